This design comes from an exercise in tuning for small area and a short achievable clock period on the open sky130 flow, not from production work. RTL that was checked went through simulation tests only; none was proved equivalent to the original. The runs stand in the order in which they began. Some may have run side by side, so a run need not build on the results above it, and the first need not be the original design. Some runs may be left out. An edit can pass the tests and still lose a function that they never use. The RTL of run 2 was laid out without a check of its function. No driver is modelled on the clock port, so clocking that relies on it looks cheaper here than on a real chip. Power is estimated from default activity; no workload was simulated.

## flow/config.mk

```make
export PLATFORM = sky130hd
export DESIGN_NAME = mmcm_drp_ps_responder
export DESIGN_NICKNAME = mmcm_drp_ps_responder
export VERILOG_FILES = /design/flow/design.v
export SDC_FILE = /design/flow/constraint.sdc
export NUM_CORES = 4
export LEC_CHECK = 0
export CAP_MARGIN = 20
export CORE_MARGIN = 2
export CORE_UTILIZATION = 30
export SLEW_MARGIN = 20
```

## flow/constraint.sdc

```tcl
create_clock -name core_clock -period 6.5 [get_ports {clk_usb_i}]
set_input_delay 1.3000 -clock core_clock [delete_from_list [all_inputs] [get_ports {clk_usb_i}]]
set_output_delay 1.3000 -clock core_clock [all_outputs]
set_load 0.01 [all_outputs]
```

## flow/design.v

```verilog
package clk_mgmt_pkg;
  localparam int DRP_ADDR_W      = 7;
  localparam int DRP_DATA_W      = 16;
  localparam int DRP_DEPTH       = 128;
  localparam int PS_PHASE_W      = 9;
  localparam int DEF_DRP_LATENCY = 4;
  localparam int DEF_PS_LATENCY  = 12;
  localparam int DEF_PS_PERIOD   = 448;    
  localparam int DEF_LOCK_CYCLES = 64;
  typedef enum logic {
    DRP_IDLE = 1'b0,
    DRP_BUSY = 1'b1
  } drp_state_e;
  typedef enum logic {
    PS_IDLE = 1'b0,
    PS_BUSY = 1'b1
  } ps_state_e;
  function automatic logic [PS_PHASE_W-1:0] ps_next_phase(
    input logic [PS_PHASE_W-1:0] phase,
    input logic                  inc,
    input int                    period
  );
    logic [PS_PHASE_W-1:0] last;
    last = PS_PHASE_W'(period - 1);
    if (inc) ps_next_phase = (phase == last) ? '0 : phase + 1'b1;
    else     ps_next_phase = (phase == '0)   ? last : phase - 1'b1;
  endfunction
endpackage
module mmcm_ps_engine
#(
  parameter int pPS_LATENCY = clk_mgmt_pkg::DEF_PS_LATENCY,
  parameter int pPS_PERIOD  = clk_mgmt_pkg::DEF_PS_PERIOD
) (
  input  logic                  clk_i,
  input  logic                  rst_n_i,
  input  logic                  ps_en_i,
  input  logic                  ps_incdec_i,
  input  logic                  locked_i,
  input  logic                  abort_i,
  output logic                  ps_done_o,
  output logic [clk_mgmt_pkg::PS_PHASE_W-1:0] ps_phase_o,
  output logic                  ps_err_o
);
  localparam int CW = 5;   
  clk_mgmt_pkg::ps_state_e             state_q;
  logic [CW-1:0]         cnt_q;
  logic                  inc_q;
  logic                  done_q;
  logic                  err_q;
  logic [clk_mgmt_pkg::PS_PHASE_W-1:0] phase_q;
  always_ff @(posedge clk_i) begin
    if (!rst_n_i) begin
      state_q <= clk_mgmt_pkg::PS_IDLE;
      cnt_q   <= '0;
      inc_q   <= 1'b0;
      done_q  <= 1'b0;
      err_q   <= 1'b0;
      phase_q <= '0;
    end else begin
      done_q <= 1'b0;
      if (abort_i) begin
        state_q <= clk_mgmt_pkg::PS_IDLE;
        cnt_q   <= '0;
        phase_q <= '0;
        if (ps_en_i) err_q <= 1'b1;
      end else begin
        case (state_q)
          clk_mgmt_pkg::PS_IDLE: begin
            if (ps_en_i) begin
              if (!locked_i) begin
                err_q <= 1'b1;
              end else if (pPS_LATENCY == 1) begin
                done_q  <= 1'b1;
                phase_q <= clk_mgmt_pkg::ps_next_phase(phase_q, ps_incdec_i, pPS_PERIOD);
              end else begin
                inc_q   <= ps_incdec_i;
                cnt_q   <= CW'(pPS_LATENCY - 1);
                state_q <= clk_mgmt_pkg::PS_BUSY;
              end
            end
          end
          clk_mgmt_pkg::PS_BUSY: begin
            if (ps_en_i) err_q <= 1'b1;
            if (cnt_q == CW'(1)) begin
              done_q  <= 1'b1;
              phase_q <= clk_mgmt_pkg::ps_next_phase(phase_q, inc_q, pPS_PERIOD);
              state_q <= clk_mgmt_pkg::PS_IDLE;
            end else begin
              cnt_q <= cnt_q - 1'b1;
            end
          end
          default: state_q <= clk_mgmt_pkg::PS_IDLE;
        endcase
      end
    end
  end
  assign ps_done_o  = done_q;
  assign ps_phase_o = phase_q;
  assign ps_err_o   = err_q;
endmodule
module mmcm_drp_ps_responder
#(
  parameter int pDRP_LATENCY = clk_mgmt_pkg::DEF_DRP_LATENCY,
  parameter int pPS_LATENCY  = clk_mgmt_pkg::DEF_PS_LATENCY,
  parameter int pPS_PERIOD   = clk_mgmt_pkg::DEF_PS_PERIOD,
  parameter int pLOCK_CYCLES = clk_mgmt_pkg::DEF_LOCK_CYCLES
) (
  input  logic                  clk_usb_i,
  input  logic                  reset_n_i,
  input  logic [clk_mgmt_pkg::DRP_ADDR_W-1:0] drp_addr_i,
  input  logic                  drp_den_i,
  input  logic                  drp_dwe_i,
  input  logic [clk_mgmt_pkg::DRP_DATA_W-1:0] drp_din_i,
  output logic [clk_mgmt_pkg::DRP_DATA_W-1:0] drp_dout_o,
  output logic                  drp_drdy_o,
  input  logic                  ps_en_i,
  input  logic                  ps_incdec_i,
  output logic                  ps_done_o,
  output logic [clk_mgmt_pkg::PS_PHASE_W-1:0] ps_phase_o,
  input  logic                  lock_reset_i,
  output logic                  locked_o,
  output logic                  drp_err_o,
  output logic                  ps_err_o
);
  localparam int DCW = 4;                           
  localparam int LCW = $clog2(pLOCK_CYCLES + 1);
  clk_mgmt_pkg::drp_state_e                            drp_state_q;
  logic [DCW-1:0]                        drp_cnt_q;
  logic [clk_mgmt_pkg::DRP_DEPTH-1:0][clk_mgmt_pkg::DRP_DATA_W-1:0]  image_q;
  logic [clk_mgmt_pkg::DRP_DATA_W-1:0]                 rd_dat_q;
  logic [clk_mgmt_pkg::DRP_DATA_W-1:0]                 dout_q;
  logic                                  drdy_q;
  logic                                  drp_err_q;
  always_ff @(posedge clk_usb_i) begin
    if (!reset_n_i) begin
      drp_state_q <= clk_mgmt_pkg::DRP_IDLE;
      drp_cnt_q   <= '0;
      image_q     <= '0;
      rd_dat_q    <= '0;
      dout_q      <= '0;
      drdy_q      <= 1'b0;
      drp_err_q   <= 1'b0;
    end else begin
      drdy_q <= 1'b0;
      dout_q <= '0;
      case (drp_state_q)
        clk_mgmt_pkg::DRP_IDLE: begin
          if (drp_den_i) begin
            if (drp_dwe_i) image_q[drp_addr_i] <= drp_din_i;
            if (pDRP_LATENCY == 1) begin
              drdy_q <= 1'b1;
              dout_q <= drp_dwe_i ? '0 : image_q[drp_addr_i];
            end else begin
              rd_dat_q    <= drp_dwe_i ? '0 : image_q[drp_addr_i];
              drp_cnt_q   <= DCW'(pDRP_LATENCY - 1);
              drp_state_q <= clk_mgmt_pkg::DRP_BUSY;
            end
          end
        end
        clk_mgmt_pkg::DRP_BUSY: begin
          if (drp_den_i) drp_err_q <= 1'b1;
          if (drp_cnt_q == DCW'(1)) begin
            drdy_q      <= 1'b1;
            dout_q      <= rd_dat_q;
            drp_state_q <= clk_mgmt_pkg::DRP_IDLE;
          end else begin
            drp_cnt_q <= drp_cnt_q - 1'b1;
          end
        end
        default: drp_state_q <= clk_mgmt_pkg::DRP_IDLE;
      endcase
    end
  end
  logic [LCW-1:0] lock_cnt_q, lock_cnt_d;
  logic           locked_q, locked_d;
  always_comb begin
    lock_cnt_d = lock_cnt_q;
    locked_d   = locked_q;
    if (lock_reset_i) begin
      lock_cnt_d = '0;
      locked_d   = 1'b0;
    end else if (!locked_q) begin
      if (lock_cnt_q == LCW'(pLOCK_CYCLES - 1)) locked_d   = 1'b1;
      else                                      lock_cnt_d = lock_cnt_q + 1'b1;
    end
  end
  always_ff @(posedge clk_usb_i) begin
    if (!reset_n_i) begin
      lock_cnt_q <= '0;
      locked_q   <= 1'b0;
    end else begin
      lock_cnt_q <= lock_cnt_d;
      locked_q   <= locked_d;
    end
  end
  mmcm_ps_engine #(
    .pPS_LATENCY (pPS_LATENCY),
    .pPS_PERIOD  (pPS_PERIOD)
  ) u_ps (
    .clk_i       (clk_usb_i),
    .rst_n_i     (reset_n_i),
    .ps_en_i     (ps_en_i),
    .ps_incdec_i (ps_incdec_i),
    .locked_i    (locked_q),
    .abort_i     (lock_reset_i),
    .ps_done_o   (ps_done_o),
    .ps_phase_o  (ps_phase_o),
    .ps_err_o    (ps_err_o)
  );
  assign drp_dout_o = dout_q;
  assign drp_drdy_o = drdy_q;
  assign drp_err_o  = drp_err_q;
  assign locked_o   = locked_q;
endmodule
```

## flow/run.sh

```bash
#!/bin/bash
# synth_recipe.tcl (not shown) runs the flow's synth.tcl, then flattens the netlist and writes it again
# the make line also repeats each setting of config.mk as NAME=value (left out here)
make -C /OpenROAD-flow-scripts/flow DESIGN_CONFIG=/design/flow/config.mk WORK_HOME=/design/flow/orfs CLKGATE_MAP_FILE= SYNTH_SCRIPT=/design/flow/synth_recipe.tcl finish
```

==> results.py, run 1 <==
metrics = {
    "detailed_routing": {
        "wirelength_mm": 326,
        "vias": 74400,
        "wire_per_inst_um": 24.1,
        "vias_per_cell": 5.49,
        "first_pass_iters": 6,
        "drc": 0,
        "drt_iter0_drc": 8704,
        "ant_nets": 0,
    },
    "logic_synthesis": {
        "synth.area.mux_share": 0.151,
        "syn_inst": 9982,
        "syn_area_per_cell_sq_um": 8.98,
        "ys_seq_elements": 2113,
        "netlist_area_sq_um": 89600,
        "synth-simple-area-share": 0.161,
        "yosysSeqAreaShare": 0.472,
        "synth.distinct_cells": 84,
        "synth_edf_count": 0,
        "synth_comb_area_leader": "compound AO/OA/AOI/OAI gates",
        "synth_compound_area_frac": 0.161,
        "synthAdderAreaFrac": 0.00126,
        "ys.flop_type": "dfxtp_1",
        "synth_nets": 10000,
        "synth-xor-area-share": 0.00166,
        "async_flop_share": 0,
        "ys_warn_count": 2,
    },
    "floorplanning": {
        "die_w_um": 551,
        "start_util": 0.302,
        "die_y_um": 551,
        "die-area_sq_um": 303000,
        "io_pins": 60,
        "rows": 200,
        "core_sq_um": 297000,
    },
    "global_routing": {
        "grt_max_degree": 206,
        "antenna_found_initial": 19,
        "grt_pass1_vias": 68800,
        "grt_overflow": 0,
        "grt_pass1_wl_mm": 476,
        "grt_util_all_layers": 0.208,
    },
    "cts": {
        "cts.clk_slew.worst_paths_ns": 0.06,
        "cts-root-buf": "clkbuf_16",
        "cts.sinks": 2113,
        "cts_buffers": 215,
        "clk_path_buf_depth": 3,
        "htree_levels": 4,
        "clk_latency_ns": 0.88,
        "hold_buffers": 0,
        "post_cts_resized": 0,
        "postCtsSetupBuffers": 0,
        "cts_tree": "done",
    },
    "place": {
        "dp_hpwl_mm": 200,
        "dp_slack_ns": 1.22,
        "gp_congestion": 0.938,
        "post-place-cells": 13100,
        "io_buffers": 59,
    },
    "hold_path": {
        "min_path_cells": 1,
        "min_path_type": "reg -> reg",
    },
    "critical_path": {
        "start_kind": "input pin",
        "worstSetupEndpointType": "register",
        "worst-path-max-fanout": 35,
        "critPathArrivalTime_ns": 5.29,
        "worstPathRequired_ns": 7.27,
        "path_class": "in -> reg",
        "startpoint": "drp_addr_i[0]",
        "r2r_setup_slack_ns": 2.96,
        "regToRegEndpoint": "image_q[434]$_SDFFE_PN0P_",
        "rr_worst_depth": 6,
        "worstReg2RegStart": "drp_state_q$_SDFF_PN0_",
        "crit_path_end": "image_q[1200]$_SDFFE_PN0P_",
    },
    "timing": {
        "rsz0062_at_grt": "no",
        "fin_ws_ns": 1.98,
        "hold_viol_final": 0,
        "holdWs_ns": 0.446,
        "setup_viol": 0,
        "period_share": 0.695,
        "slew_headroom": 0.196,
        "skew_ns": 0.0417,
        "tightest_slew_ns": 1.21,
        "tns_ns": 0,
        "slew_viol_final": 0,
        "clock.fmax_mhz": 221,
        "period_needed_ns": 4.52,
    },
    "layout": {
        "nNetsFinal": 9467,
        "instances_no_fill": 13500,
        "layout-drive-gt1-share": 0.132,
        "area_delta_synth_final_pct": 12.0,
    },
    "power": {
        "powerDensity_nw_per_um2": 270,
        "power.leakage_nw": 33.3,
        "vdd_ir_drop_max_v": 0.000307,
    },
    "job": {
        "max_cap_violations": 0,
    },
    "run_status": {
        "status": "complete, no violations",
    },
}
==> layer usage <==
metal  track usage  routed length [um]  vias to the layer above
met5             0                  27                        -
met4         0.111               19200                        4
met3        0.0377               29600                      734
met2         0.322              144000                     3387
met1         0.276              134000                    36100
li1              -                   -                    34200
==> critical path: stages <==
cell,delay (ns)
buf_8,0.36
inv_1,0.10
ha_1,0.34
nand2b_1,0.16
nor3_1,0.07
ha_1,0.32
nor3b_2,0.44
nand3_2,0.69
buf_4,0.51
nor2_2,0.58
nand2_1,0.13
a21oi_1,0.16
==> cells in the mapped netlist (all sizes together) (5+ instances only) <==
library cell / n / share of area
a221o: 6 / 0.00067
o211ai: 32 / 0.0027
a2111oi: 14 / 0.0014
ha: 9 / 0.0013
or3: 11 / 0.00082
a211oi: 32 / 0.0027
dfxtp: 2113 / 0.47
nor4: 8 / 0.00089
nor2: 436 / 0.019
nand2b: 14 / 0.00098
mux4: 339 / 0.085
o31ai: 7 / 0.00064
nor3: 53 / 0.0045
a22o: 25 / 0.0024
o32ai: 9 / 0.00088
clkbuf: 769 / 0.032
o21ai: 1597 / 0.089
inv: 17 / 0.00071
a211o: 14 / 0.0014
o22ai: 21 / 0.0015
nand2: 1607 / 0.067
xnor2: 7 / 0.00068
a31o: 129 / 0.013
or4: 10 / 0.00088
nand4: 28 / 0.0020
buf: 336 / 0.020
mux2: 18 / 0.0023
a22oi: 204 / 0.017
a221oi: 25 / 0.0024
and2: 39 / 0.0027
mux2i: 565 / 0.063
nand3: 1004 / 0.056
a21oi: 357 / 0.020
a31oi: 15 / 0.0010
o311ai: 6 / 0.00059
and3: 12 / 0.00084
and3b: 5 / 0.00049
a41o: 12 / 0.0013
nor2b: 20 / 0.0014
xor2: 10 / 0.00098
==> through the flow <==
step | util | total power, mW | instance area [sq um]
finish | 0.338 | 27.1 | 100000
global route | 0.338 | 27.8 | 100000
CTS | 0.338 | 27.1 | 100000
detailed placement | 0.314 | 14.8 | 93200
global placement | 0.314 | 14.8 | 93200
floorplan | - | 14.2 | 89600
==> cells by family after synthesis <==
logic type,Yosys count
AOI/OAI and AO/OA,2526
xor gates and xnor gates,17
adders and majority gates,9
buffers and inverters,1122
DFF,2113
muxes,922
and+or+nand+nor,3273
==> state kept, by name, indices dropped and copies added, names as in the netlist, 4 cells and up <==
signal / count
drp_cnt_q: 4
rd_dat_q: 16
image_q: 2048
dout_q: 16
u_ps.cnt_q: 5
u_ps.phase_q: 9
lock_cnt_q: 7
==> cell type report <==
| type | count | area, sq um |
|---|---|---|
| diodes | 4 | 10.0 |
| clock buffers | 328 | 6400 |
| clock inverters | 65 | 689 |
| fillers | 30300 | 197000 |
| inverters | 17 | 71.3 |
| multi-input cells | 6747 | 43200 |
| flip-flops and latches | 2113 | 42300 |
| well taps | 3939 | 4930 |
| repair buffers | 334 | 2830 |
==> power breakdown <==
group          leakage, nW  internal, mW  switching [mW]  total [mW]
clock                 3.48          7.06            5.45        12.5
combinational         12.8         0.321            1.28        1.60
sequential            17.0          13.0          0.0186        13.0
total                 33.3          20.3            6.75        27.1
==> layout by cell type (no fill, tap or decap), drive strengths merged, types with 15 or more instances in the layout <==
| master | n |
|---|---|
| dfxtp | 2113 |
| nand2 | 1607 |
| o21ai | 1597 |
| nand3 | 1004 |
| mux2i | 565 |
| nor2 | 436 |
| a21oi | 357 |
| mux4 | 339 |
| clkbuf | 328 |
| buf | 296 |
| a22oi | 204 |
| a31o | 129 |
| nor3 | 53 |
| clkinv | 44 |
| and2 | 39 |
| clkdlybuf4s50 | 37 |
| o211ai | 32 |
| a211oi | 32 |
| nand4 | 28 |
| a22o | 25 |
| a221oi | 25 |
| inv | 23 |
| o22ai | 21 |
| nor2b | 20 |
| mux2 | 18 |
| a31oi | 15 |
==> worst min path at each step <==
stage,start,to,slack (ns)
2_1_floorplan,rd_dat_q[0]$_SDFFE_PN0P_,dout_q[0]$_SDFF_PN0_,0.43
3_3_place_gp,lock_cnt_q[6]$_SDFFE_PP0P_,lock_cnt_q[6]$_SDFFE_PP0P_,0.43
3_5_place_dp,lock_cnt_q[6]$_SDFFE_PP0P_,lock_cnt_q[6]$_SDFFE_PP0P_,0.44
4_1_cts,lock_cnt_q[6]$_SDFFE_PP0P_,lock_cnt_q[6]$_SDFFE_PP0P_,0.45
5_1_grt,lock_cnt_q[6]$_SDFFE_PP0P_,lock_cnt_q[6]$_SDFFE_PP0P_,0.47
6_report,lock_cnt_q[6]$_SDFFE_PP0P_,lock_cnt_q[6]$_SDFFE_PP0P_,0.45
==> run 2: changes to the inputs <==
==> flow/design.v (replaced) <==
package clk_mgmt_pkg;
  localparam int DRP_ADDR_W      = 7;
  localparam int DRP_DATA_W      = 16;
  localparam int DRP_DEPTH       = 128;
  localparam int PS_PHASE_W      = 9;
  localparam int DEF_DRP_LATENCY = 4;
  localparam int DEF_PS_LATENCY  = 12;
  localparam int DEF_PS_PERIOD   = 448;    
  localparam int DEF_LOCK_CYCLES = 64;
  typedef enum logic {
    DRP_IDLE = 1'b0,
    DRP_BUSY = 1'b1
  } drp_state_e;
  typedef enum logic {
    PS_IDLE = 1'b0,
    PS_BUSY = 1'b1
  } ps_state_e;
  function automatic logic [PS_PHASE_W-1:0] ps_next_phase(
    input logic [PS_PHASE_W-1:0] phase,
    input logic                  inc,
    input int                    period
  );
    logic [PS_PHASE_W-1:0] last;
    last = PS_PHASE_W'(period - 1);
    if (inc) ps_next_phase = (phase == last) ? '0 : phase + 1'b1;
    else     ps_next_phase = (phase == '0)   ? last : phase - 1'b1;
  endfunction
endpackage
module mmcm_ps_engine (
  input  logic                  clk_i,
  input  logic                  rst_n_i,
  input  logic                  ps_en_i,
  input  logic                  ps_incdec_i,
  input  logic                  locked_i,
  input  logic                  abort_i,
  output logic                  ps_done_o,
  output logic [clk_mgmt_pkg::PS_PHASE_W-1:0] ps_phase_o,
  output logic                  ps_err_o
);
  localparam int PW = clk_mgmt_pkg::PS_PHASE_W;
  logic          busy_q;
  logic [3:0]    cnt_q;      
  logic          inc_q;
  logic          done_q;
  logic          err_q;
  logic [PW-1:0] phase_q;
  logic          fin;
  logic          kill;
  assign kill = ~rst_n_i | abort_i;
  assign fin  = busy_q & (cnt_q == 4'd10);
  always_ff @(posedge clk_i) begin
    cnt_q  <= busy_q ? cnt_q + 1'b1 : 4'd0;
    if (!busy_q) inc_q <= ps_incdec_i;
    busy_q <= ~kill & (busy_q ? ~fin : (ps_en_i & locked_i));
    done_q <= ~kill & fin;
    err_q  <= rst_n_i & (err_q | (ps_en_i & (abort_i | busy_q | ~locked_i)));
    if (kill)     phase_q <= '0;
    else if (fin) phase_q <= clk_mgmt_pkg::ps_next_phase(phase_q, inc_q, clk_mgmt_pkg::DEF_PS_PERIOD);
  end
  assign ps_done_o  = done_q;
  assign ps_phase_o = phase_q;
  assign ps_err_o   = err_q;
endmodule
module mmcm_drp_ps_responder (
  input  logic                  clk_usb_i,
  input  logic                  reset_n_i,
  input  logic [clk_mgmt_pkg::DRP_ADDR_W-1:0] drp_addr_i,
  input  logic                  drp_den_i,
  input  logic                  drp_dwe_i,
  input  logic [clk_mgmt_pkg::DRP_DATA_W-1:0] drp_din_i,
  output logic [clk_mgmt_pkg::DRP_DATA_W-1:0] drp_dout_o,
  output logic                  drp_drdy_o,
  input  logic                  ps_en_i,
  input  logic                  ps_incdec_i,
  output logic                  ps_done_o,
  output logic [clk_mgmt_pkg::PS_PHASE_W-1:0] ps_phase_o,
  input  logic                  lock_reset_i,
  output logic                  locked_o,
  output logic                  drp_err_o,
  output logic                  ps_err_o
);
  localparam int AW = clk_mgmt_pkg::DRP_ADDR_W;
  localparam int DW = clk_mgmt_pkg::DRP_DATA_W;
  localparam int ND = clk_mgmt_pkg::DRP_DEPTH;
  localparam int RD_GROUPS = 4;                  
  localparam int GW = $clog2(RD_GROUPS);
  localparam int LW = AW - GW;                   
  logic          s1_q, s2_q, s3_q;               
  logic          busy;
  logic          accept;
  logic [AW-1:0] addr_q;
  logic          we_q;
  logic [DW-1:0] din_q;
  logic          rst_q;
  logic [DW-1:0] dout_q;
  logic          drdy_q;
  logic          drp_err_q;
  assign busy   = s1_q | s2_q | s3_q;
  assign accept = reset_n_i & drp_den_i & ~busy;
  always_ff @(posedge clk_usb_i) begin
    s1_q      <= accept;
    s2_q      <= reset_n_i & s1_q;
    s3_q      <= reset_n_i & s2_q;
    drdy_q    <= reset_n_i & s3_q;
    drp_err_q <= reset_n_i & (drp_err_q | (drp_den_i & busy));
    rst_q     <= ~reset_n_i;
    din_q     <= drp_din_i;
    if (!busy) begin
      addr_q <= drp_addr_i;
      we_q   <= drp_dwe_i;
    end
  end
  logic [ND-1:0][DW-1:0] image_q;
  logic [DW-1:0]         wdat;
  logic                  wr;
  assign wr   = s1_q & we_q;
  assign wdat = rst_q ? '0 : din_q;
  always_ff @(posedge clk_usb_i) begin
    for (int w = 0; w < ND; w++) begin
      if (rst_q || (wr && addr_q == AW'(w))) image_q[w] <= wdat;
    end
  end
  logic [RD_GROUPS-1:0][DW-1:0] part_q;
  always_ff @(posedge clk_usb_i) begin
    for (int g = 0; g < RD_GROUPS; g++) begin
      part_q[g] <= image_q[g * (ND / RD_GROUPS) + int'(addr_q[LW-1:0])];
    end
  end
  logic [DW-1:0] rd;
  generate
    if (RD_GROUPS == 1) begin : g_one
      assign rd = part_q[0];
    end else begin : g_sel
      assign rd = part_q[addr_q[AW-1:LW]];
    end
  endgenerate
  always_ff @(posedge clk_usb_i) begin
    dout_q <= (reset_n_i & s3_q & ~we_q) ? rd : '0;
  end
  logic [5:0] lock_cnt_q;
  logic       locked_q;
  logic       lock_clr;
  logic       lock_full;
  assign lock_clr  = ~reset_n_i | lock_reset_i;
  assign lock_full = &lock_cnt_q;
  always_ff @(posedge clk_usb_i) begin
    if (lock_clr) begin
      lock_cnt_q <= '0;
      locked_q   <= 1'b0;
    end else begin
      if (!lock_full) lock_cnt_q <= lock_cnt_q + 1'b1;
      locked_q <= lock_full;
    end
  end
  mmcm_ps_engine u_ps (
    .clk_i       (clk_usb_i),
    .rst_n_i     (reset_n_i),
    .ps_en_i     (ps_en_i),
    .ps_incdec_i (ps_incdec_i),
    .locked_i    (locked_q),
    .abort_i     (lock_reset_i),
    .ps_done_o   (ps_done_o),
    .ps_phase_o  (ps_phase_o),
    .ps_err_o    (ps_err_o)
  );
  assign drp_dout_o = dout_q;
  assign drp_drdy_o = drdy_q;
  assign drp_err_o  = drp_err_q;
  assign locked_o   = locked_q;
endmodule
==> results.py, run 2 <==
metrics = {
    "critical_path": {
        "worst-path-max-fanout": 114,
        "rr_worst_depth": 5,
        "critPathArrivalTime_ns": 4.62,
        "startpoint": "addr_q[1]$_DFFE_PP_",
        "r2r_setup_slack_ns": 2.32,
        "path_class": "reg -> reg",
        "worstSetupEndpointType": "register",
        "regToRegEndpoint": "image_q[1006]$_DFFE_PP_",
        "worstPathRequired_ns": 6.94,
        "start_kind": "register",
        "worstReg2RegStart": "addr_q[1]$_DFFE_PP_",
    },
    "logic_synthesis": {
        "ys_seq_elements": 2182,
        "synth_nets": 4153,
        "synth.area.top_cells": "edfxtp_1 (74%), mux4_2 (9.5%), mux2i_1 (5.2%)",
        "netlist_area_sq_um": 83600,
        "netlist.area_leader.share": 0.739,
        "synth_most_common_cell": "edfxtp_1",
        "syn_inst": 4118,
        "syn_area_per_cell_sq_um": 20.3,
        "synth_edf_count": 2057,
        "async_flop_share": 0,
        "ys_warn_count": 2,
        "yosysSeqAreaShare": 0.769,
        "netlist_top_cells_count": "edfxtp_1 (2057), mux2i_1 (438), mux4_2 (354)",
        "ys.flop_type": "edfxtp_1",
        "synth.distinct_cells": 59,
        "synth_top_cell_by_area": "edfxtp_1",
    },
    "floorplanning": {
        "die_w_um": 532,
        "die_y_um": 532,
        "die-area_sq_um": 283000,
        "rows": 193,
        "start_util": 0.302,
        "io_pins": 60,
        "core_sq_um": 277000,
    },
    "cts": {
        "cts.clk_slew.worst_paths_ns": 0.07,
        "hold_buffers": 0,
        "clk_path_buf_depth": 3,
        "htree_levels": 4,
        "cts-root-buf": "clkbuf_16",
        "post_cts_resized": 0,
        "postCtsSetupBuffers": 0,
        "cts_buffers": 211,
        "cts.sinks": 2182,
        "clk_latency_ns": 0.86,
        "cts_tree": "done",
    },
    "power": {
        "power.leakage_nw": 32.2,
        "powerDensity_nw_per_um2": 340,
        "vdd_ir_drop_max_v": 0.000254,
        "power.total_mw": 32.6,
    },
    "hold_path": {
        "min_path_type": "reg -> reg",
        "min_path_cells": 1,
        "min_to": "u_ps.cnt_q[0]$_SDFF_PN0_",
        "hp-start": "u_ps.cnt_q[0]$_SDFF_PN0_",
    },
    "detailed_routing": {
        "first_pass_iters": 5,
        "drc": 0,
        "vias_per_cell": 5.10,
        "drt_iter0_drc": 5276,
        "ant_nets": 0,
        "vias": 41500,
        "wirelength_mm": 222,
        "wire_per_inst_um": 27.2,
    },
    "global_routing": {
        "grt_max_degree": 139,
        "grt_pass1_wl_mm": 314,
        "grt_pass1_vias": 40600,
        "antenna_found_initial": 13,
        "grt_overflow": 0,
        "grt_util_all_layers": 0.153,
    },
    "timing": {
        "rsz0062_at_grt": "no",
        "tns_ns": 0,
        "period_share": 0.643,
        "setup_viol": 0,
        "slew_viol_final": 0,
        "slew_headroom": 0.226,
        "hold_viol_final": 0,
        "period_needed_ns": 4.18,
        "tightest_slew_ns": 1.16,
        "skew_ns": 0.0643,
        "clock.fmax_mhz": 239,
    },
    "run_status": {
        "status": "complete, no violations",
    },
    "layout": {
        "final_common_cell": "edfxtp_1",
        "reg_top3": "image_q x2048, part_q x64",
        "largest_reg_flops": 2048,
        "layout-drive-gt1-share": 0.201,
        "area_delta_synth_final_pct": 14.8,
        "instances_no_fill": 8142,
        "final_cell_mix": "edfxtp_1 (2057), mux2i_1 (438), mux4_2 (354)",
        "regMostFlops": "image_q",
        "nNetsFinal": 4284,
    },
    "place": {
        "dp_hpwl_mm": 129,
        "gp_congestion": 0.805,
        "io_buffers": 59,
        "post-place-cells": 7740,
    },
    "job": {
        "max_cap_violations": 0,
    },
}
-- run 2: critical path, cell delays in order, from the launching register on --
cell,delay [ns]
edfxtp_1,0.40
buf_12,0.62
nand2b_1,0.57
or2_2,0.53
nor2_2,0.82
a21o_1,0.78
-- run 2: area by class of cell --
type / instances / area (sq um)
fill: 25700 / 181000
sequential: 2182 / 64300
multi-input combinational: 1676 / 18300
clock buffer: 265 / 5610
tap: 3705 / 4640
timing repair buffer: 169 / 1580
clock inverter: 131 / 1490
inverter: 9 / 33.8
antenna: 5 / 12.5
-- run 2: kinds of logic after synthesis --
logic type | share of synthesized area
adder cells (fa/ha/maj) | 0.000748
buffers and inverters | 0.0158
multiplexers | 0.153
AND/OR/NAND/NOR | 0.0218
flip-flops | 0.769
AO/OA/AOI/OAI | 0.0384
XOR/XNOR | 0.00105
-- run 2: metrics by stage --
stage                     hold WS, ns  cell area, sq um  utilization  worst slack (ns)
after floorplan                 0.430             83600            -              1.87
after global placement          0.441             88800        0.321              1.93
after detailed placement        0.465             88800        0.321              2.24
after CTS                       0.480             95900        0.347              2.27
after global routing            0.523             96000        0.347              2.32
final                           0.482             96000        0.347              2.32
-- run 2: how the worst max path moves through the flow --
stage,slack (ns),to,cells after the start
CTS,2.27,part_q[37]$_DFF_P_,8
detailed placement,2.24,part_q[37]$_DFF_P_,8
finish,2.32,image_q[1006]$_DFFE_PP_,5
global placement,1.93,part_q[37]$_DFF_P_,8
global route,2.32,image_q[1450]$_DFFE_PP_,5
floorplan,1.87,image_q[1000]$_DFFE_PP_,3
-- run 2: routing by layer --
metal	share of wire	global-route usage	wire length [um]
met1	0.43	0.219	94800
met2	0.47	0.244	105000
met3	0.076	0.0249	16900
met4	0.022	0.0356	4940
met5	0.00015	0	33
-- run 2: power breakdown --
group | switching, mW | internal, mW
registers | 0.419 | 16.7
logic | 1.92 | 1.15
clock network | 5.43 | 7.02
==> run 3: changes to the inputs <==
--- a/flow/design.v
+++ b/flow/design.v
@@ -82,9 +82,6 @@
   localparam int AW = clk_mgmt_pkg::DRP_ADDR_W;
   localparam int DW = clk_mgmt_pkg::DRP_DATA_W;
   localparam int ND = clk_mgmt_pkg::DRP_DEPTH;
-  localparam int RD_GROUPS = 4;                  
-  localparam int GW = $clog2(RD_GROUPS);
-  localparam int LW = AW - GW;                   
   logic          s1_q, s2_q, s3_q;               
   logic          busy;
   logic          accept;
@@ -110,30 +107,60 @@
       we_q   <= drp_dwe_i;
     end
   end
+  logic [7:0]  lo_hit;
+  logic [15:0] hi_hit;
+  always_comb begin
+    for (int i = 0; i < 8; i++)  lo_hit[i] = (addr_q[2:0] == 3'(i));
+    for (int j = 0; j < 16; j++) hi_hit[j] = (addr_q[6:3] == 4'(j));
+  end
   logic [ND-1:0][DW-1:0] image_q;
   logic [DW-1:0]         wdat;
-  logic                  wr;
-  assign wr   = s1_q & we_q;
-  assign wdat = rst_q ? '0 : din_q;
+  logic                  wr_acc;
+  logic [7:0]            wlo_n_q;                
+  logic [15:0]           whi_n_q;                
+  logic [ND-1:0]         wen;
+  assign wr_acc = accept & drp_dwe_i;
+  assign wdat   = rst_q ? '0 : din_q;
+  always_ff @(posedge clk_usb_i) begin
+    for (int i = 0; i < 8; i++)
+      wlo_n_q[i] <= reset_n_i & (drp_addr_i[2:0] != 3'(i));
+    for (int j = 0; j < 16; j++)
+      whi_n_q[j] <= reset_n_i & ~(wr_acc & (drp_addr_i[6:3] == 4'(j)));
+  end
+  always_comb begin
+    for (int w = 0; w < ND; w++) wen[w] = ~(wlo_n_q[w % 8] | whi_n_q[w / 8]);
+  end
   always_ff @(posedge clk_usb_i) begin
     for (int w = 0; w < ND; w++) begin
-      if (rst_q || (wr && addr_q == AW'(w))) image_q[w] <= wdat;
-    end
-  end
-  logic [RD_GROUPS-1:0][DW-1:0] part_q;
-  always_ff @(posedge clk_usb_i) begin
-    for (int g = 0; g < RD_GROUPS; g++) begin
-      part_q[g] <= image_q[g * (ND / RD_GROUPS) + int'(addr_q[LW-1:0])];
-    end
-  end
+      if (wen[w]) image_q[w] <= wdat;
+    end
+  end
+  logic [7:0]    lo_n_q;
+  logic [15:0]   hi_n_q;
+  logic [ND-1:0] sel;
   logic [DW-1:0] rd;
+  always_ff @(posedge clk_usb_i) begin
+    lo_n_q <= ~lo_hit;
+    hi_n_q <= ~hi_hit;
+  end
+  always_comb begin
+    for (int w = 0; w < ND; w++) sel[w] = ~(lo_n_q[w % 8] | hi_n_q[w / 8]);
+  end
+  localparam int NH = ND / 2;
+  logic [1:0][DW-1:0] part_d, part_q;
   generate
-    if (RD_GROUPS == 1) begin : g_one
-      assign rd = part_q[0];
-    end else begin : g_sel
-      assign rd = part_q[addr_q[AW-1:LW]];
+    for (genvar h = 0; h < 2; h++) begin : g_half
+      for (genvar b = 0; b < DW; b++) begin : g_bit
+        logic [NH-1:0] col;
+        for (genvar w = 0; w < NH; w++) begin : g_w
+          assign col[w] = image_q[h * NH + w][b];
+        end
+        drp_rd_col #(.N(NH)) u_col (.sel_i(sel[h * NH +: NH]), .dat_i(col), .bit_o(part_d[h][b]));
+      end
     end
   endgenerate
+  always_ff @(posedge clk_usb_i) part_q <= part_d;
+  assign rd = addr_q[AW-1] ? part_q[1] : part_q[0];
   always_ff @(posedge clk_usb_i) begin
     dout_q <= (reset_n_i & s3_q & ~we_q) ? rd : '0;
   end
@@ -168,3 +195,39 @@
   assign drp_err_o  = drp_err_q;
   assign locked_o   = locked_q;
 endmodule
+module drp_rd_col #(
+  parameter int N = 128
+) (
+  input  logic [N-1:0] sel_i,
+  input  logic [N-1:0] dat_i,
+  output logic         bit_o
+);
+  localparam int N3 = N / 3;
+  localparam int NL = N3 + ((N % 3) != 0 ? 1 : 0);
+  logic [NL-1:0] leaf_n;
+  generate
+    for (genvar k = 0; k < N3; k++) begin : g_aoi3
+      drp_rd_aoi3 u_aoi (.sel_i(sel_i[3*k +: 3]), .dat_i(dat_i[3*k +: 3]), .y_no(leaf_n[k]));
+    end
+    if (N % 3 == 2) begin : g_aoi2
+      drp_rd_aoi2 u_aoi (.sel_i(sel_i[N-1 -: 2]), .dat_i(dat_i[N-1 -: 2]), .y_no(leaf_n[N3]));
+    end else if (N % 3 == 1) begin : g_nand
+      assign leaf_n[N3] = ~(sel_i[N-1] & dat_i[N-1]);
+    end
+  endgenerate
+  assign bit_o = ~&leaf_n;
+endmodule
+module drp_rd_aoi3 (
+  input  logic [2:0] sel_i,
+  input  logic [2:0] dat_i,
+  output logic       y_no
+);
+  assign y_no = ~|(sel_i & dat_i);
+endmodule
+module drp_rd_aoi2 (
+  input  logic [1:0] sel_i,
+  input  logic [1:0] dat_i,
+  output logic       y_no
+);
+  assign y_no = ~|(sel_i & dat_i);
+endmodule
--- a/flow/config.mk
+++ b/flow/config.mk
@@ -7,5 +7,11 @@
 export LEC_CHECK = 0
 export CAP_MARGIN = 20
 export CORE_MARGIN = 2
-export CORE_UTILIZATION = 30
+export CORE_UTILIZATION = 60
+export CTS_BUF_LIST = sky130_fd_sc_hd__clkbuf_16
+export CTS_CLUSTER_DIAMETER = 200
+export CTS_CLUSTER_SIZE = 26
+export PLACE_DENSITY = 0.7
+export SETUP_SLACK_MARGIN = 3.9
 export SLEW_MARGIN = 20
+export SYNTH_HIERARCHICAL = 1
==> results.py, run 3 <==
metrics = {
    "run_status": {
        "status": "complete, no violations",
    },
    "logic_synthesis": {
        "synth_most_common_cell": "edfxtp_1",
        "syn_inst": 3756,
        "async_flop_share": 0,
        "ys_seq_elements": 2198,
        "synth_top_cell_by_area": "edfxtp_1",
        "ys.flop_type": "edfxtp_1",
        "syn_area_per_cell_sq_um": 20.2,
        "synth.distinct_cells": 57,
        "yosysSeqAreaShare": 0.850,
        "ys_warn_count": 8,
        "synth.area.top_cells": "edfxtp_1 (81%), a222oi_1 (8.9%), dfxtp_1 (3.7%)",
        "netlist.area_leader.share": 0.813,
        "netlist_top_cells_count": "edfxtp_1 (2057), a222oi_1 (672), nor2_1 (293)",
        "synth_nets": 3791,
        "synth_edf_count": 2057,
        "netlist_area_sq_um": 76000,
    },
    "place": {
        "gp_congestion": 0.859,
        "io_buffers": 59,
        "dp_hpwl_mm": 122,
        "dp_slack_ns": 2.86,
    },
    "layout": {
        "final_cell_mix": "edfxtp_1 (2057), a222oi_1 (672), buf_4 (286)",
        "reg_top3": "image_q x2048, part_q x32",
        "area_delta_synth_final_pct": 11.4,
        "seq_area_sq_um": 64700,
        "final_common_cell": "edfxtp_1",
        "largest_reg_flops": 2048,
        "nFillCells": 8036,
        "multi_input_area_sq_um": 11700,
        "regMostFlops": "image_q",
        "nNetsFinal": 4219,
        "layout-drive-gt1-share": 0.151,
        "diodes": 0,
        "final_core_util": 0.674,
    },
    "critical_path": {
        "start_kind": "register",
        "r2r_setup_slack_ns": 3.74,
        "worstSetupEndpointType": "register",
        "worstPathRequired_ns": 7.10,
        "regToRegEndpoint": "part_q[26]$_DFF_P_",
        "path_class": "reg -> reg",
        "critPathArrivalTime_ns": 3.35,
        "worst-path-max-fanout": 8,
        "rr_worst_depth": 7,
        "worstReg2RegStart": "lo_n_q[6]$_DFF_P_",
    },
    "cts": {
        "cts.sinks": 2198,
        "cts_buffers": 94,
        "cts_tree": "done",
        "clk_latency_ns": 0.74,
        "htree_levels": 3,
        "clk_path_buf_depth": 3,
        "cts.clk_slew.worst_paths_ns": 0.10,
        "hold_buffers": 0,
        "cts-root-buf": "clkbuf_16",
    },
    "power": {
        "vdd_ir_drop_max_v": 0.000291,
        "power.leakage_nw": 26.6,
        "powerDensity_nw_per_um2": 301,
    },
    "global_routing": {
        "antenna_found_initial": 7,
        "grt_max_degree": 100,
        "grt_pass1_wl_mm": 285,
        "grt_overflow": 0,
        "grt_pass1_vias": 40000,
        "grt_util_all_layers": 0.306,
    },
    "detailed_routing": {
        "wirelength_mm": 202,
        "drt_iter0_drc": 9496,
        "vias": 42700,
        "vias_per_cell": 7.25,
        "drc": 0,
        "ant_nets": 0,
        "first_pass_iters": 9,
        "wire_per_inst_um": 34.4,
    },
    "hold_path": {
        "min_path_type": "reg -> reg",
        "hp-start": "image_q[2045]$_DFFE_PN_",
        "min_to": "part_q[29]$_DFF_P_",
        "min_path_cells": 2,
    },
    "timing": {
        "skew_ns": 0.0425,
        "tightest_slew_ns": 1.14,
        "slew_viol_final": 0,
        "period_needed_ns": 2.76,
        "slew_headroom": 0.239,
        "hold_viol_final": 0,
        "fin_ws_ns": 3.74,
        "clock.fmax_mhz": 363,
        "setup_viol": 0,
        "tns_ns": 0,
        "rsz0062_at_grt": "yes",
        "period_share": 0.424,
    },
    "floorplanning": {
        "io_pins": 60,
        "die_y_um": 360,
        "die_w_um": 360,
        "start_util": 0.605,
        "rows": 130,
        "core_sq_um": 126000,
        "die-area_sq_um": 129000,
    },
    "job": {
        "max_cap_violations": 0,
    },
}
[run 3: worst max-delay path by stage]
| stage | startpoint | endpoint | slack (ns) | depth (start not counted) |
|---|---|---|---|---|
| global placement | hi_n_q[15]$_DFF_P_ | part_q[18]$_DFF_P_ | 2.75 | 6 |
| CTS | u_ps.phase_q[7]$_SDFFE_PP0P_ | ps_phase_o[7] | 3.79 | 1 |
| finish | lo_n_q[6]$_DFF_P_ | part_q[26]$_DFF_P_ | 3.74 | 7 |
| global route | lo_n_q[6]$_DFF_P_ | part_q[26]$_DFF_P_ | 3.78 | 7 |
| detailed placement | hi_n_q[15]$_DFF_P_ | part_q[18]$_DFF_P_ | 2.86 | 6 |
| floorplan | rst_q$_DFF_P_ | image_q[1000]$_DFFE_PN_ | 3.37 | 2 |
[run 3: logic make-up (layout without fill, tap and decap cells)]
kind of cell	after synthesis	in the layout	synth area share
fa+ha+maj	5	5	0.000824
buf+inv	96	568	0.00578
compound gates	770	770	0.0971
simple gates	664	673	0.0430
flops	2198	2198	0.850
mux	18	18	0.00237
xor+xnor	5	5	0.000577
[run 3: area by class of cell]
class	instances	area share
clock buffers	96	0.0284
clock inverters	53	0.00282
inverters	12	0.000532
multi-input cells	1471	0.138
flip-flops and latches	2198	0.765
well taps	1650	0.0244
repair buffers	407	0.0406
[run 3: what timing repair did]
item / 4_1_cts / 5_1_grt
gates resized for setup: 282 / 40
pin swaps: 66 / 59
gates cloned: 9 / 4
endpoints found under the setup margin: 794 / 374
setup buffers: 50 / 21
[run 3: power breakdown]
part	leakage, nW	total (mW)	internal (mW)	switching (mW)
logic	5.80	1.50	0.370	1.13
clock network	1.47	6.77	2.70	4.07
registers	19.4	17.2	16.7	0.434
[run 3: modules after synthesis (local to each module, per instance), excerpt]
module                 copies in the design  cells inside  flops+latches  cell area, sq um
mmcm_drp_ps_responder                     1          2665           2181             66500
mmcm_ps_engine                            1           131             17              1110
drp_rd_aoi3                             672             1              0              10.0
[run 3: per-stage QoR]
step                hold slack [ns]  std cells  cell area [sq um]  total power, mW
global route                  0.478       5887              84600             26.1
floorplan                     0.430       3756              76000             17.9
global placement              0.445       5647              80400             18.7
CTS                           0.436       5862              84200             25.4
finish                        0.457       5887              84600             25.4
detailed placement            0.452       5654              80500             18.8
[run 3: layer usage]
metal / routed length, um / track usage / vias to the layer above / share of wire
met5: 25 / 0 / - / 0.00012
met4: 8460 / 0.117 / 4 / 0.042
met3: 25600 / 0.0560 / 350 / 0.13
met2: 95100 / 0.477 / 3037 / 0.47
met1: 73300 / 0.438 / 21800 / 0.36
li1: - / - / 17600 / -
[run 3: worst max-delay path, stage by stage (launching register included)]
cell and delay [ns]:
dfxtp_2 0.37, buf_12 0.15, nor2_4 0.04, buf_6 0.14
a222oi_1 0.79, nand4_1 0.58, nor4_4 0.44, nand2_1 0.09
==> run 4: changes to the inputs <==
--- a/flow/config.mk
+++ b/flow/config.mk
@@ -7,11 +7,11 @@
 export LEC_CHECK = 0
 export CAP_MARGIN = 20
 export CORE_MARGIN = 2
-export CORE_UTILIZATION = 60
+export CORE_UTILIZATION = 65
 export CTS_BUF_LIST = sky130_fd_sc_hd__clkbuf_16
 export CTS_CLUSTER_DIAMETER = 200
-export CTS_CLUSTER_SIZE = 26
-export PLACE_DENSITY = 0.7
-export SETUP_SLACK_MARGIN = 3.9
+export CTS_CLUSTER_SIZE = 22
+export PLACE_DENSITY = 0.75
+export SETUP_SLACK_MARGIN = 4.0
 export SLEW_MARGIN = 20
 export SYNTH_HIERARCHICAL = 1
==> results.py, run 4 <==
metrics = {
    "layout": {
        "nNetsFinal": 4286,
        "regMostFlops": "image_q",
        "reg_top3": "image_q x2048, part_q x32",
        "final_common_cell": "edfxtp_1",
        "layout-drive-gt1-share": 0.165,
        "diodes": 0,
        "instances_no_fill": 5856,
        "area_delta_synth_final_pct": 12.7,
        "final_cell_mix": "edfxtp_1 (2057), a222oi_1 (672), buf_4 (331)",
        "largest_reg_flops": 2048,
    },
    "place": {
        "post-place-cells": 5530,
        "dp_slack_ns": 3.04,
        "dp_hpwl_mm": 121,
        "io_buffers": 59,
        "gp_congestion": 0.909,
    },
    "global_routing": {
        "grt_pass1_wl_mm": 287,
        "grt_pass1_vias": 40800,
        "grt_util_all_layers": 0.334,
        "grt_max_degree": 93,
        "antenna_found_initial": 4,
        "grt_overflow": 0,
    },
    "logic_synthesis": {
        "synth-xor-area-share": 0.000577,
        "synth-simple-area-share": 0.0430,
        "netlist_area_sq_um": 76000,
        "yosysSeqAreaShare": 0.850,
        "synth.area.mux_share": 0.00237,
        "synth.distinct_cells": 57,
        "ys.flop_type": "edfxtp_1",
        "synth_compound_area_frac": 0.0971,
        "ys_seq_elements": 2198,
        "async_flop_share": 0,
        "syn_inst": 3756,
        "synthAdderAreaFrac": 0.000824,
        "ys_warn_count": 8,
        "synth_most_common_cell": "edfxtp_1",
        "syn_area_per_cell_sq_um": 20.2,
        "synth_comb_area_leader": "compound AO/OA/AOI/OAI gates",
        "synth_nets": 3791,
        "netlist.area_leader.share": 0.813,
        "netlist_top_cells_count": "edfxtp_1 (2057), a222oi_1 (672), nor2_1 (293)",
        "synth.area.top_cells": "edfxtp_1 (81%), a222oi_1 (8.9%), dfxtp_1 (3.7%)",
        "synth_edf_count": 2057,
        "synth_top_cell_by_area": "edfxtp_1",
    },
    "cts": {
        "cts_buffers": 109,
        "cts-root-buf": "clkbuf_16",
        "cts.sinks": 2198,
        "cts_tree": "done",
        "clk_latency_ns": 0.73,
        "hold_buffers": 0,
        "clk_path_buf_depth": 3,
        "htree_levels": 3,
        "cts.clk_slew.worst_paths_ns": 0.09,
    },
    "timing": {
        "tightest_slew_ns": 1.19,
        "rsz0062_at_grt": "yes",
        "slew_headroom": 0.205,
        "hold_viol_final": 0,
        "clock.fmax_mhz": 360,
        "tns_ns": 0,
        "period_needed_ns": 2.78,
        "period_share": 0.428,
        "fin_ws_ns": 3.72,
        "slew_viol_final": 0,
        "setup_viol": 0,
        "skew_ns": 0.0242,
    },
    "power": {
        "combPwrFrac": 0.059,
        "switching_share": 0.219,
        "internal_power_mw": 20.3,
        "seqPwrFrac": 0.662,
        "vdd_ir_drop_max_v": 0.000216,
        "power_switching_mw": 5.70,
        "powerDensity_nw_per_um2": 303,
        "power.leakage_nw": 27.3,
        "clock_power_share": 0.279,
    },
    "critical_path": {
        "worst-path-max-fanout": 3,
        "worstPathRequired_ns": 7.11,
        "worstReg2RegStart": "lo_n_q[0]$_DFF_P_",
        "start_kind": "register",
        "startpoint": "lo_n_q[0]$_DFF_P_",
        "path_class": "reg -> reg",
        "critPathArrivalTime_ns": 3.39,
        "worstSetupEndpointType": "register",
    },
    "floorplanning": {
        "rows": 125,
        "core_sq_um": 116000,
        "die-area_sq_um": 120000,
        "start_util": 0.655,
        "die_y_um": 346,
        "io_pins": 60,
        "die_w_um": 346,
    },
    "detailed_routing": {
        "first_pass_iters": 12,
        "drt_iter0_drc": 10600,
        "wire_per_inst_um": 35.0,
        "wirelength_mm": 205,
        "ant_nets": 0,
        "vias_per_cell": 7.47,
        "vias": 43800,
        "drc": 0,
    },
    "hold_path": {
        "min_path_type": "reg -> reg",
        "hp-start": "u_ps.cnt_q[0]$_SDFF_PN0_",
    },
    "run_status": {
        "status": "complete, no violations",
    },
    "job": {
        "max_cap_violations": 0,
    },
}
[run 4: path summary, 6_finish.rpt]
check / endpoint / slack, ns / cells past startpoint
max: part_q[2]$_DFF_P_ / 3.72 / 8
min: u_ps.cnt_q[0]$_SDFF_PN0_ / 0.47 / 1
max reg2reg: part_q[2]$_DFF_P_ / 3.72 / 8
min reg2reg: u_ps.cnt_q[0]$_SDFF_PN0_ / 0.47 / 1
[run 4: critical path, cell delays in order, from the launching register on]
cell,delay [ns]
dfxtp_4,0.39
buf_12,0.11
buf_12,0.12
nor2_4,0.04
buf_6,0.12
a222oi_1,0.86
nand3_2,0.34
nor4_4,0.56
nand2_1,0.11
[run 4: logic make-up after synthesis]
kind of cell / Yosys count
XOR/XNOR: 5
flip-flops: 2198
multiplexers: 18
AND/OR/NAND/NOR: 664
adder cells (fa/ha/maj): 5
AO/OA/AOI/OAI: 770
buffers and inverters: 96
[run 4: per-stage QoR]
step	util	power, mW	cell area, sq um	hold WS [ns]
6_report	0.737	26.0	85600	0.474
5_1_grt	0.737	26.6	85600	0.492
4_1_cts	0.730	25.9	84800	0.471
3_5_place_dp	0.693	18.8	80400	0.458
3_3_place_gp	0.691	18.7	80200	0.443
2_1_floorplan	-	17.9	76000	0.430
[run 4: layer usage]
metal,vias to the layer above,GRT usage,routed length [um],share of wire
met5,-,0,19,0.000093
met4,4,0.133,10100,0.049
met3,470,0.0656,30500,0.15
met2,3904,0.507,94100,0.46
met1,21700,0.486,70300,0.34
li1,17700,-,-,-
[run 4: per-module statistics from Yosys (local to each module, per instance), excerpt]
module | cell area, sq um | cells | flops+latches | times used
drp_rd_aoi3 | 10.0 | 1 | 0 | 672
mmcm_drp_ps_responder | 66500 | 2665 | 2181 | 1
mmcm_ps_engine | 1110 | 131 | 17 | 1
[run 4: power by group through the flow]
stage	Sequential (mW)	Combinational, mW	Clock [mW]
after CTS	17.2	1.45	7.27
final	17.2	1.53	7.25
after global routing	17.3	1.57	7.78
after detailed placement	17.5	1.34	0
after global placement	17.4	1.29	0
after floorplan	17.3	0.639	0
[run 4: final cells by class]
| type | count | area [sq um] |
|---|---|---|
| clock buffer | 113 | 2830 |
| clock inverter | 79 | 297 |
| fill | 6364 | 30500 |
| inverter | 12 | 45.0 |
| multi-input combinational | 1467 | 11700 |
| sequential | 2198 | 64700 |
| tap | 1524 | 1910 |
| timing repair buffer | 463 | 4100 |
[run 4: what timing repair did]
| item | CTS | global route |
|---|---|---|
| setup endpoints to repair | 616 | 760 |
| pin swaps | 70 | 80 |
| resized for setup | 307 | 73 |
| cloned | 3 | 8 |
| setup buffers | 73 | 48 |
==> run 5: changes to the inputs <==
--- a/flow/design.v
+++ b/flow/design.v
@@ -88,7 +88,6 @@
   logic [AW-1:0] addr_q;
   logic          we_q;
   logic [DW-1:0] din_q;
-  logic          rst_q;
   logic [DW-1:0] dout_q;
   logic          drdy_q;
   logic          drp_err_q;
@@ -100,8 +99,7 @@
     s3_q      <= reset_n_i & s2_q;
     drdy_q    <= reset_n_i & s3_q;
     drp_err_q <= reset_n_i & (drp_err_q | (drp_den_i & busy));
-    rst_q     <= ~reset_n_i;
-    din_q     <= drp_din_i;
+    din_q     <= reset_n_i ? drp_din_i : '0;    
     if (!busy) begin
       addr_q <= drp_addr_i;
       we_q   <= drp_dwe_i;
@@ -120,7 +118,7 @@
   logic [15:0]           whi_n_q;                
   logic [ND-1:0]         wen;
   assign wr_acc = accept & drp_dwe_i;
-  assign wdat   = rst_q ? '0 : din_q;
+  assign wdat   = din_q;
   always_ff @(posedge clk_usb_i) begin
     for (int i = 0; i < 8; i++)
       wlo_n_q[i] <= reset_n_i & (drp_addr_i[2:0] != 3'(i));
@@ -146,10 +144,11 @@
   always_comb begin
     for (int w = 0; w < ND; w++) sel[w] = ~(lo_n_q[w % 8] | hi_n_q[w / 8]);
   end
-  localparam int NH = ND / 2;
-  logic [1:0][DW-1:0] part_d, part_q;
+  localparam int NQ = 4;
+  localparam int NH = ND / NQ;
+  logic [NQ-1:0][DW-1:0] part_d, part_q;
   generate
-    for (genvar h = 0; h < 2; h++) begin : g_half
+    for (genvar h = 0; h < NQ; h++) begin : g_part
       for (genvar b = 0; b < DW; b++) begin : g_bit
         logic [NH-1:0] col;
         for (genvar w = 0; w < NH; w++) begin : g_w
@@ -160,7 +159,7 @@
     end
   endgenerate
   always_ff @(posedge clk_usb_i) part_q <= part_d;
-  assign rd = addr_q[AW-1] ? part_q[1] : part_q[0];
+  assign rd = part_q[addr_q[AW-1 -: 2]];
   always_ff @(posedge clk_usb_i) begin
     dout_q <= (reset_n_i & s3_q & ~we_q) ? rd : '0;
   end
@@ -196,23 +195,21 @@
   assign locked_o   = locked_q;
 endmodule
 module drp_rd_col #(
-  parameter int N = 128
+  parameter int N = 32
 ) (
   input  logic [N-1:0] sel_i,
   input  logic [N-1:0] dat_i,
   output logic         bit_o
 );
   localparam int N3 = N / 3;
-  localparam int NL = N3 + ((N % 3) != 0 ? 1 : 0);
-  logic [NL-1:0] leaf_n;
+  localparam int NR = N % 3;
+  logic [N3+NR-1:0] leaf_n;
   generate
     for (genvar k = 0; k < N3; k++) begin : g_aoi3
       drp_rd_aoi3 u_aoi (.sel_i(sel_i[3*k +: 3]), .dat_i(dat_i[3*k +: 3]), .y_no(leaf_n[k]));
     end
-    if (N % 3 == 2) begin : g_aoi2
-      drp_rd_aoi2 u_aoi (.sel_i(sel_i[N-1 -: 2]), .dat_i(dat_i[N-1 -: 2]), .y_no(leaf_n[N3]));
-    end else if (N % 3 == 1) begin : g_nand
-      assign leaf_n[N3] = ~(sel_i[N-1] & dat_i[N-1]);
+    for (genvar r = 0; r < NR; r++) begin : g_rest
+      assign leaf_n[N3 + r] = ~(sel_i[3*N3 + r] & dat_i[3*N3 + r]);
     end
   endgenerate
   assign bit_o = ~&leaf_n;
@@ -224,10 +221,3 @@
 );
   assign y_no = ~|(sel_i & dat_i);
 endmodule
-module drp_rd_aoi2 (
-  input  logic [1:0] sel_i,
-  input  logic [1:0] dat_i,
-  output logic       y_no
-);
-  assign y_no = ~|(sel_i & dat_i);
-endmodule
--- a/flow/config.mk
+++ b/flow/config.mk
@@ -7,11 +7,11 @@
 export LEC_CHECK = 0
 export CAP_MARGIN = 20
 export CORE_MARGIN = 2
-export CORE_UTILIZATION = 65
+export CORE_UTILIZATION = 60
 export CTS_BUF_LIST = sky130_fd_sc_hd__clkbuf_16
 export CTS_CLUSTER_DIAMETER = 200
-export CTS_CLUSTER_SIZE = 22
-export PLACE_DENSITY = 0.75
-export SETUP_SLACK_MARGIN = 4.0
+export CTS_CLUSTER_SIZE = 26
+export PLACE_DENSITY = 0.7
+export SETUP_SLACK_MARGIN = 3.9
 export SLEW_MARGIN = 20
 export SYNTH_HIERARCHICAL = 1
==> results.py, run 5 <==
metrics = {
    "critical_path": {
        "critPathArrivalTime_ns": 3.26,
        "critPathTopFamily": "simple AND/OR/NAND/NOR gates",
        "max_stage_delay_ns": 0.72,
        "start_kind": "register",
        "rr_worst_depth": 5,
        "slowest_stage": "a222oi_1",
        "worstPathCellList": "nor2_1, buf_4, a222oi_1, nand4_1, or4_4",
        "worst-path-max-fanout": 16,
        "regToRegEndpoint": "part_q[15]$_DFF_P_",
        "r2r_setup_slack_ns": 3.84,
        "crit_buf_inv": 1,
        "worstSetupEndpointType": "register",
        "worstPathRequired_ns": 7.10,
        "worstReg2RegStart": "hi_n_q[3]$_DFF_P_",
        "path_class": "reg -> reg",
    },
    "layout": {
        "largest_reg_flops": 2048,
        "final_core_util": 0.663,
        "nNetsFinal": 4169,
        "final_cell_mix": "edfxtp_1 (2057), a222oi_1 (640), buf_4 (259)",
        "regMostFlops": "image_q",
        "area_delta_synth_final_pct": 9.59,
        "reg_top3": "image_q x2048, part_q x64",
        "layout-drive-gt1-share": 0.139,
        "final_common_cell": "edfxtp_1",
    },
    "global_routing": {
        "grt_pass1_wl_mm": 284,
        "grt_pass1_vias": 39600,
        "grt_overflow": 0,
        "grt_util_all_layers": 0.303,
        "grt_max_degree": 97,
        "antenna_found_initial": 7,
    },
    "place": {
        "gp_congestion": 0.872,
        "io_buffers": 59,
        "dp_hpwl_mm": 125,
    },
    "cts": {
        "clk_path_buf_depth": 3,
        "htree_levels": 3,
        "cts.sinks": 2229,
        "cts-root-buf": "clkbuf_16",
        "cts_buffers": 95,
        "cts.clk_slew.worst_paths_ns": 0.10,
        "clk_latency_ns": 0.74,
        "cts_tree": "done",
    },
    "timing": {
        "holdWs_ns": 0.462,
        "tightest_slew_ns": 1.19,
        "slew_headroom": 0.205,
        "hold_viol_final": 0,
        "period_share": 0.409,
        "skew_ns": 0.0479,
        "period_needed_ns": 2.66,
        "setup_viol": 0,
        "rsz0062_at_grt": "no",
        "slew_viol_final": 0,
        "clock.fmax_mhz": 376,
        "tns_ns": 0,
    },
    "logic_synthesis": {
        "async_flop_share": 0,
        "yosysSeqAreaShare": 0.845,
        "synth_top_cell_by_area": "edfxtp_1",
        "synth.distinct_cells": 57,
        "synth_most_common_cell": "edfxtp_1",
        "ys.flop_type": "edfxtp_1",
        "syn_area_per_cell_sq_um": 20.4,
        "netlist_area_sq_um": 77200,
        "synth.area.top_cells": "edfxtp_1 (80%), a222oi_1 (8.3%), dfxtp_1 (4.5%)",
        "ys_warn_count": 8,
        "ys_seq_elements": 2229,
        "synth_nets": 3824,
        "netlist.area_leader.share": 0.800,
        "synth_edf_count": 2057,
        "netlist_top_cells_count": "edfxtp_1 (2057), a222oi_1 (640), nor2_1 (278)",
        "syn_inst": 3789,
    },
    "floorplanning": {
        "die-area_sq_um": 132000,
        "rows": 131,
        "io_pins": 60,
        "die_y_um": 363,
        "core_sq_um": 128000,
        "die_w_um": 363,
        "start_util": 0.605,
    },
    "detailed_routing": {
        "wire_per_inst_um": 34.2,
        "drt_iter0_drc": 9004,
        "wirelength_mm": 201,
        "vias": 42300,
        "drc": 0,
        "vias_per_cell": 7.20,
        "ant_nets": 0,
        "first_pass_iters": 12,
    },
    "job": {
        "max_cap_violations": 0,
    },
    "hold_path": {
        "hp-start": "s2_q$_DFF_P_",
        "min_to": "s3_q$_DFF_P_",
        "min_path_type": "reg -> reg",
        "min_path_cells": 1,
    },
    "power": {
        "vdd_ir_drop_max_v": 0.000206,
        "powerDensity_nw_per_um2": 304,
        "power.leakage_nw": 26.6,
    },
    "run_status": {
        "status": "complete, no violations",
    },
}
-- run 5: cell types whose count changed after synthesis, moves of 31 or more --
cell | before | now
a22o_1 | 0 | 64
or4_4 | 0 | 64
a211oi_1 | 32 | 0
a222oi_1 | 672 | 640
nor4_1 | 33 | 1
dfxtp_1 | 141 | 172
-- run 5: report_power, final --
part           internal [mW]  switching (mW)  leakage, nW  total (mW)
Clock                   2.80            4.13         1.64        6.93
Combinational          0.368           0.837         5.35        1.21
Sequential              16.9           0.609         19.6        17.5
-- run 5: layout make-up --
class / count / area, sq um
sequential: 2229 / 65400
inverter: 11 / 41.3
tap: 1662 / 2080
multi-input combinational: 1464 / 11600
clock buffer: 99 / 2480
timing repair buffer: 333 / 2670
clock inverter: 79 / 323
antenna: 6 / 15.0
fill: 8241 / 42900
-- run 5: worst max path at each step --
| stage | start | endpoint | cells after the start |
|---|---|---|---|
| 6_report | hi_n_q[3]$_DFF_P_ | part_q[15]$_DFF_P_ | 5 |
| 3_5_place_dp | lock_reset_i | u_ps.phase_q[5]$_SDFFE_PP0P_ | 5 |
| 5_1_grt | dout_q[15]$_SDFF_PN0_ | drp_dout_o[15] | 1 |
| 2_1_floorplan | lock_reset_i | u_ps.phase_q[5]$_SDFFE_PP0P_ | 5 |
| 4_1_cts | u_ps.phase_q[5]$_SDFFE_PP0P_ | ps_phase_o[5] | 1 |
| 3_3_place_gp | lock_reset_i | u_ps.phase_q[5]$_SDFFE_PP0P_ | 5 |
-- run 5: per-stage QoR --
step	power, mW	instance area (sq um)	worst slack (ns)	cells
2_1_floorplan	18.2	77200	3.96	3789
3_3_place_gp	18.9	81400	3.31	5676
3_5_place_dp	19.0	81400	3.31	5677
4_1_cts	25.7	84300	3.83	5866
5_1_grt	26.3	84600	3.90	5877
6_report	25.7	84600	3.84	5883
-- run 5: Yosys stat by module (local to each module, per instance), a selection --
module	cells	area, sq um
mmcm_drp_ps_responder	2698	67300
mmcm_ps_engine	131	1110
drp_rd_aoi3	1	10.0
-- run 5: cells by family after synthesis --
| group | count (synthesis) | share of synthesized area |
|---|---|---|
| muxes | 18 | 0.00493 |
| xor gates and xnor gates | 5 | 0.000568 |
| DFF | 2229 | 0.845 |
| AOI/OAI and AO/OA | 769 | 0.0954 |
| adders and majority gates | 5 | 0.000811 |
| buffers and inverters | 96 | 0.00580 |
| and+or+nand+nor | 667 | 0.0474 |
-- run 5: worst reg2reg max path: stages, from the launching register on --
cell      delay [ns]
dfxtp_2         0.50
nor2_1          0.08
buf_4           0.21
a222oi_1        0.73
nand4_1         0.42
or4_4           0.58
-- run 5: metal layers --
metal / global-route usage / part of all wire
met4: 0.0858 / 0.029
met2: 0.473 / 0.47
met5: 0 / 0.00017
met3: 0.0656 / 0.13
met1: 0.437 / 0.37
-- run 5: repair_timing --
| item | 4_1_cts | 5_1_grt |
|---|---|---|
| resized for setup | 178 | 18 |
| cloned | 0 | 1 |
| pin swaps | 17 | 19 |
| setup endpoints to repair | 93 | 43 |
| setup buffers | 11 | 9 |
| hold buffers | 0 | 0 |
==> run 6: changes to the inputs <==
--- a/flow/config.mk
+++ b/flow/config.mk
@@ -12,6 +12,6 @@
 export CTS_CLUSTER_DIAMETER = 200
 export CTS_CLUSTER_SIZE = 26
 export PLACE_DENSITY = 0.7
-export SETUP_SLACK_MARGIN = 3.9
+export SETUP_SLACK_MARGIN = 4.1
 export SLEW_MARGIN = 20
 export SYNTH_HIERARCHICAL = 1
==> results.py, run 6 <==
metrics = {
    "detailed_routing": {
        "vias_per_cell": 7.07,
        "wire_per_inst_um": 32.2,
        "wirelength_mm": 191,
        "vias": 41900,
        "ant_nets": 0,
        "first_pass_iters": 7,
        "drt_iter0_drc": 8330,
        "drc": 0,
    },
    "run_status": {
        "status": "complete, no violations",
    },
    "cts": {
        "cts-root-buf": "clkbuf_16",
        "cts_buffers": 95,
        "cts.sinks": 2229,
        "htree_levels": 3,
        "cts_tree": "done",
        "clk_path_buf_depth": 3,
        "cts.clk_slew.worst_paths_ns": 0.10,
        "clk_latency_ns": 0.73,
    },
    "timing": {
        "clock.fmax_mhz": 391,
        "period_needed_ns": 2.56,
        "period_share": 0.394,
        "slew_viol_final": 0,
        "holdWs_ns": 0.461,
        "setup_viol": 0,
        "skew_ns": 0.0330,
        "tns_ns": 0,
        "hold_viol_final": 0,
        "tightest_slew_ns": 1.14,
        "rsz0062_at_grt": "yes",
        "fin_ws_ns": 3.94,
        "slew_headroom": 0.243,
    },
    "logic_synthesis": {
        "synth.distinct_cells": 57,
        "netlist_top_cells_count": "edfxtp_1 (2057), a222oi_1 (640), nor2_1 (278)",
        "netlist.area_leader.share": 0.800,
        "synth_top_cell_by_area": "edfxtp_1",
        "synth.area.top_cells": "edfxtp_1 (80%), a222oi_1 (8.3%), dfxtp_1 (4.5%)",
        "synth_edf_count": 2057,
        "syn_area_per_cell_sq_um": 20.4,
        "synth_most_common_cell": "edfxtp_1",
        "async_flop_share": 0,
        "ys_warn_count": 8,
        "synth_nets": 3824,
        "ys.flop_type": "edfxtp_1",
        "yosysSeqAreaShare": 0.845,
        "syn_inst": 3789,
        "netlist_area_sq_um": 77200,
        "ys_seq_elements": 2229,
    },
    "global_routing": {
        "grt_pass1_wl_mm": 269,
        "grt_util_all_layers": 0.285,
        "grt_pass1_vias": 38500,
        "grt_overflow": 0,
        "grt_max_degree": 92,
        "antenna_found_initial": 9,
    },
    "layout": {
        "layout-drive-gt1-share": 0.158,
        "seq_area_sq_um": 65400,
        "final_cell_mix": "edfxtp_1 (2057), a222oi_1 (640), buf_4 (285)",
        "nNetsFinal": 4223,
        "reg_top3": "image_q x2048, part_q x64",
        "nFillCells": 8248,
        "multi_input_area_sq_um": 11700,
        "largest_reg_flops": 2048,
        "regMostFlops": "image_q",
        "final_common_cell": "edfxtp_1",
        "stdcell_area_sq_um": 85300,
        "area_delta_synth_final_pct": 10.6,
    },
    "critical_path": {
        "worstReg2RegStart": "lo_n_q[0]$_DFF_P_",
        "crit_buf_inv": 1,
        "crit_path_end": "drp_dout_o[10]",
        "startpoint": "dout_q[10]$_SDFF_PN0_",
        "path_class": "reg -> out",
        "worstPathRequired_ns": 5.20,
        "slowest_stage": "dfxtp_4",
        "regToRegEndpoint": "part_q[33]$_DFF_P_",
        "critPathTopFamily": "flip-flops",
        "r2r_setup_slack_ns": 3.97,
        "max_stage_delay_ns": 0.41,
        "cp.depth": 1,
        "worst-path-max-fanout": 1,
        "start_kind": "register",
        "worstSetupEndpointType": "output port",
        "critPathArrivalTime_ns": 1.26,
        "rr_worst_depth": 5,
        "worstPathCellList": "buf_6",
    },
    "hold_path": {
        "min_path_type": "reg -> reg",
    },
    "floorplanning": {
        "die-area_sq_um": 132000,
        "io_pins": 60,
        "rows": 131,
        "die_y_um": 363,
        "start_util": 0.605,
        "core_sq_um": 128000,
        "die_w_um": 363,
    },
    "place": {
        "gp_congestion": 0.836,
        "placed_cell_area_sq_um": 81400,
        "io_buffers": 59,
        "dp_slack_ns": 2.66,
        "dp_hpwl_mm": 115,
    },
    "power": {
        "powerDensity_nw_per_um2": 300,
        "power.leakage_nw": 26.9,
        "power.total_mw": 25.6,
        "vdd_ir_drop_max_v": 0.000258,
    },
    "job": {
        "max_cap_violations": 0,
    },
}
## run 6: cell counts after synthesis
No cell type changed its count.
## run 6: cell families after synthesis
logic type	after synthesis	synth area share
flip-flops	2229	0.845
AO/OA/AOI/OAI	769	0.0954
AND/OR/NAND/NOR	667	0.0474
buffers and inverters	96	0.00580
multiplexers	18	0.00493
XOR/XNOR	5	0.000568
adder cells (fa/ha/maj)	5	0.000811
## run 6: modules after synthesis (local to each module, per instance), a selection
module,flops+latches,area (sq um),copies in the design,cells
mmcm_ps_engine,17,1110,1,131
drp_rd_aoi3,0,10.0,640,1
mmcm_drp_ps_responder,2212,67300,1,2698
## run 6: timing repair
item                       4_1_cts  5_1_grt
setup endpoints to repair      136       81
hold buffers                     0        0
cloned                           0        5
pin swaps                       32       36
resized for setup              232       46
setup buffers                   33       51
## run 6: area by class of cell
| class | instances | share of cell area |
|---|---|---|
| Antenna cell | 1 | 0.0000293 |
| Clock buffer | 99 | 0.0290 |
| Clock inverter | 72 | 0.00340 |
| Inverter | 11 | 0.000484 |
| Multi-Input combinational cell | 1464 | 0.137 |
| Sequential cell | 2229 | 0.766 |
| Tap cell | 1662 | 0.0244 |
| Timing Repair Buffer | 387 | 0.0394 |
## run 6: per-stage QoR
step,utilization,instances
after floorplan,-,3789
after global placement,0.638,5663
after detailed placement,0.638,5664
after CTS,0.664,5868
after global routing,0.669,5924
final,0.669,5925
## run 6: routing by layer
metal	track usage	vias up	wire, um
met5	0	-	61
met4	0.0753	10	5090
met3	0.0515	275	23300
met2	0.438	2704	89000
met1	0.429	21300	73300
li1	-	17600	-
## run 6: where the power goes
group | total (mW) | leakage (nW) | internal [mW] | switching, mW
Combinational | 1.23 | 5.70 | 0.391 | 0.837
Sequential | 17.5 | 19.6 | 16.9 | 0.567
Clock | 6.84 | 1.60 | 2.79 | 4.06
## run 6: worst min path at each step
stage | start | end | cells past startpoint
floorplan | s2_q$_DFF_P_ | s3_q$_DFF_P_ | 1
global route | s1_q$_DFF_P_ | s2_q$_DFF_P_ | 1
detailed placement | s2_q$_DFF_P_ | s3_q$_DFF_P_ | 1
global placement | s2_q$_DFF_P_ | s3_q$_DFF_P_ | 1
finish | s2_q$_DFF_P_ | s3_q$_DFF_P_ | 1
CTS | s1_q$_DFF_P_ | s2_q$_DFF_P_ | 1
==> run 7: changes to the inputs <==
==> flow/flow/run.sh (new file) <==
#!/bin/bash
# Own layout flow: the standard ORFS flow (standard.sh), with one change:
# the clock tree is built by flow/clock_tree.tcl (run by ORFS's CTS step
# through its PRE_CTS_TCL hook), a balanced two-level tree (4 quadrant roots,
# then leaf buffers of at most 24 flip-flops each); TritonCTS then skips the
# nets it built. Everything else, including synthesis, is standard.sh's.
# make's full output goes to standard.log in the work folder; ORFS writes
# each step's own log under orfs/logs/.
set -euo pipefail
export PRE_CTS_TCL="$PWD/flow/clock_tree.tcl"
bash standard.sh > standard.log 2>&1
==> flow/flow/clock_tree.tcl (new file) <==
# Balanced two-level clock tree, built before ORFS's CTS step (PRE_CTS_TCL).
# The clock port feeds one root buffer per quadrant of the sinks; each root
# drives the leaf buffers of its quadrant; each leaf drives a compact group of
# at most LEAF_MAX flip-flop clock pins. Every sink sees the same two buffer
# levels. TritonCTS is then told to skip the nets built here.
set LEAF_MAX 24
set BUF sky130_fd_sc_hd__clkbuf_16

set block [ord::get_db_block]
set db [ord::get_db]
set master [$db findMaster $BUF]
set clk_net [$block findNet clk_usb_i]

# sinks: every ITerm on the clock net except the port itself
set sinks {}
foreach it [$clk_net getITerms] {
  set inst [$it getInst]
  set bb [$inst getBBox]
  set x [expr {([$bb xMin] + [$bb xMax]) / 2}]
  set y [expr {([$bb yMin] + [$bb yMax]) / 2}]
  lappend sinks [list $it $x $y]
}
set n [llength $sinks]
puts "clock_tree: $n sinks"

# quadrant split at the median x, then the median y of each half
set sx [lsort -integer -index 1 $sinks]
set h [expr {$n / 2}]
set halves [list [lrange $sx 0 [expr {$h - 1}]] [lrange $sx $h end]]
set quads {}
foreach half $halves {
  set sy [lsort -integer -index 2 $half]
  set m [expr {[llength $sy] / 2}]
  lappend quads [lrange $sy 0 [expr {$m - 1}]] [lrange $sy $m end]
}

proc centroid {pts} {
  set sx 0; set sy 0
  foreach p $pts { set sx [expr {$sx + [lindex $p 1]}]; set sy [expr {$sy + [lindex $p 2]}] }
  set k [llength $pts]
  return [list [expr {$sx / $k}] [expr {$sy / $k}]]
}

proc make_buf {block master name xy} {
  set inst [odb::dbInst_create $block $master $name]
  $inst setLocation [lindex $xy 0] [lindex $xy 1]
  $inst setPlacementStatus PLACED
  return $inst
}

set skip {}
set qi 0
foreach q $quads {
  set qn [llength $q]
  set k [expr {($qn + $LEAF_MAX - 1) / $LEAF_MAX}]
  set strips [expr {max(1, int(round(sqrt($k))))}]
  # split the quadrant into horizontal strips of equal count, each strip into
  # runs along x of at most LEAF_MAX sinks
  set sq [lsort -integer -index 2 $q]
  set groups {}
  for {set s 0} {$s < $strips} {incr s} {
    set a [expr {$s * $qn / $strips}]
    set b [expr {($s + 1) * $qn / $strips - 1}]
    set strip [lsort -integer -index 1 [lrange $sq $a $b]]
    set sn [llength $strip]
    set g [expr {($sn + $LEAF_MAX - 1) / $LEAF_MAX}]
    for {set j 0} {$j < $g} {incr j} {
      set c [expr {$j * $sn / $g}]
      set d [expr {($j + 1) * $sn / $g - 1}]
      lappend groups [lrange $strip $c $d]
    }
  }
  set leaf_xy {}
  foreach g $groups { lappend leaf_xy [centroid [lmap p $g {list x {*}[lrange $p 1 2]}]] }
  set root_xy [centroid [lmap p $leaf_xy {list x {*}$p}]]
  set rname "clkroot_$qi"
  set root [make_buf $block $master $rname $root_xy]
  [$root findITerm A] connect $clk_net
  set rnet [odb::dbNet_create $block "clknet_root_$qi"]
  $rnet setSigType CLOCK
  [$root findITerm X] connect $rnet
  lappend skip "clknet_root_$qi"
  set li 0
  foreach g $groups xy $leaf_xy {
    set lname "clkleaf_${qi}_$li"
    set leaf [make_buf $block $master $lname $xy]
    [$leaf findITerm A] connect $rnet
    set lnet [odb::dbNet_create $block "clknet_leaf_${qi}_$li"]
    $lnet setSigType CLOCK
    [$leaf findITerm X] connect $lnet
    foreach p $g {
      set it [lindex $p 0]
      $it disconnect
      $it connect $lnet
    }
    lappend skip "clknet_leaf_${qi}_$li"
    incr li
  }
  puts "clock_tree: quadrant $qi: $qn sinks, [llength $groups] leaves"
  incr qi
}
lappend skip clk_usb_i
set_cts_config -skip_nets $skip
set_propagated_clock [all_clocks]
==> flow/standard.sh (new file) <==
#!/bin/bash
# synth_recipe.tcl (not shown) runs the flow's synth.tcl, then flattens the netlist and writes it again
# the make line also repeats each setting of config.mk as NAME=value (left out here)
make -C /OpenROAD-flow-scripts/flow DESIGN_CONFIG=/design/flow/config.mk WORK_HOME=/design/flow/orfs CLKGATE_MAP_FILE= SYNTH_SCRIPT=/design/flow/synth_recipe.tcl "${@:-finish}"
--- a/flow/config.mk
+++ b/flow/config.mk
@@ -8,10 +8,7 @@
 export CAP_MARGIN = 20
 export CORE_MARGIN = 2
 export CORE_UTILIZATION = 60
-export CTS_BUF_LIST = sky130_fd_sc_hd__clkbuf_16
-export CTS_CLUSTER_DIAMETER = 200
-export CTS_CLUSTER_SIZE = 26
 export PLACE_DENSITY = 0.7
-export SETUP_SLACK_MARGIN = 4.1
+export SETUP_SLACK_MARGIN = 4.2
 export SLEW_MARGIN = 20
 export SYNTH_HIERARCHICAL = 1
removed: flow/run.sh
==> results.py, run 7 <==
metrics = {
    "timing": {
        "setup_viol": 0,
        "slew_viol_final": 0,
        "rsz0062_at_grt": "yes",
        "tightest_slew_ns": 1.15,
        "period_needed_ns": 2.47,
        "slew_headroom": 0.231,
        "holdWs_ns": 0.471,
        "skew_ns": 0.0183,
        "hold_viol_final": 0,
        "period_share": 0.381,
        "clock.fmax_mhz": 404,
        "tns_ns": 0,
    },
    "detailed_routing": {
        "wirelength_mm": 197,
        "drc": 0,
        "wire_per_inst_um": 33.0,
        "vias_per_cell": 7.15,
        "first_pass_iters": 10,
        "ant_nets": 0,
        "vias": 42600,
        "drt_iter0_drc": 8278,
    },
    "floorplanning": {
        "start_util": 0.605,
        "io_pins": 60,
        "die-area_sq_um": 132000,
        "core_sq_um": 128000,
        "die_w_um": 363,
        "rows": 131,
        "die_y_um": 363,
    },
    "logic_synthesis": {
        "netlist.area_leader.share": 0.800,
        "synth_compound_area_frac": 0.0954,
        "ys_seq_elements": 2229,
        "synth.area.mux_share": 0.00493,
        "synth_nets": 3824,
        "synth_most_common_cell": "edfxtp_1",
        "netlist_top_cells_count": "edfxtp_1 (2057), a222oi_1 (640), nor2_1 (278)",
        "async_flop_share": 0,
        "syn_inst": 3789,
        "synth-xor-area-share": 0.000567,
        "synth_top_cell_by_area": "edfxtp_1",
        "ys.flop_type": "edfxtp_1",
        "synthAdderAreaFrac": 0.000811,
        "ys_warn_count": 8,
        "synth_edf_count": 2057,
        "synth-simple-area-share": 0.0474,
        "synth.area.top_cells": "edfxtp_1 (80%), a222oi_1 (8.3%), dfxtp_1 (4.5%)",
        "yosysSeqAreaShare": 0.845,
        "synth.distinct_cells": 57,
        "synth_comb_area_leader": "compound AO/OA/AOI/OAI gates",
        "syn_area_per_cell_sq_um": 20.4,
        "netlist_area_sq_um": 77200,
    },
    "global_routing": {
        "grt_pass1_vias": 39400,
        "grt_pass1_wl_mm": 274,
        "antenna_found_initial": 9,
        "grt_max_degree": 94,
        "grt_overflow": 0,
        "grt_util_all_layers": 0.288,
    },
    "power": {
        "clock_power_share": 0.265,
        "switching_share": 0.210,
        "vdd_ir_drop_max_v": 0.000250,
        "combPwrFrac": 0.050,
        "power.leakage_nw": 27.3,
        "power.total_mw": 25.5,
        "powerDensity_nw_per_um2": 295,
        "seqPwrFrac": 0.685,
        "power_switching_mw": 5.37,
        "internal_power_mw": 20.2,
    },
    "cts": {
        "cts.clk_slew.worst_paths_ns": 0.09,
        "clk_latency_ns": 0.61,
        "hold_buffers": 0,
    },
    "critical_path": {
        "start_kind": "register",
        "worstSetupEndpointType": "register",
        "path_class": "reg -> reg",
        "critPathArrivalTime_ns": 2.95,
        "worst-path-max-fanout": 7,
        "worstPathRequired_ns": 6.98,
    },
    "layout": {
        "nNetsFinal": 4334,
        "largest_reg_flops": 2048,
        "area_delta_synth_final_pct": 12.3,
        "final_common_cell": "edfxtp_1",
        "reg_top3": "image_q x2048, part_q x64",
        "regMostFlops": "image_q",
        "layout-drive-gt1-share": 0.186,
        "final_cell_mix": "edfxtp_1 (2057), a222oi_1 (640), buf_4 (301)",
    },
    "place": {
        "gp_congestion": 0.853,
        "io_buffers": 59,
        "dp_hpwl_mm": 115,
    },
    "hold_path": {
        "min_path_type": "reg -> reg",
    },
    "job": {
        "max_cap_violations": 0,
    },
    "run_status": {
        "status": "complete, no violations",
    },
}
-- run 7: cell type report --
cell class | instances | area [sq um]
multi-input combinational | 1465 | 11900
sequential | 2229 | 65500
fill | 8004 | 40900
timing repair buffer | 488 | 4580
tap | 1662 | 2080
antenna | 2 | 5.00
inverter | 11 | 41.3
buffer | 104 | 2600
-- run 7: modules after synthesis (local to each module, per instance), excerpt --
| module | cell area (sq um) | cells | flip-flops and latches |
|---|---|---|---|
| mmcm_drp_ps_responder | 67300 | 2698 | 2212 |
| mmcm_ps_engine | 1110 | 131 | 17 |
| drp_rd_aoi3 | 10.0 | 1 | 0 |
-- run 7: per-layer routing --
metal | GRT usage | up-vias | wire (um)
met5 | 0 | - | 64
met4 | 0.0805 | 10 | 6570
met3 | 0.0494 | 315 | 24500
met2 | 0.453 | 2868 | 92200
met1 | 0.423 | 21700 | 73200
li1 | - | 17700 | -
-- run 7: through the flow --
step,instance area [sq um],std cells,worst slack [ns],util
floorplan,77200,3789,3.96,-
global placement,81300,5660,2.99,0.637
detailed placement,81400,5665,3.00,0.638
CTS,85500,5869,4.05,0.671
global route,86600,5959,4.04,0.679
finish,86600,5961,4.03,0.679
-- run 7: repair_timing --
action / in CTS / in global routing
endpoints found under the setup margin: 129 / 96
setup buffers: 90 / 75
gates resized for setup: 360 / 97
cloned: 10 / 11
pin swaps: 104 / 157
-- run 7: critical path, stage by stage (launching register included) --
cell	delay, ns
dfxtp_4	0.37
buf_12	0.15
buf_12	0.11
nor2_4	0.04
buf_6	0.14
a222oi_1	0.58
nand4_1	0.37
or4_4	0.59
-- run 7: path summary, 6_finish.rpt --
path | startpoint | end | slack [ns] | cells after the start
worst max-delay path | lo_n_q[3]$_DFF_P_ | part_q[51]$_DFF_P_ | 4.03 | 7
worst min-delay path | u_ps.cnt_q[0]$_SDFF_PN0_ | u_ps.cnt_q[0]$_SDFF_PN0_ | 0.47 | 1
worst min register to register | u_ps.cnt_q[0]$_SDFF_PN0_ | u_ps.cnt_q[0]$_SDFF_PN0_ | 0.47 | 1
worst max register to register | lo_n_q[3]$_DFF_P_ | part_q[51]$_DFF_P_ | 4.03 | 7
-- run 7: power by group through the flow --
stage                     registers [mW]  clock network (mW)  logic, mW
after floorplan                     17.6                   0      0.606
after global placement              17.8                   0       1.12
after detailed placement            17.8                   0       1.14
after CTS                           17.5                6.80       1.23
after global routing                17.6                7.23       1.34
final                               17.5                6.75       1.28
-- run 7: cell families (layout without fill, tap and decap cells) --
logic type / after synthesis / in the layout
adders and majority gates: 5 / 5
and+or+nand+nor: 667 / 668
other: 0 / 2
muxes: 18 / 18
AOI/OAI and AO/OA: 769 / 769
buffers and inverters: 96 / 603
xor gates and xnor gates: 5 / 5
DFF: 2229 / 2229
==> run 8: changes to the inputs <==
==> flow/flow/run.sh (replaced) <==
#!/bin/bash
# Own layout flow: the standard ORFS flow (standard.sh), with two changes
# made at the start of ORFS's CTS step by flow/clock_tree.tcl (through ORFS's
# PRE_CTS_TCL hook):
#  * each output register is moved next to its output port buffer;
#  * the clock tree is built by hand: a balanced two-level tree (the clock
#    port feeds 4 quadrant root buffers, each root feeds leaf buffers of at
#    most 24 flip-flops); TritonCTS then skips the nets it built.
# Everything else, including synthesis, is standard.sh's. make's full output
# goes to standard.log in the work folder; ORFS writes each step's own log
# under orfs/logs/.
set -euo pipefail
export PRE_CTS_TCL="$PWD/flow/clock_tree.tcl"
bash standard.sh > standard.log 2>&1
--- a/flow/flow/clock_tree.tcl
+++ b/flow/flow/clock_tree.tcl
@@ -1,8 +1,11 @@
-# Balanced two-level clock tree, built before ORFS's CTS step (PRE_CTS_TCL).
-# The clock port feeds one root buffer per quadrant of the sinks; each root
-# drives the leaf buffers of its quadrant; each leaf drives a compact group of
-# at most LEAF_MAX flip-flop clock pins. Every sink sees the same two buffer
-# levels. TritonCTS is then told to skip the nets built here.
+# Run at the start of ORFS's CTS step (PRE_CTS_TCL hook), on the placed design.
+# 1. Each flip-flop that drives an output port's buffer is moved next to that
+#    buffer (detailed placement legalizes it afterwards).
+# 2. A balanced two-level clock tree: the clock port feeds one root buffer per
+#    quadrant of the sinks; each root drives the leaf buffers of its quadrant;
+#    each leaf drives a compact group of at most LEAF_MAX flip-flop clock pins.
+#    Every sink sees the same two buffer levels. TritonCTS is then told to
+#    skip the nets built here.
 set LEAF_MAX 24
 set BUF sky130_fd_sc_hd__clkbuf_16
 
@@ -10,6 +13,26 @@
 set db [ord::get_db]
 set master [$db findMaster $BUF]
 set clk_net [$block findNet clk_usb_i]
+
+# Output registers: put each flip-flop that drives an output port's buffer
+# next to that buffer, so the register-to-port wire is short. Detailed
+# placement legalizes the moved cells afterwards.
+foreach bt [$block getBTerms] {
+  if {[$bt getIoType] ne "OUTPUT"} continue
+  set onet [$bt getNet]
+  set obuf ""
+  foreach it [$onet getITerms] { if {[$it isOutputSignal]} { set obuf [$it getInst] } }
+  if {$obuf eq ""} continue
+  set bnet ""
+  foreach it [$obuf getITerms] { if {[$it isInputSignal]} { set bnet [$it getNet] } }
+  if {$bnet eq "" || $bnet eq "NULL"} continue
+  set drv ""
+  foreach it [$bnet getITerms] { if {[$it isOutputSignal]} { set drv [$it getInst] } }
+  if {$drv eq "" || ![[$drv getMaster] isSequential]} continue
+  set loc [$obuf getLocation]
+  $drv setLocation [lindex $loc 0] [lindex $loc 1]
+  puts "clock_tree: moved [$drv getName] next to [$obuf getName]"
+}
 
 # sinks: every ITerm on the clock net except the port itself
 set sinks {}
==> results.py, run 8 <==
metrics = {
    "logic_synthesis": {
        "netlist_top_cells_count": "edfxtp_1 (2057), a222oi_1 (640), nor2_1 (278)",
        "synth-simple-area-share": 0.0474,
        "synth.area.mux_share": 0.00493,
        "yosysSeqAreaShare": 0.845,
        "netlist.area_leader.share": 0.800,
        "async_flop_share": 0,
        "ys_seq_elements": 2229,
        "synth.area.top_cells": "edfxtp_1 (80%), a222oi_1 (8.3%), dfxtp_1 (4.5%)",
        "synth-xor-area-share": 0.000567,
        "ys_warn_count": 8,
        "synth_nets": 3824,
        "synthAdderAreaFrac": 0.000811,
        "ys.flop_type": "edfxtp_1",
        "netlist_area_sq_um": 77200,
        "syn_area_per_cell_sq_um": 20.4,
        "synth_comb_area_leader": "compound AO/OA/AOI/OAI gates",
        "syn_inst": 3789,
        "synth.distinct_cells": 57,
        "synth_top_cell_by_area": "edfxtp_1",
        "synth_edf_count": 2057,
        "synth_compound_area_frac": 0.0954,
        "synth_most_common_cell": "edfxtp_1",
    },
    "timing": {
        "rsz0062_at_grt": "yes",
        "fin_ws_ns": 4.11,
        "tightest_slew_ns": 1.11,
        "hold_viol_final": 0,
        "setup_viol": 0,
        "holdWs_ns": 0.467,
        "period_needed_ns": 2.39,
        "slew_viol_final": 0,
        "tns_ns": 0,
        "skew_ns": 0.0311,
        "slew_headroom": 0.259,
        "clock.fmax_mhz": 418,
        "period_share": 0.368,
    },
    "global_routing": {
        "antenna_found_initial": 19,
        "grt_max_degree": 94,
        "grt_pass1_wl_mm": 272,
        "grt_pass1_vias": 39200,
        "grt_overflow": 0,
        "grt_util_all_layers": 0.286,
    },
    "power": {
        "switching_share": 0.211,
        "internal_power_mw": 20.2,
        "power_switching_mw": 5.38,
        "powerDensity_nw_per_um2": 296,
        "clock_power_share": 0.265,
        "vdd_ir_drop_max_v": 0.000248,
        "seqPwrFrac": 0.685,
        "combPwrFrac": 0.050,
        "power.leakage_nw": 27.2,
        "power.total_mw": 25.5,
    },
    "floorplanning": {
        "die_w_um": 363,
        "core_sq_um": 128000,
        "io_pins": 60,
        "die_y_um": 363,
        "rows": 131,
        "die-area_sq_um": 132000,
        "start_util": 0.605,
    },
    "detailed_routing": {
        "wirelength_mm": 198,
        "ant_nets": 0,
        "vias": 42500,
        "vias_per_cell": 7.16,
        "drc": 0,
        "wire_per_inst_um": 33.3,
        "first_pass_iters": 9,
        "drt_iter0_drc": 8472,
    },
    "critical_path": {
        "r2r_setup_slack_ns": 4.11,
        "path_class": "reg -> reg",
        "critPathArrivalTime_ns": 2.89,
        "worst-path-max-fanout": 16,
        "start_kind": "register",
        "worstSetupEndpointType": "register",
        "worstPathRequired_ns": 6.99,
    },
    "cts": {
        "clk_latency_ns": 0.62,
        "cts.clk_slew.worst_paths_ns": 0.09,
    },
    "place": {
        "io_buffers": 59,
        "post-place-cells": 5665,
        "dp_slack_ns": 3.00,
        "dp_hpwl_mm": 115,
        "gp_congestion": 0.853,
        "placed_cell_area_sq_um": 81400,
    },
    "layout": {
        "final_common_cell": "edfxtp_1",
        "nNetsFinal": 4303,
        "reg_top3": "image_q x2048, part_q x64",
        "largest_reg_flops": 2048,
        "layout-drive-gt1-share": 0.183,
        "final_core_util": 0.676,
        "final_cell_mix": "edfxtp_1 (2057), a222oi_1 (640), buf_4 (286)",
        "instances_no_fill": 5935,
        "stdcell_area_sq_um": 86300,
        "regMostFlops": "image_q",
        "area_delta_synth_final_pct": 11.8,
    },
    "run_status": {
        "status": "complete, no violations",
    },
    "job": {
        "max_cap_violations": 0,
    },
    "hold_path": {
        "min_path_type": "reg -> reg",
    },
}
run 8: cell counts after synthesis:
No cell type changed its count.
run 8: routing by layer:
metal	up-vias	GRT usage	wire length, um
met1	21800	0.423	75100
met5	-	0	131
li1	17700	-	-
met2	2729	0.451	92500
met3	297	0.0497	23500
met4	18	0.0678	6260
run 8: path summary, 6_finish.rpt:
| path | start | end | cells past startpoint |
|---|---|---|---|
| setup / recovery | lo_n_q[4]$_DFF_P_ | part_q[9]$_DFF_P_ | 6 |
| hold / removal | u_ps.cnt_q[0]$_SDFF_PN0_ | u_ps.cnt_q[0]$_SDFF_PN0_ | 1 |
| setup reg to reg | lo_n_q[4]$_DFF_P_ | part_q[9]$_DFF_P_ | 6 |
| hold reg to reg | u_ps.cnt_q[0]$_SDFF_PN0_ | u_ps.cnt_q[0]$_SDFF_PN0_ | 1 |
run 8: cells by family (layout without fill, tap and decap cells):
group / after synthesis / in the layout
AOI/OAI and AO/OA: 769 / 769
xor gates and xnor gates: 5 / 5
adders and majority gates: 5 / 5
buffers and inverters: 96 / 572
DFF: 2229 / 2229
muxes: 18 / 18
other: 0 / 7
and+or+nand+nor: 667 / 668
run 8: worst max-delay path, cell delays in order (launching register included):
cell and delay (ns):
dfxtp_4 0.41, buf_12 0.16, nor2_1 0.06, buf_6 0.16, a222oi_1 0.55, nand4_1 0.36, or4_4 0.59
run 8: Yosys stat by module (local to each module, per instance), excerpt:
module                 flip-flops and latches  cells  cell area [sq um]
mmcm_drp_ps_responder                    2212   2698              67300
drp_rd_aoi3                                 0      1               10.0
mmcm_ps_engine                             17    131               1110
run 8: what timing repair did:
item                                    CTS  global route
gates resized for setup                 302           104
pin swaps                                86           134
setup buffers                            56            77
endpoints found under the setup margin  132            88
hold buffers                              0             0
cloned                                    3            19
run 8: power groups by stage:
stage	logic (mW)	registers, mW	clock network (mW)
after CTS	1.22	17.5	6.79
final	1.28	17.5	6.76
after floorplan	0.606	17.6	0
after detailed placement	1.14	17.8	0
after global routing	1.34	17.6	7.23
after global placement	1.12	17.8	0
run 8: layout make-up:
type,count,area [sq um]
timing repair buffer,457,4220
tap,1662,2080
fill,8058,41300
sequential,2229,65400
antenna,7,17.5
buffer,104,2600
multi-input combinational,1465,11900
inverter,11,41.3
==> run 9: changes to the inputs <==
--- a/flow/design.v
+++ b/flow/design.v
@@ -146,7 +146,7 @@
   end
   localparam int NQ = 4;
   localparam int NH = ND / NQ;
-  logic [NQ-1:0][DW-1:0] part_d, part_q;
+  logic [NQ-1:0][DW-1:0] part_n_d, part_n_q;
   generate
     for (genvar h = 0; h < NQ; h++) begin : g_part
       for (genvar b = 0; b < DW; b++) begin : g_bit
@@ -154,12 +154,12 @@
         for (genvar w = 0; w < NH; w++) begin : g_w
           assign col[w] = image_q[h * NH + w][b];
         end
-        drp_rd_col #(.N(NH)) u_col (.sel_i(sel[h * NH +: NH]), .dat_i(col), .bit_o(part_d[h][b]));
+        drp_rd_col #(.N(NH)) u_col (.sel_i(sel[h * NH +: NH]), .dat_i(col), .bit_no(part_n_d[h][b]));
       end
     end
   endgenerate
-  always_ff @(posedge clk_usb_i) part_q <= part_d;
-  assign rd = part_q[addr_q[AW-1 -: 2]];
+  always_ff @(posedge clk_usb_i) part_n_q <= part_n_d;
+  assign rd = ~part_n_q[addr_q[AW-1 -: 2]];
   always_ff @(posedge clk_usb_i) begin
     dout_q <= (reset_n_i & s3_q & ~we_q) ? rd : '0;
   end
@@ -199,7 +199,7 @@
 ) (
   input  logic [N-1:0] sel_i,
   input  logic [N-1:0] dat_i,
-  output logic         bit_o
+  output logic         bit_no
 );
   localparam int N3 = N / 3;
   localparam int NR = N % 3;
@@ -212,7 +212,7 @@
       assign leaf_n[N3 + r] = ~(sel_i[3*N3 + r] & dat_i[3*N3 + r]);
     end
   endgenerate
-  assign bit_o = ~&leaf_n;
+  assign bit_no = &leaf_n;
 endmodule
 module drp_rd_aoi3 (
   input  logic [2:0] sel_i,
==> results.py, run 9 <==
metrics = {
    "timing": {
        "slew_headroom": 0.217,
        "rsz0062_at_grt": "yes",
        "hold_viol_final": 0,
        "slew_viol_final": 0,
        "clock.fmax_mhz": 419,
        "tns_ns": 0,
        "period_share": 0.368,
        "period_needed_ns": 2.39,
        "setup_viol": 0,
        "tightest_slew_ns": 1.17,
        "skew_ns": 0.0227,
    },
    "layout": {
        "stdcell_area_sq_um": 84600,
        "largest_reg_flops": 2048,
        "regMostFlops": "image_q",
        "area_delta_synth_final_pct": 9.54,
        "nNetsFinal": 4170,
        "reg_top3": "image_q x2048, part_n_q x64",
        "final_common_cell": "edfxtp_1",
        "final_cell_mix": "edfxtp_1 (2057), a222oi_1 (640), buf_4 (251)",
        "layout-drive-gt1-share": 0.150,
        "instances_no_fill": 5799,
    },
    "detailed_routing": {
        "vias_per_cell": 7.19,
        "drt_iter0_drc": 8015,
        "first_pass_iters": 9,
        "vias": 41700,
        "ant_nets": 0,
        "wire_per_inst_um": 33.3,
        "drc": 0,
        "wirelength_mm": 193,
    },
    "global_routing": {
        "grt_util_all_layers": 0.286,
        "grt_max_degree": 93,
        "grt_pass1_vias": 39300,
        "grt_pass1_wl_mm": 273,
        "antenna_found_initial": 8,
        "grt_overflow": 0,
    },
    "floorplanning": {
        "start_util": 0.605,
        "die-area_sq_um": 132000,
        "io_pins": 60,
        "die_y_um": 363,
        "rows": 131,
        "die_w_um": 363,
        "core_sq_um": 128000,
    },
    "critical_path": {
        "start_kind": "register",
        "path_class": "reg -> out",
        "worstSetupEndpointType": "output port",
        "slowest_stage": "dfxtp_4",
        "worstPathRequired_ns": 5.20,
        "critPathTopFamily": "flip-flops",
        "worstPathCellList": "buf_6",
        "max_stage_delay_ns": 0.36,
        "worst-path-max-fanout": 2,
        "crit_buf_inv": 1,
        "critPathArrivalTime_ns": 1.09,
    },
    "logic_synthesis": {
        "ys.flop_type": "edfxtp_1",
        "netlist.area_leader.share": 0.800,
        "netlist_area_sq_um": 77200,
        "synth.distinct_cells": 59,
        "syn_inst": 3790,
        "ys_warn_count": 8,
        "async_flop_share": 0,
        "synth_top_cell_by_area": "edfxtp_1",
        "netlist_top_cells_count": "edfxtp_1 (2057), a222oi_1 (640), nor2_1 (294)",
        "ys_seq_elements": 2229,
        "yosysSeqAreaShare": 0.844,
        "synth.area.top_cells": "edfxtp_1 (80%), a222oi_1 (8.3%), dfxtp_1 (4.5%)",
        "synth_most_common_cell": "edfxtp_1",
        "synth_edf_count": 2057,
        "syn_area_per_cell_sq_um": 20.4,
        "synth_nets": 3825,
    },
    "run_status": {
        "status": "complete, no violations",
    },
    "power": {
        "powerDensity_nw_per_um2": 301,
        "vdd_ir_drop_max_v": 0.000320,
        "power.leakage_nw": 26.1,
    },
    "place": {
        "post-place-cells": 5662,
        "gp_congestion": 0.825,
        "placed_cell_area_sq_um": 81400,
        "dp_hpwl_mm": 115,
        "io_buffers": 59,
    },
    "cts": {
        "hold_buffers": 0,
        "cts.clk_slew.worst_paths_ns": 0.09,
        "clk_latency_ns": 0.61,
    },
    "job": {
        "max_cap_violations": 0,
    },
    "hold_path": {
        "min_path_type": "reg -> reg",
    },
}
[run 9: cell count changes after synthesis, moves of 2 or more]
cell	delta
nor4_2	+64
or4_4	-64
nor2_1	+16
nor2b_1	-16
buf_2	+2
[run 9: modules after synthesis, one instance, submodules excluded, a selection]
| module | flops+latches | times used | area (sq um) | cells |
|---|---|---|---|---|
| mmcm_ps_engine | 17 | 1 | 1110 | 131 |
| drp_rd_aoi3 | 0 | 640 | 10.0 | 1 |
| mmcm_drp_ps_responder | 2212 | 1 | 67300 | 2699 |
[run 9: final cells by class]
| type | count | area, sq um |
|---|---|---|
| Sequential cell | 2229 | 65400 |
| Fill cell | 8181 | 43100 |
| Multi-Input combinational cell | 1464 | 11800 |
| Timing Repair Buffer | 325 | 2740 |
| Buffer | 104 | 2600 |
| Tap cell | 1662 | 2080 |
| Inverter | 11 | 41.3 |
| Antenna cell | 4 | 10.0 |
[run 9: kinds of logic after synthesis]
kind of cell	count (synthesis)	share of synthesized area
fa+ha+maj	5	0.000810
mux	18	0.00493
flops	2229	0.844
simple gates	667	0.0481
xor+xnor	5	0.000567
compound gates	769	0.0954
buf+inv	97	0.00583
[run 9: metrics by stage]
step                total power, mW  utilization  hold WS [ns]  worst slack [ns]
finish                         25.5        0.663         0.470              4.11
global route                   26.1        0.663         0.490              4.09
CTS                            25.4        0.661         0.456              4.10
detailed placement             19.0        0.638         0.447              3.15
global placement               18.9        0.637         0.447              3.16
floorplan                      18.1            -         0.430              3.96
[run 9: repair_timing]
item	in CTS	in global routing
setup buffers	20	8
pin swaps	16	16
resized for setup	212	32
cloned	1	0
endpoints found under the setup margin	114	85
[run 9: report_power, final]
part	internal, mW	switching, mW	leakage (nW)
clock	2.80	3.98	1.28
sequential	16.9	0.558	19.6
combinational	0.325	0.856	5.15
[run 9: layer usage]
layer,share of wire,GRT usage,up-vias
li1,-,-,17400
met2,0.47,0.452,2644
met5,0.00011,0,-
met1,0.38,0.422,21400
met4,0.030,0.0742,4
met3,0.12,0.0490,286
[run 9: final timing paths]
check	start	endpoint	slack (ns)	depth (start not counted)
min reg2reg	s1_q$_DFF_P_	s2_q$_DFF_P_	0.47	1
max	u_ps.phase_q[8]$_SDFFE_PP0P_	ps_phase_o[8]	4.11	1
min	s1_q$_DFF_P_	s2_q$_DFF_P_	0.47	1
max reg2reg	lo_n_q[3]$_DFF_P_	part_n_q[14]$_DFF_P_	4.18	6
==> run 10: changes to the inputs <==
--- a/flow/flow/run.sh
+++ b/flow/flow/run.sh
@@ -5,7 +5,7 @@
 #  * each output register is moved next to its output port buffer;
 #  * the clock tree is built by hand: a balanced two-level tree (the clock
 #    port feeds 4 quadrant root buffers, each root feeds leaf buffers of at
-#    most 24 flip-flops); TritonCTS then skips the nets it built.
+#    most 28 flip-flops); TritonCTS then skips the nets it built.
 # Everything else, including synthesis, is standard.sh's. make's full output
 # goes to standard.log in the work folder; ORFS writes each step's own log
 # under orfs/logs/.
--- a/flow/flow/clock_tree.tcl
+++ b/flow/flow/clock_tree.tcl
@@ -6,7 +6,7 @@
 #    each leaf drives a compact group of at most LEAF_MAX flip-flop clock pins.
 #    Every sink sees the same two buffer levels. TritonCTS is then told to
 #    skip the nets built here.
-set LEAF_MAX 24
+set LEAF_MAX 28
 set BUF sky130_fd_sc_hd__clkbuf_16
 
 set block [ord::get_db_block]
==> results.py, run 10 <==
metrics = {
    "layout": {
        "final_cell_mix": "edfxtp_1 (2057), a222oi_1 (640), buf_4 (252)",
        "layout-drive-gt1-share": 0.147,
        "nNetsFinal": 4154,
        "diodes": 0,
        "regMostFlops": "image_q",
        "stdcell_area_sq_um": 84200,
        "final_core_util": 0.659,
        "largest_reg_flops": 2048,
        "final_common_cell": "edfxtp_1",
        "area_delta_synth_final_pct": 8.96,
        "reg_top3": "image_q x2048, part_n_q x64",
    },
    "floorplanning": {
        "die_y_um": 363,
        "start_util": 0.605,
        "core_sq_um": 128000,
        "die_w_um": 363,
        "die-area_sq_um": 132000,
        "rows": 131,
        "io_pins": 60,
    },
    "timing": {
        "slew_headroom": 0.246,
        "period_needed_ns": 2.35,
        "rsz0062_at_grt": "yes",
        "period_share": 0.361,
        "clock.fmax_mhz": 426,
        "skew_ns": 0.0221,
        "fin_ws_ns": 4.15,
        "setup_viol": 0,
        "slew_viol_final": 0,
        "tightest_slew_ns": 1.13,
        "hold_viol_final": 0,
        "tns_ns": 0,
    },
    "logic_synthesis": {
        "synth.area.top_cells": "edfxtp_1 (80%), a222oi_1 (8.3%), dfxtp_1 (4.5%)",
        "ys_warn_count": 8,
        "yosysSeqAreaShare": 0.844,
        "ys.flop_type": "edfxtp_1",
        "netlist.area_leader.share": 0.800,
        "synth.distinct_cells": 59,
        "netlist_top_cells_count": "edfxtp_1 (2057), a222oi_1 (640), nor2_1 (294)",
        "synth_most_common_cell": "edfxtp_1",
        "synth_nets": 3825,
        "ys_seq_elements": 2229,
        "netlist_area_sq_um": 77200,
        "synth_edf_count": 2057,
        "syn_area_per_cell_sq_um": 20.4,
        "synth_top_cell_by_area": "edfxtp_1",
        "async_flop_share": 0,
        "syn_inst": 3790,
    },
    "job": {
        "max_cap_violations": 0,
    },
    "detailed_routing": {
        "first_pass_iters": 7,
        "ant_nets": 0,
        "vias_per_cell": 7.19,
        "vias": 41500,
        "drc": 0,
        "drt_iter0_drc": 7820,
        "wire_per_inst_um": 33.1,
        "wirelength_mm": 192,
    },
    "critical_path": {
        "worstPathRequired_ns": 5.20,
        "crit_path_end": "ps_phase_o[5]",
        "startpoint": "u_ps.phase_q[5]$_SDFFE_PP0P_",
        "crit_buf_inv": 1,
        "rr_worst_depth": 6,
        "critPathTopFamily": "flip-flops",
        "max_stage_delay_ns": 0.37,
        "start_kind": "register",
        "slowest_stage": "dfxtp_4",
        "worstPathCellList": "buf_6",
        "path_class": "reg -> out",
        "regToRegEndpoint": "part_n_q[48]$_DFF_P_",
        "worstReg2RegStart": "lo_n_q[3]$_DFF_P_",
        "cp.depth": 1,
        "worstSetupEndpointType": "output port",
        "r2r_setup_slack_ns": 4.17,
        "critPathArrivalTime_ns": 1.05,
        "worst-path-max-fanout": 2,
    },
    "global_routing": {
        "antenna_found_initial": 12,
        "grt_pass1_vias": 39100,
        "grt_util_all_layers": 0.284,
        "grt_overflow": 0,
        "grt_pass1_wl_mm": 271,
        "grt_max_degree": 93,
    },
    "place": {
        "placed_cell_area_sq_um": 81400,
        "dp_hpwl_mm": 115,
        "io_buffers": 59,
        "gp_congestion": 0.825,
        "dp_slack_ns": 3.15,
    },
    "cts": {
        "cts.clk_slew.worst_paths_ns": 0.10,
        "hold_buffers": 0,
        "clk_latency_ns": 0.57,
    },
    "power": {
        "power.leakage_nw": 25.8,
        "power.total_mw": 24.8,
        "vdd_ir_drop_max_v": 0.000282,
        "powerDensity_nw_per_um2": 295,
    },
    "run_status": {
        "status": "complete, no violations",
    },
    "hold_path": {
        "min_path_type": "reg -> reg",
    },
}
[run 10: cell counts after synthesis]
No cell type changed its count.
[run 10: worst min path at each step]
stage	cells after the start	end	startpoint
floorplan	1	u_ps.cnt_q[0]$_SDFF_PN0_	u_ps.cnt_q[0]$_SDFF_PN0_
global placement	1	u_ps.cnt_q[0]$_SDFF_PN0_	u_ps.cnt_q[0]$_SDFF_PN0_
detailed placement	1	s2_q$_DFF_P_	s1_q$_DFF_P_
CTS	1	s2_q$_DFF_P_	s1_q$_DFF_P_
global route	1	u_ps.cnt_q[0]$_SDFF_PN0_	u_ps.cnt_q[0]$_SDFF_PN0_
finish	1	u_ps.cnt_q[0]$_SDFF_PN0_	u_ps.cnt_q[0]$_SDFF_PN0_
[run 10: layout make-up]
cell class / instances / area, sq um
Fill cell: 8229 / 43500
Sequential cell: 2229 / 65400
Inverter: 11 / 41.3
Buffer: 84 / 2100
Multi-Input combinational cell: 1464 / 11800
Tap cell: 1662 / 2080
Timing Repair Buffer: 329 / 2800
[run 10: what timing repair did]
item                                    4_1_cts  5_1_grt
pin swaps                                    16       17
setup buffers                                14       18
resized for setup                           216       32
endpoints found under the setup margin      115       86
cloned                                        1        0
[run 10: cells by family after synthesis]
group	synth area share
buf+inv	0.00583
flops	0.844
xor+xnor	0.000567
mux	0.00493
fa+ha+maj	0.000810
simple gates	0.0481
compound gates	0.0954
[run 10: per-module statistics from Yosys, one instance, submodules excluded, a selection]
module	area, sq um	cells	flops+latches	copies in the design
drp_rd_aoi3	10.0	1	0	640
mmcm_drp_ps_responder	67300	2699	2212	1
mmcm_ps_engine	1110	131	17	1
[run 10: per-layer routing]
| layer | routed length, um | GRT usage | share of wire |
|---|---|---|---|
| met5 | 90 | 0 | 0.00047 |
| met4 | 5200 | 0.0668 | 0.027 |
| met3 | 22100 | 0.0511 | 0.12 |
| met2 | 91700 | 0.453 | 0.48 |
| met1 | 72400 | 0.415 | 0.38 |
[run 10: per-stage QoR]
stage,instances,hold slack (ns)
after global routing,5779,0.493
after floorplan,3790,0.430
final,5779,0.472
after CTS,5761,0.474
after detailed placement,5662,0.447
after global placement,5657,0.447
[run 10: where the power goes]
part	total [mW]	internal, mW	switching, mW
Clock	6.12	2.29	3.82
Sequential	17.5	16.9	0.554
Combinational	1.18	0.329	0.854

[separate check: timing with driven ports]
Ports are ideal in the flow. The routed layouts listed here were re-timed in OpenROAD.
Step 1 sets driving cells, clkbuf_16 on the clock port and buf_2 on the other inputs (assumed; they add their load-dependent delay and slew).
Step 2 adds t to the input delays and takes it off the output delays; t is the mean of the earliest and latest rising clock arrival at the registers after step 1. Input paths then give back, and output paths get back, about the clock's delay inside the block.
Slacks: ideal ports / drivers / drivers and shift; pairs: ideal ports / drivers.
run | t, ns | slack for setup (ns) | worst register clock-pin slew, ns
run 1 | 0.950 | 1.985 / 2.025 / 1.075 | 0.07 / 0.07
run 2 | 0.923 | 2.320 / 2.320 / 2.320 | 0.07 / 0.07
run 3 | 0.803 | 3.744 / 3.744 / 3.296 | 0.11 / 0.11
run 4 | 0.799 | 3.721 / 3.721 / 3.279 | 0.10 / 0.10
run 5 | 0.802 | 3.838 / 3.838 / 3.325 | 0.11 / 0.11
run 6 | 0.796 | 3.941 / 3.861 / 3.408 | 0.10 / 0.10
run 7 | 0.772 | 4.025 / 3.875 / 3.537 | 0.10 / 0.10
run 8 | 0.772 | 4.105 / 3.941 / 3.571 | 0.10 / 0.10
run 9 | 0.770 | 4.111 / 3.942 / 3.695 | 0.10 / 0.10
run 10 | 0.726 | 4.154 / 3.990 / 3.692 | 0.11 / 0.11
After both steps setup and hold are still met in every run listed. For run 1, which loses most, drivers alone change the setup slack by +0.040 ns; drivers and shift together by -0.910 ns.
